Source: an optimization exercise on an open RTL-to-GDS flow (aim: small area). Production flows keep margins and buffers that such runs may drop.
Only simulation tests tie the RTL to the original design; equivalence was not proved.
Runs are listed by start time; runs that overlapped did not see each other's results, and the first one shown may already differ from the original design.
Some runs may be left out. An edit can pass the tests and still lose a function that they never use.
Power and IR drop assume default switching activity.

`design.v`:
```
`timescale 1ns/1ps
`default_nettype none
module req_slice (
  input  logic [2:0] r_i,      
  input  logic [2:0] own_i,    
  input  logic [2:0] maj_i,    
  output logic [2:0] m_o,      
  output logic       x01_o,    
  output logic       e02_o     
);
  logic maj;
  assign x01_o = r_i[0] ^ r_i[1];
  assign e02_o = ~(r_i[0] ^ r_i[2]);
  assign maj   = x01_o ? r_i[2] : r_i[0];
  assign m_o   = (own_i & r_i) | (maj_i & {3{maj}});
endmodule
module odd_reduce #(
  parameter int N = 140
) (
  input  logic [N-1:0] x01_i,
  input  logic [N-1:0] e02_i,
  output logic [2:0]   odd_o
);
  assign odd_o[0] = |(x01_i & ~e02_i);
  assign odd_o[1] = |(x01_i & e02_i);
  assign odd_o[2] = |(~x01_i & ~e02_i);
endmodule
`default_nettype wire
`timescale 1ns/1ps
`default_nettype none
module rsp_master (
  input  logic [2:0] m_i,
  input  logic [2:0] master_i,
  output logic       mr_n_o
);
  assign mr_n_o = ~|(master_i & m_i);
endmodule
module rsp_out (
  input  logic m_i,
  input  logic own_i,
  input  logic mr_n_i,
  input  logic mst_n_i,
  output logic o_o
);
  assign o_o = (own_i & m_i) | ~(mr_n_i | mst_n_i);
endmodule
module rsp_out_l (
  input  logic m_i,
  input  logic own_i,
  input  logic mr_n_i,
  input  logic mst_n_i,
  input  logic l_i,
  output logic o_o
);
  assign o_o = (own_i & m_i) | ~(mr_n_i | mst_n_i) | l_i;
endmodule
module rsp_slice (
  input  logic [2:0] m_i,
  input  logic [2:0] master_i,
  input  logic [2:0] own_i,
  input  logic [2:0] mst_n_i,
  input  logic [2:0] l_i,
  output logic [2:0] o_o
);
  logic mr_n;
  rsp_master u_mr (.m_i(m_i), .master_i(master_i), .mr_n_o(mr_n));
  for (genvar h = 0; h < 3; h++) begin : gen_h
    rsp_out_l u_o (.m_i(m_i[h]), .own_i(own_i[h]), .mr_n_i(mr_n), .mst_n_i(mst_n_i[h]),
                   .l_i(l_i[h]), .o_o(o_o[h]));
  end
endmodule
module rsp_slice_0 (
  input  logic [2:0] m_i,
  input  logic [2:0] master_i,
  input  logic [2:0] own_i,
  input  logic [2:0] mst_n_i,
  output logic [2:0] o_o
);
  logic mr_n;
  rsp_master u_mr (.m_i(m_i), .master_i(master_i), .mr_n_o(mr_n));
  for (genvar h = 0; h < 3; h++) begin : gen_h
    rsp_out u_o (.m_i(m_i[h]), .own_i(own_i[h]), .mr_n_i(mr_n), .mst_n_i(mst_n_i[h]),
                 .o_o(o_o[h]));
  end
endmodule
`default_nettype wire
`timescale 1ns/1ps
`default_nettype none
module safe_bus_wrapper (
  input  logic                                clk_i,
  input  logic                                rst_ni,
  input  logic [3*70-1:0] hart_instr_req_i,
  output logic [3*34-1:0] hart_instr_rsp_o,
  input  logic [3*70-1:0] hart_data_req_i,
  output logic [3*34-1:0] hart_data_rsp_o,
  output logic [3*70-1:0] mem_instr_req_o,
  input  logic [3*34-1:0] mem_instr_rsp_i,
  output logic [3*70-1:0] mem_data_req_o,
  input  logic [3*34-1:0] mem_data_rsp_i,
  input  logic [3-1:0]             sleep_i,
  input  logic [8-1:0]              cfg_i,
  input  logic                                cfg_valid_i,
  output logic                                tmr_error_o,
  output logic                                dmr_error_o,
  output logic [3-1:0]             tmr_error_id_o
);
  localparam int NH = 3;
  localparam int RQ = 70;
  localparam int RS = 34;
  localparam int DW = 32;
  logic          tmr_q;
  logic [NH-1:0] master_q;
  logic [NH-1:0] iso_q;      
  always_ff @(posedge clk_i or negedge rst_ni) begin
    if (!rst_ni) begin
      tmr_q    <= 1'b0;
      master_q <= 3'b001;
      iso_q    <= 3'b000;
    end else if (cfg_valid_i && (&sleep_i)) begin
      tmr_q    <= cfg_i[6];
      master_q <= cfg_i[5:3];
      iso_q    <= {NH{cfg_i[7]}} & ~cfg_i[2:0];
    end
  end
  logic          dmr;
  logic          single;
  logic [NH-1:0] iso;        
  logic [NH-1:0] own_req;    
  logic [NH-1:0] maj_req;    
  logic [NH-1:0] own_rsp;    
  logic [NH-1:0] mst_rsp_n;  
  assign iso       = iso_q;
  assign dmr       = |iso_q;
  assign single    = !tmr_q && !dmr;
  assign own_req   = {NH{single}} | ({NH{dmr}} & master_q);
  assign maj_req   = {NH{tmr_q}} & master_q;
  assign own_rsp   = {NH{single}} | master_q;
  assign mst_rsp_n = own_rsp | iso;
  logic [NH-1:0] iso_prev_q;
  always_ff @(posedge clk_i or negedge rst_ni) begin
    if (!rst_ni) iso_prev_q <= '0;
    else         iso_prev_q <= iso;
  end
  logic [1:0][NH*RQ-1:0] hreq;
  logic [1:0][NH*RS-1:0] mrsp;
  logic [1:0][NH*RQ-1:0] mreq;
  logic [1:0][NH*RS-1:0] hrsp;
  logic [2*RQ-1:0]       x01, e02;
  logic [NH-1:0]         odd;
  assign hreq[0] = hart_instr_req_i;
  assign hreq[1] = hart_data_req_i;
  assign mrsp[0] = mem_instr_rsp_i;
  assign mrsp[1] = mem_data_rsp_i;
  assign mem_instr_req_o  = mreq[0];
  assign mem_data_req_o   = mreq[1];
  assign hart_instr_rsp_o = hrsp[0];
  assign hart_data_rsp_o  = hrsp[1];
  for (genvar b = 0; b < 2; b++) begin : gen_bus
    localparam logic [DW-1:0] IsoRdata = (b == 0) ? 32'h10500073 : 32'h00000000;
    for (genvar k = 0; k < RQ; k++) begin : gen_req
      req_slice u_req (
        .r_i   ({hreq[b][2*RQ+k], hreq[b][RQ+k], hreq[b][k]}),
        .own_i (own_req),
        .maj_i (maj_req),
        .m_o   ({mreq[b][2*RQ+k], mreq[b][RQ+k], mreq[b][k]}),
        .x01_o (x01[b*RQ+k]),
        .e02_o (e02[b*RQ+k])
      );
    end
    logic [NH-1:0] hreq_v, rv_q;
    for (genvar h = 0; h < NH; h++) begin : gen_hart
      assign hreq_v[h] = hreq[b][h*RQ + 69];
    end
    for (genvar k = 0; k < DW; k++) begin : gen_rdata
      if (IsoRdata[k]) begin : g_one
        rsp_slice u_rsp (
          .m_i      ({mrsp[b][2*RS+k], mrsp[b][RS+k], mrsp[b][k]}),
          .master_i (master_q),
          .own_i    (own_rsp),
          .mst_n_i  (mst_rsp_n),
          .l_i      (iso),
          .o_o      ({hrsp[b][2*RS+k], hrsp[b][RS+k], hrsp[b][k]})
        );
      end else begin : g_zero
        rsp_slice_0 u_rsp (
          .m_i      ({mrsp[b][2*RS+k], mrsp[b][RS+k], mrsp[b][k]}),
          .master_i (master_q),
          .own_i    (own_rsp),
          .mst_n_i  (mst_rsp_n),
          .o_o      ({hrsp[b][2*RS+k], hrsp[b][RS+k], hrsp[b][k]})
        );
      end
    end
    rsp_slice u_gnt (
      .m_i      ({mrsp[b][2*RS+33], mrsp[b][RS+33], mrsp[b][33]}),
      .master_i (master_q),
      .own_i    (own_rsp),
      .mst_n_i  (mst_rsp_n),
      .l_i      (iso & hreq_v),
      .o_o      ({hrsp[b][2*RS+33], hrsp[b][RS+33], hrsp[b][33]})
    );
    rsp_slice u_rvalid (
      .m_i      ({mrsp[b][2*RS+32], mrsp[b][RS+32],
                  mrsp[b][32]}),
      .master_i (master_q),
      .own_i    (own_rsp),
      .mst_n_i  (mst_rsp_n),
      .l_i      (iso & rv_q),
      .o_o      ({hrsp[b][2*RS+32], hrsp[b][RS+32],
                  hrsp[b][32]})
    );
    for (genvar h = 0; h < NH; h++) begin : gen_iso
      always_ff @(posedge clk_i or negedge rst_ni) begin
        if (!rst_ni) begin
          rv_q[h] <= 1'b0;
        end else if (!iso[h]) begin
          rv_q[h] <= (hreq_v[h] && hrsp[b][h*RS + 33]) ||
                     (rv_q[h] && !iso_prev_q[h] && !hrsp[b][h*RS + 32]);
        end else begin
          rv_q[h] <= hreq_v[h];
        end
      end
    end
  end
  odd_reduce #(.N(2*RQ)) u_odd (
    .x01_i (x01),
    .e02_i (e02),
    .odd_o (odd)
  );
  assign tmr_error_id_o = {NH{tmr_q}} & odd;
  assign tmr_error_o    = tmr_q && (|odd);
  assign dmr_error_o    = |(~iso_q & odd) && dmr;
endmodule
`default_nettype wire
```
`flow/run.sh`:
```
#!/bin/bash
# Own layout flow: the standard synthesis, gate sizing down to the
# smallest variant of each combinational cell, then the standard layout
# with one sky130_fd_sc_hd__buf_1 buffer on every input and output port.
set -euo pipefail
WORK=$(pwd)
RES=$WORK/orfs/results/$FLOW_PLATFORM/safe_bus_wrapper/base

bash standard.sh synth > log_1_synth.txt 2>&1

cat > downsize_run.tcl <<EOT
read_db $RES/1_synth.odb
source $WORK/flow/downsize.tcl
write_db $RES/1_synth.odb
EOT
openroad -no_init -exit downsize_run.tcl > log_2_downsize.txt 2>&1

export BUFFER_PORTS_ARGS="-buffer_cell sky130_fd_sc_hd__buf_1"
bash standard.sh > log_3_layout.txt 2>&1
```
`flow/downsize.tcl`:
```
# Gate sizing before floorplan: every combinational cell of the synthesized
# netlist goes to the smallest-area variant of its own function (same cell
# family, other drive strength); later repair steps size up where timing needs.
set db [ord::get_db]
set block [ord::get_db_block]
set masters {}
foreach lib [$db getLibs] {
  foreach m [$lib getMasters] {
    set n [$m getName]
    # The platform marks the low-power and probe cells do not use
    if {[regexp {lpflow|probe} $n]} { continue }
    if {[regexp {^(sky130_fd_sc_hd__.+)_([0-9]+)$} $n -> base drive]} {
      set area [expr {[$m getWidth] * [$m getHeight]}]
      if {![dict exists $masters $base] ||
          $area < [lindex [dict get $masters $base] 1] ||
          ($area == [lindex [dict get $masters $base] 1] &&
           $drive > [lindex [dict get $masters $base] 2])} {
        dict set masters $base [list $m $area $drive]
      }
    }
  }
}
set swapped 0
foreach inst [$block getInsts] {
  set m [$inst getMaster]
  set n [$m getName]
  # Registers and tie cells keep their cells
  if {[regexp {^sky130_fd_sc_hd__(df|dl|sdf|edf|conb)} $n]} { continue }
  if {![regexp {^(sky130_fd_sc_hd__.+)_([0-9]+)$} $n -> base drive]} { continue }
  if {![dict exists $masters $base]} { continue }
  set best [lindex [dict get $masters $base] 0]
  if {[$best getName] ne $n} {
    if {[$inst swapMaster $best]} { incr swapped } else { puts "could not swap [$inst getName] $n" }
  }
}
puts "downsized $swapped instances"
```
`standard.sh`:
```
#!/bin/bash
# synth_recipe.tcl (not shown) runs the flow's synth.tcl, then flattens the netlist and writes it again
# the make line also repeats each setting of config.mk as NAME=value (left out here)
make -C /OpenROAD-flow-scripts/flow DESIGN_CONFIG=/design/flow/config.mk WORK_HOME=/design/flow/orfs CLKGATE_MAP_FILE= SYNTH_SCRIPT=/design/flow/synth_recipe.tcl "${@:-finish}"
```
`config.mk`:
```
export PLATFORM = sky130hd
export DESIGN_NAME = safe_bus_wrapper
export DESIGN_NICKNAME = safe_bus_wrapper
export VERILOG_FILES = /design/flow/design.v
export SDC_FILE = /design/flow/constraint.sdc
export NUM_CORES = 4
export LEC_CHECK = 0
export CAP_MARGIN = 20
export CORE_AREA = 10 10 460 460
export DIE_AREA = 0 0 470 470
export SLEW_MARGIN = 20
export SYNTH_HIERARCHICAL = 1
```
`constraint.sdc`:
```
create_clock -name core_clock -period 7.0 [get_ports {clk_i}]
set_input_delay 1.4000 -clock core_clock [delete_from_list [all_inputs] [get_ports {clk_i}]]
set_output_delay 1.4000 -clock core_clock [all_outputs]
set_load 0.01 [all_outputs]
```
==> results.json, run 1 <==
{
  "max-cap-violations": 0,
  "fmax_mhz": 148.5,
  "path_class": "input pin to output port",
  "vias": 25687,
  "grt_use_total_pct": 23.42,
  "route.detailed.drc": 0,
  "reg2reg_depth": 7,
  "cts-root-buf": "clkbuf_16",
  "drtAntennaViolNets": 0,
  "ir_drop_uv": 230.1,
  "cts_buffer_depth": 2,
  "finalPower_uw": 6760,
  "slew_violations": 0,
  "coreArea_sq_um": 201900,
  "tns_ns": 0,
  "cts_tree": "done",
  "grt_remaining_overflow": 0,
  "row_count": 165,
  "synth_fp_nets": 2301,
  "gp_congestion": 1.048,
  "grt_max_degree": 77,
  "finalInstanceArea_sq_um": 22920,
  "multi_input_area_sq_um": 12770,
  "min_period_ns": 6.735,
  "pre_cts_ws_ns": 0.09946,
  "power.density_nw_per_um2": 294.9,
  "hpwl_mm": 249.3,
  "die_w_um": 470,
  "nNetsFinal": 3673,
  "hold_depth": 1,
  "slew-limit-headroom_pct": 12.66,
  "finClkSkew_ns": 0.001879,
  "startpoint_type": "input pin",
  "syn_inst": 1663,
  "die_h_um": 470,
  "path_clk_slew_ns": 0.05,
  "grt_pass1_vias": 24293,
  "die-area_sq_um": 220900,
  "io_buffers": 1266,
  "synth.cell_area_sq_um": 13370,
  "drive_gt1_share_pct": 8.405,
  "path_max_fanout": 4,
  "numCtsBuffers": 3,
  "worst_pin_slew_ns": 1.301,
  "outcome": "finished clean",
  "wirelength_mm": 276.3,
  "regArea_sq_um": 412.9,
  "end_kind": "output port",
  "avgSynthCellArea_sq_um": 8.039,
  "setup_ws_ns": 0.2654,
  "grt_first_pass_wirelength_mm": 333.1,
  "syn_to_final_growth_pct": 71.46,
  "dr.first_iter.drc_count": 3260,
  "first_pass_iters": 6,
  "finalSetupViolations": 0,
  "min_path_type": "flip-flop to flip-flop",
  "start_util_pct": 6.621,
  "clkLatencyLatePin_ns": 0.25,
  "arrival_ns": 5.33,
  "rsz0062_at_grt": "false",
  "cts_hold_buf": 0,
  "crit_required_ns": 5.60,
  "antenna_found_initial": 252,
  "placed_area_sq_um": 22580,
  "hold_viol_final": 0,
  "cts_sinks": 16,
  "vias_per_cell": 4.426,
  "cts_resized": 0,
  "p_leak_uw": 0.006791,
  "pin_count": 1267,
  "cts_setup_buffers": 0,
  "fill_cells": 23952,
  "routedWlPerCell_um": 47.61,
  "htree_num_levels": 1,
  "ys_warn_count": 7,
  "fin_crit_sh_pct": 96.21
}
[routing by layer]
layer,routed length (um),track usage (%)
met1,119000,30.24
met2,112600,33.70
met3,35190,11.58
met4,8953,7.329
met5,589,0
[power by group]
group | total [uW] | internal [uW] | switching (uW)
registers | 178 | 119 | 59.9
logic | 6460 | 1640 | 4810
clock network | 125 | 86.9 | 37.7
total | 6760 | 1850 | 4910
[flip-flops by register name, indices dropped and copies added, names as in the netlist]
name and flops:
tmr_q 1, gen_bus.rv_q 6, iso_prev_q 3, master_q 3
iso_q 3
[per-stage QoR]
step	utilization, %	hold WS (ns)	instances
final	11.35	0.4702	5804
after global routing	11.29	0.4916	5757
after CTS	11.23	0.4734	5705
after detailed placement	11.18	0.4668	5701
after global placement	11.06	0.4610	5692
after floorplan	-	0.4342	1663
[worst max-delay path: stages]
cell	delay, ns
buf_1	0.21
xor2_1	0.33
a22o_1	0.39
a221oi_1	0.84
nand4_1	0.17
nor3_1	0.49
nand4_1	0.37
buf_4	0.26
and2_1	0.17
or3_1	0.45
buf_1	0.24
[cell type report]
cell class              count  area share (%)
repair buffers           1372           24.71
inverters                 105           1.719
clock buffers               4          0.3876
multi-input cells        1537           55.73
diodes                     98           1.070
well taps                2672           14.59
flip-flops and latches     16           1.801
[final timing paths]
check	start	to	slack, ns
setup / recovery	hart_data_req_i[37]	tmr_error_o	0.27
hold / removal	iso_prev_q[1]	gen_bus[1].rv_q[1]	0.47
setup reg to reg	tmr_q	gen_bus[1].rv_q[2]	3.85
hold reg to reg	iso_prev_q[1]	gen_bus[1].rv_q[1]	0.47
max in group asynchronous	rst_ni	master_q[2]	5.01
min in group asynchronous	rst_ni	iso_q[1]	1.29
[placed cells by master, fill, tap and decap left out, drive strengths merged]
cell type / count
a22o: 440
clkbuf: 4
a22oi: 31
or4: 2
nand2: 6
nor3: 12
o2bb2ai: 168
xor2: 140
dfstp: 1
maj3: 140
or3: 4
o31ai: 3
buf: 1372
nor4: 12
inv: 105
xnor2: 140
a221oi: 20
mux2: 4
o41ai: 6
a21oi: 36
o211ai: 1
a222oi: 68
nand3: 6
nor2b: 2
o2111ai: 14
dfrtp: 15
nand2b: 48
diode: 98
nand4: 24
nor2: 36
o22ai: 112
and2: 16
o21ai: 46
==> run 2, diff against run 1 <==
--- a/design.v
+++ b/design.v
@@ -1,4 +1,17 @@
 `timescale 1ns/1ps
 `default_nettype none
+module maj3 (
+  input  logic [2:0] r_i,
+  output logic       y_o
+);
+  assign y_o = (r_i[0] & r_i[1]) | (r_i[1] & r_i[2]) | (r_i[0] & r_i[2]);
+endmodule
+module diff2 (
+  input  logic a_i,
+  input  logic b_i,
+  output logic y_o
+);
+  assign y_o = a_i ^ b_i;
+endmodule
 module req_slice (
   input  logic [2:0] r_i,      
@@ -6,23 +19,20 @@
   input  logic [2:0] maj_i,    
   output logic [2:0] m_o,      
-  output logic       x01_o,    
-  output logic       e02_o     
+  output logic [2:0] odd_o     
 );
   logic maj;
-  assign x01_o = r_i[0] ^ r_i[1];
-  assign e02_o = ~(r_i[0] ^ r_i[2]);
-  assign maj   = x01_o ? r_i[2] : r_i[0];
-  assign m_o   = (own_i & r_i) | (maj_i & {3{maj}});
-endmodule
-module odd_reduce #(
-  parameter int N = 140
+  maj3 u_maj (.r_i(r_i), .y_o(maj));
+  for (genvar h = 0; h < 3; h++) begin : gen_h
+    diff2 u_diff (.a_i(r_i[h]), .b_i(maj), .y_o(odd_o[h]));
+  end
+  assign m_o = (own_i & r_i) | (maj_i & {3{maj}});
+endmodule
+module any_high #(
+  parameter int N = 2
 ) (
-  input  logic [N-1:0] x01_i,
-  input  logic [N-1:0] e02_i,
-  output logic [2:0]   odd_o
-);
-  assign odd_o[0] = |(x01_i & ~e02_i);
-  assign odd_o[1] = |(x01_i & e02_i);
-  assign odd_o[2] = |(~x01_i & ~e02_i);
+  input  logic [N-1:0] p_i,
+  output logic         y_o
+);
+  assign y_o = |p_i;
 endmodule
 `default_nettype wire
@@ -146,5 +156,5 @@
   logic [1:0][NH*RQ-1:0] mreq;
   logic [1:0][NH*RS-1:0] hrsp;
-  logic [2*RQ-1:0]       x01, e02;
+  logic [NH-1:0][2*RQ-1:0] odd_bits;
   logic [NH-1:0]         odd;
   assign hreq[0] = hart_instr_req_i;
@@ -164,6 +174,5 @@
         .maj_i (maj_req),
         .m_o   ({mreq[b][2*RQ+k], mreq[b][RQ+k], mreq[b][k]}),
-        .x01_o (x01[b*RQ+k]),
-        .e02_o (e02[b*RQ+k])
+        .odd_o ({odd_bits[2][b*RQ+k], odd_bits[1][b*RQ+k], odd_bits[0][b*RQ+k]})
       );
     end
@@ -223,9 +232,7 @@
     end
   end
-  odd_reduce #(.N(2*RQ)) u_odd (
-    .x01_i (x01),
-    .e02_i (e02),
-    .odd_o (odd)
-  );
+  for (genvar h = 0; h < NH; h++) begin : gen_odd
+    any_high #(.N(2*RQ)) u_odd (.p_i(odd_bits[h]), .y_o(odd[h]));
+  end
   assign tmr_error_id_o = {NH{tmr_q}} & odd;
   assign tmr_error_o    = tmr_q && (|odd);
==> results.json, run 2 <==
{
  "ir_drop_uv": 151.3,
  "min_period_ns": 6.662,
  "vias": 23281,
  "path_class": "input pin to output port",
  "crit_required_ns": 5.60,
  "hold_depth": 1,
  "gp_congestion": 1.042,
  "wirelength_mm": 232.8,
  "drive_gt1_share_pct": 3.571,
  "worst_pin_slew_ns": 1.015,
  "pre_cts_ws_ns": -0.05024,
  "route.detailed.drc": 0,
  "power.density_nw_per_um2": 281.8,
  "end_kind": "output port",
  "hold_path.startpoint": "iso_prev_q[1]",
  "final_common_cell": "buf_1",
  "coreArea_sq_um": 201900,
  "syn_inst": 1525,
  "hold_viol_final": 0,
  "mostFrequentLayoutCells": "1,261 x buf_1, 420 x a22o_1, 420 x xor2_1",
  "grt_remaining_overflow": 0,
  "startpoint_type": "input pin",
  "die_w_um": 470,
  "grt_pass1_vias": 22133,
  "arrival_ns": 5.26,
  "fmax_mhz": 150.1,
  "cts-root-buf": "clkbuf_16",
  "row_count": 165,
  "syn_to_final_growth_pct": 69.41,
  "grt_first_pass_wirelength_mm": 283.3,
  "die-area_sq_um": 220900,
  "numCtsBuffers": 3,
  "htree_num_levels": 1,
  "cts_hold_buf": 0,
  "nNetsFinal": 3495,
  "fill_cells": 23976,
  "p_leak_uw": 0.006556,
  "max-cap-violations": 0,
  "setup_ws_ns": 0.3382,
  "avgSynthCellArea_sq_um": 8.534,
  "reg2reg_depth": 7,
  "grt_max_degree": 74,
  "largest_register": "gen_bus.rv_q",
  "hold_end": "gen_bus[0].rv_q[1]",
  "rsz0062_at_grt": "false",
  "clkLatencyLatePin_ns": 0.24,
  "path_clk_slew_ns": 0.05,
  "rrSetupSlack_ns": 4.05,
  "dr.first_iter.drc_count": 3040,
  "path_max_fanout": 6,
  "antenna_found_initial": 170,
  "r2r-start": "iso_q[1]",
  "cts_buffer_depth": 2,
  "pin_count": 1267,
  "cts_setup_buffers": 0,
  "largest_register_ffs": 6,
  "finClkSkew_ns": 0.001754,
  "start_util_pct": 6.446,
  "final_util_pct": 10.92,
  "slew_violations": 0,
  "first_pass_iters": 6,
  "io_buffers": 1266,
  "cts_sinks": 16,
  "cts_tree": "done",
  "synth_fp_nets": 2163,
  "finalPower_uw": 6213,
  "min_path_type": "flip-flop to flip-flop",
  "synth.cell_area_sq_um": 13010,
  "drtAntennaViolNets": 0,
  "ys_warn_count": 7,
  "fin_crit_sh_pct": 95.17,
  "rr_endpoint": "gen_bus[0].rv_q[2]",
  "routedWlPerCell_um": 41.63,
  "vias_per_cell": 4.163,
  "die_h_um": 470,
  "finalSetupViolations": 0,
  "slew-limit-headroom_pct": 31.73,
  "outcome": "finished clean",
  "hpwl_mm": 211.6,
  "grt_use_total_pct": 19.65
}
[run 2: layer usage]
layer  wire length [um]  up-vias  GRT usage (%)
li1                   -     9382              -
met1              87760    11496          22.03
met2             100200     1975          30.61
met3              34160      354          11.92
met4              10230       74          6.681
met5                507        -              0
[run 2: report_power, final]
| group | internal [uW] | switching [uW] | leakage [uW] | total [uW] |
|---|---|---|---|---|
| Sequential | 119 | 73.4 | 0.000198 | 193 |
| Clock | 86.8 | 35.8 | 0.0000446 | 123 |
| Combinational | 1550 | 4350 | 0.00631 | 5900 |
[run 2: how the worst max path moves through the flow]
stage                                startpoint                   to  slack [ns]  cells after the start
after floorplan                     master_q[1]  mem_data_req_o[100]        1.29                      2
after global placement    hart_instr_req_i[145]          dmr_error_o       -0.13                     12
after detailed placement  hart_instr_req_i[145]          dmr_error_o       -0.05                     12
after CTS                  hart_data_req_i[145]          dmr_error_o        0.05                     11
after global routing       hart_data_req_i[145]          dmr_error_o        0.02                     11
final                      hart_data_req_i[145]          dmr_error_o        0.34                     11
[run 2: layout make-up]
| class | instances | area (sq um) | share of cell area [%] |
|---|---|---|---|
| Multi-Input combinational cell | 1497 | 12640 | 57.32 |
| Timing Repair Buffer | 1332 | 5379 | 24.40 |
| Tap cell | 2672 | 3343 | 15.16 |
| Sequential cell | 16 | 412.9 | 1.873 |
| Antenna cell | 64 | 160.2 | 0.7264 |
| Clock buffer | 4 | 88.84 | 0.4029 |
| Inverter | 7 | 26.28 | 0.1192 |
[run 2: what timing repair did]
item / in CTS / in global routing
endpoints found under the hold margin: 0 / 0
setup endpoints to repair: 1 / 0
resized for setup: 1 / 0
[run 2: critical path, stage by stage]
cell and delay (ns):
buf_1 0.11, maj3_1 0.46, xor2_1 0.22, nor4_1 0.78, nand4_1 0.35, nor4_1 0.72
nand3_1 0.22, nor2b_1 0.21, a22oi_1 0.20, nand3_1 0.32, buf_12 0.26
[run 2: per-stage QoR]
stage	hold WS [ns]	setup TNS, ns	cells	cell area [sq um]
5_1_grt	0.4872	0	5552	21950
2_1_floorplan	0.4342	0	1525	13020
4_1_cts	0.4667	0	5528	21890
6_report	0.4676	0	5592	22050
3_5_place_dp	0.4597	-0.05024	5524	21800
3_3_place_gp	0.4587	-0.1282	5524	21800
==> run 3, diff against run 2 <==
--- a/design.v
+++ b/design.v
@@ -7,10 +7,9 @@
   assign y_o = (r_i[0] & r_i[1]) | (r_i[1] & r_i[2]) | (r_i[0] & r_i[2]);
 endmodule
-module diff2 (
+module inv1 (
   input  logic a_i,
-  input  logic b_i,
   output logic y_o
 );
-  assign y_o = a_i ^ b_i;
+  assign y_o = ~a_i;
 endmodule
 module req_slice (
@@ -19,12 +18,27 @@
   input  logic [2:0] maj_i,    
   output logic [2:0] m_o,      
-  output logic [2:0] odd_o     
+  output logic       maj_n_o   
 );
   logic maj;
   maj3 u_maj (.r_i(r_i), .y_o(maj));
-  for (genvar h = 0; h < 3; h++) begin : gen_h
-    diff2 u_diff (.a_i(r_i[h]), .b_i(maj), .y_o(odd_o[h]));
-  end
+  inv1 u_inv (.a_i(maj), .y_o(maj_n_o));
   assign m_o = (own_i & r_i) | (maj_i & {3{maj}});
+endmodule
+module odd_pair (
+  input  logic [1:0] r_i,
+  input  logic [1:0] maj_n_i,
+  output logic       up_n_o,
+  output logic       dn_o
+);
+  assign up_n_o = ~((r_i[0] & maj_n_i[0]) | (r_i[1] & maj_n_i[1]));
+  assign dn_o   = ~((r_i[0] | maj_n_i[0]) & (r_i[1] | maj_n_i[1]));
+endmodule
+module any_low #(
+  parameter int N = 2
+) (
+  input  logic [N-1:0] n_i,
+  output logic         y_o
+);
+  assign y_o = ~&n_i;
 endmodule
 module any_high #(
@@ -156,5 +170,6 @@
   logic [1:0][NH*RQ-1:0] mreq;
   logic [1:0][NH*RS-1:0] hrsp;
-  logic [NH-1:0][2*RQ-1:0] odd_bits;
+  logic [2*RQ-1:0]       maj_n;
+  logic [NH-1:0][RQ-1:0] up_n, dn;
   logic [NH-1:0]         odd;
   assign hreq[0] = hart_instr_req_i;
@@ -174,5 +189,5 @@
         .maj_i (maj_req),
         .m_o   ({mreq[b][2*RQ+k], mreq[b][RQ+k], mreq[b][k]}),
-        .odd_o ({odd_bits[2][b*RQ+k], odd_bits[1][b*RQ+k], odd_bits[0][b*RQ+k]})
+        .maj_n_o (maj_n[b*RQ+k])
       );
     end
@@ -233,5 +248,18 @@
   end
   for (genvar h = 0; h < NH; h++) begin : gen_odd
-    any_high #(.N(2*RQ)) u_odd (.p_i(odd_bits[h]), .y_o(odd[h]));
+    logic [2*RQ-1:0] rh;
+    logic            any_up, any_dn;
+    assign rh = {hreq[1][h*RQ +: RQ], hreq[0][h*RQ +: RQ]};
+    for (genvar k = 0; k < RQ; k++) begin : gen_pair
+      odd_pair u_pair (
+        .r_i     (rh[2*k +: 2]),
+        .maj_n_i (maj_n[2*k +: 2]),
+        .up_n_o  (up_n[h][k]),
+        .dn_o    (dn[h][k])
+      );
+    end
+    any_low  #(.N(RQ)) u_up (.n_i(up_n[h]), .y_o(any_up));
+    any_high #(.N(RQ)) u_dn (.p_i(dn[h]), .y_o(any_dn));
+    assign odd[h] = any_up | any_dn;
   end
   assign tmr_error_id_o = {NH{tmr_q}} & odd;
==> results.json, run 3 <==
{
  "grt_first_pass_wirelength_mm": 305.6,
  "cts_tree": "done",
  "route.detailed.drc": 0,
  "path_max_fanout": 6,
  "cts-root-buf": "clkbuf_16",
  "outcome": "finished clean",
  "slew-limit-headroom_pct": 28.31,
  "finClkSkew_ns": 0.005531,
  "vias_per_cell": 4.658,
  "nNetsFinal": 3643,
  "avgSynthCellArea_sq_um": 7.698,
  "vias": 26758,
  "finalSetupViolations": 0,
  "pin_count": 1267,
  "max-cap-violations": 0,
  "numCtsBuffers": 3,
  "path_class": "input pin to output port",
  "clkLatencyLatePin_ns": 0.25,
  "synth_fp_nets": 2293,
  "min_period_ns": 6.629,
  "cts_sinks": 16,
  "antenna_found_initial": 187,
  "arrival_ns": 5.23,
  "drtAntennaViolNets": 0,
  "power.density_nw_per_um2": 298.1,
  "hpwl_mm": 227.6,
  "rsz0062_at_grt": "false",
  "first_pass_iters": 9,
  "start_util_pct": 6.310,
  "grt_use_total_pct": 21.12,
  "gp_congestion": 1.027,
  "io_buffers": 1266,
  "drive_gt1_share_pct": 8.722,
  "wirelength_mm": 251.6,
  "end_kind": "output port",
  "path_clk_slew_ns": 0.06,
  "largest_register": "gen_bus.rv_q",
  "cts_buffer_depth": 2,
  "slew_violations": 0,
  "synth.cell_area_sq_um": 12740,
  "grt_pass1_vias": 24648,
  "dr.first_iter.drc_count": 4666,
  "final_common_cell": "buf_1",
  "ir_drop_uv": 129.5,
  "min_path_type": "flip-flop to flip-flop",
  "die_w_um": 470,
  "ys_warn_count": 7,
  "hold_viol_final": 0,
  "die-area_sq_um": 220900,
  "cts_resized": 0,
  "syn_inst": 1655,
  "p_leak_uw": 0.006228,
  "fin_crit_sh_pct": 94.71,
  "row_count": 165,
  "die_h_um": 470,
  "htree_num_levels": 1,
  "pre_cts_ws_ns": 0.4715,
  "cts_hold_buf": 0,
  "startpoint_type": "input pin",
  "tns_ns": 0,
  "routedWlPerCell_um": 43.80,
  "crit_required_ns": 5.60,
  "mostFrequentLayoutCells": "1,265 x buf_1, 420 x a22o_1, 210 x a22oi_1, 210 x o22ai_1, 168 x o2bb2ai_1",
  "fmax_mhz": 150.8,
  "largest_register_ffs": 6,
  "syn_to_final_growth_pct": 71.57,
  "setup_ws_ns": 0.3705,
  "grt_max_degree": 84,
  "fill_cells": 24059,
  "cts_setup_buffers": 0,
  "coreArea_sq_um": 201900,
  "grt_remaining_overflow": 0,
  "worst_pin_slew_ns": 1.075
}
-- run 3: cell types whose count changed in the layout (fill, tap and decap cells not counted), sizes merged, moves of 4 or more --
cell,change
nand4,+42
buf,+15
o22ai,+210
nor4,-42
inv,+139
xor2,-420
nand2b,-6
diode,+4
nand3,-4
or3,+4
a22oi,+209
o21ai,-4
-- run 3: final timing paths --
path | start | to | slack, ns | cells after the start
setup / recovery | hart_data_req_i[152] | tmr_error_o | 0.37 | 11
hold / removal | gen_bus[0].rv_q[0] | gen_bus[0].rv_q[0] | 0.53 | 2
setup reg to reg | iso_q[1] | gen_bus[1].rv_q[1] | 3.97 | 7
hold reg to reg | gen_bus[0].rv_q[0] | gen_bus[0].rv_q[0] | 0.53 | 2
max in group asynchronous | rst_ni | master_q[2] | 5.53 | 1
min in group asynchronous | rst_ni | gen_bus[0].rv_q[0] | 1.10 | 1
-- run 3: layout make-up --
type	instances	area, sq um	area share, %
Multi-Input combinational cell	1490	11870	54.28
Clock buffer	4	88.84	0.4064
Inverter	146	548.0	2.507
Sequential cell	16	412.9	1.889
Timing Repair Buffer	1348	5431	24.85
Antenna cell	68	170.2	0.7784
Tap cell	2672	3343	15.29
-- run 3: report_power, final --
| group | switching, uW | leakage [uW] | internal [uW] |
|---|---|---|---|
| logic | 4560 | 0.00599 | 1610 |
| registers | 107 | 0.000197 | 119 |
| clock network | 42.6 | 0.0000446 | 87.1 |
| total | 4710 | 0.00623 | 1810 |
-- run 3: layer usage --
| layer | part of all wire [%] | vias to the layer above | global-route usage, % | routed length, um |
|---|---|---|---|---|
| met3 | 20 | 540 | 17.48 | 50390 |
| met5 | 0.42 | - | 0 | 1061 |
| met1 | 37 | 12929 | 23.86 | 92370 |
| li1 | - | 10528 | - | - |
| met4 | 4.0 | 160 | 6.117 | 10020 |
| met2 | 39 | 2601 | 29.63 | 97750 |
-- run 3: per-stage QoR --
stage | instances | power, uW | cell area, sq um | hold slack [ns] | utilization [%]
after detailed placement | 5672 | 6317 | 21600 | 0.5241 | 10.70
after floorplan | 1655 | 2781 | 12740 | 0.4342 | -
after CTS | 5676 | 6473 | 21690 | 0.5327 | 10.74
after global placement | 5672 | 6342 | 21590 | 0.5164 | 10.69
after global routing | 5695 | 6817 | 21740 | 0.5455 | 10.77
final | 5744 | 6517 | 21860 | 0.5308 | 10.83
-- run 3: worst max-delay path: stages --
cell and delay [ns]:
buf_1 0.30, maj3_1 0.43, inv_2 0.11, a22oi_1 0.24, nand4_1 0.48, nor4_2 0.97, nand4_1 0.15, or3_1 0.36
o21a_1 0.20, or3_1 0.40, buf_1 0.17
==> run 4, diff against run 3 <==
--- a/design.v
+++ b/design.v
@@ -1,36 +1,55 @@
 `timescale 1ns/1ps
 `default_nettype none
-module maj3 (
+module aoi222 (
+  input  logic [1:0] a_i,
+  input  logic [1:0] b_i,
+  input  logic [1:0] c_i,
+  output logic       y_o
+);
+  assign y_o = ~((a_i[0] & a_i[1]) | (b_i[0] & b_i[1]) | (c_i[0] & c_i[1]));
+endmodule
+module req_out (
+  input  logic r_i,
+  input  logic own_i,
+  input  logic maj_n_i,
+  input  logic sel_maj_n_i,
+  output logic m_o
+);
+  assign m_o = (own_i & r_i) | ~(maj_n_i | sel_maj_n_i);
+endmodule
+module req_slice (
+  input  logic [2:0] r_i,         
+  input  logic [2:0] own_i,       
+  input  logic [2:0] maj_sel_n_i, 
+  output logic [2:0] m_o,         
+  output logic       maj_n_o      
+);
+  aoi222 u_maj (.a_i({r_i[1], r_i[0]}), .b_i({r_i[2], r_i[1]}), .c_i({r_i[2], r_i[0]}),
+                .y_o(maj_n_o));
+  for (genvar h = 0; h < 3; h++) begin : gen_h
+    req_out u_out (.r_i(r_i[h]), .own_i(own_i[h]), .maj_n_i(maj_n_o),
+                   .sel_maj_n_i(maj_sel_n_i[h]), .m_o(m_o[h]));
+  end
+endmodule
+module up3 (
   input  logic [2:0] r_i,
-  output logic       y_o
-);
-  assign y_o = (r_i[0] & r_i[1]) | (r_i[1] & r_i[2]) | (r_i[0] & r_i[2]);
-endmodule
-module inv1 (
-  input  logic a_i,
-  output logic y_o
-);
-  assign y_o = ~a_i;
-endmodule
-module req_slice (
-  input  logic [2:0] r_i,      
-  input  logic [2:0] own_i,    
-  input  logic [2:0] maj_i,    
-  output logic [2:0] m_o,      
-  output logic       maj_n_o   
-);
-  logic maj;
-  maj3 u_maj (.r_i(r_i), .y_o(maj));
-  inv1 u_inv (.a_i(maj), .y_o(maj_n_o));
-  assign m_o = (own_i & r_i) | (maj_i & {3{maj}});
-endmodule
-module odd_pair (
+  input  logic [2:0] maj_n_i,
+  output logic       up_n_o
+);
+  assign up_n_o = ~|(r_i & maj_n_i);
+endmodule
+module up2 (
   input  logic [1:0] r_i,
   input  logic [1:0] maj_n_i,
-  output logic       up_n_o,
+  output logic       up_n_o
+);
+  assign up_n_o = ~|(r_i & maj_n_i);
+endmodule
+module dn2 (
+  input  logic [1:0] r_i,
+  input  logic [1:0] maj_n_i,
   output logic       dn_o
 );
-  assign up_n_o = ~((r_i[0] & maj_n_i[0]) | (r_i[1] & maj_n_i[1]));
-  assign dn_o   = ~((r_i[0] | maj_n_i[0]) & (r_i[1] | maj_n_i[1]));
+  assign dn_o = ~&(r_i | maj_n_i);
 endmodule
 module any_low #(
@@ -151,5 +170,5 @@
   logic [NH-1:0] iso;        
   logic [NH-1:0] own_req;    
-  logic [NH-1:0] maj_req;    
+  logic [NH-1:0] maj_req_n;  
   logic [NH-1:0] own_rsp;    
   logic [NH-1:0] mst_rsp_n;  
@@ -158,5 +177,5 @@
   assign single    = !tmr_q && !dmr;
   assign own_req   = {NH{single}} | ({NH{dmr}} & master_q);
-  assign maj_req   = {NH{tmr_q}} & master_q;
+  assign maj_req_n = ~({NH{tmr_q}} & master_q);
   assign own_rsp   = {NH{single}} | master_q;
   assign mst_rsp_n = own_rsp | iso;
@@ -171,5 +190,7 @@
   logic [1:0][NH*RS-1:0] hrsp;
   logic [2*RQ-1:0]       maj_n;
-  logic [NH-1:0][RQ-1:0] up_n, dn;
+  localparam int NU = (2*RQ + 2) / 3;   
+  logic [NH-1:0][NU-1:0] up_n;
+  logic [NH-1:0][RQ-1:0] dn;
   logic [NH-1:0]         odd;
   assign hreq[0] = hart_instr_req_i;
@@ -187,5 +208,5 @@
         .r_i   ({hreq[b][2*RQ+k], hreq[b][RQ+k], hreq[b][k]}),
         .own_i (own_req),
-        .maj_i (maj_req),
+        .maj_sel_n_i (maj_req_n),
         .m_o   ({mreq[b][2*RQ+k], mreq[b][RQ+k], mreq[b][k]}),
         .maj_n_o (maj_n[b*RQ+k])
@@ -251,13 +272,24 @@
     logic            any_up, any_dn;
     assign rh = {hreq[1][h*RQ +: RQ], hreq[0][h*RQ +: RQ]};
-    for (genvar k = 0; k < RQ; k++) begin : gen_pair
-      odd_pair u_pair (
+    for (genvar k = 0; k < RQ; k++) begin : gen_dn
+      dn2 u_dn (
         .r_i     (rh[2*k +: 2]),
         .maj_n_i (maj_n[2*k +: 2]),
-        .up_n_o  (up_n[h][k]),
         .dn_o    (dn[h][k])
       );
     end
-    any_low  #(.N(RQ)) u_up (.n_i(up_n[h]), .y_o(any_up));
+    for (genvar k = 0; k < NU - 1; k++) begin : gen_up
+      up3 u_up (
+        .r_i     (rh[3*k +: 3]),
+        .maj_n_i (maj_n[3*k +: 3]),
+        .up_n_o  (up_n[h][k])
+      );
+    end
+    up2 u_up_last (
+      .r_i     (rh[2*RQ-1 -: 2]),
+      .maj_n_i (maj_n[2*RQ-1 -: 2]),
+      .up_n_o  (up_n[h][NU-1])
+    );
+    any_low  #(.N(NU)) u_up (.n_i(up_n[h]), .y_o(any_up));
     any_high #(.N(RQ)) u_dn (.p_i(dn[h]), .y_o(any_dn));
     assign odd[h] = any_up | any_dn;
--- a/config.mk
+++ b/config.mk
@@ -8,4 +8,5 @@
 export CAP_MARGIN = 20
 export CORE_AREA = 10 10 460 460
+export CTS_BUF_LIST = sky130_fd_sc_hd__clkbuf_2 sky130_fd_sc_hd__clkbuf_4
 export DIE_AREA = 0 0 470 470
 export SLEW_MARGIN = 20
==> results.json, run 4 <==
{
  "outcome": "finished clean",
  "grt_remaining_overflow": 0,
  "hold_viol_final": 0,
  "cpPeakStageDelay_ns": 1.01,
  "cts-root-buf": "clkbuf_4",
  "wirelength_mm": 286.7,
  "slew-limit-headroom_pct": 15.44,
  "syn_inst": 1423,
  "path_max_fanout": 9,
  "final_common_cell": "buf_1",
  "grt_max_degree": 103,
  "numCtsBuffers": 3,
  "min_period_ns": 6.867,
  "route.detailed.drc": 0,
  "setup_ws_ns": 0.1327,
  "power.density_nw_per_um2": 296.6,
  "crit_chain": "buf_1 > a222oi_1 > o22ai_1 > nor4_1 > nand4_1 > nor4_1 > buf_4 > nand3_1 > o21a_1 > or3_1 > buf_12",
  "largest_register_ffs": 6,
  "clkLatencyLatePin_ns": 0.30,
  "path_class": "input pin to output port",
  "htree_num_levels": 1,
  "drive_gt1_share_pct": 9.604,
  "coreArea_sq_um": 201900,
  "finalSetupViolations": 0,
  "io_buffers": 1266,
  "grt_pass1_vias": 24831,
  "start_util_pct": 5.888,
  "worst_pin_slew_ns": 1.268,
  "syn_to_final_growth_pct": 87.26,
  "setup.worst_path.end": "tmr_error_o",
  "avgSynthCellArea_sq_um": 8.355,
  "die_h_um": 470,
  "die-area_sq_um": 220900,
  "ir_drop_uv": 337.0,
  "rrSetupSlack_ns": 3.84,
  "vias_per_cell": 4.962,
  "largest_register": "gen_bus.rv_q",
  "vias": 28444,
  "antenna_found_initial": 320,
  "synth.cell_area_sq_um": 11890,
  "grt_use_total_pct": 24.12,
  "gp_congestion": 1.010,
  "startpoint_type": "input pin",
  "cts_tree": "done",
  "mostFrequentLayoutCells": "1,260 x buf_1, 588 x o2bb2ai_1, 346 x a222oi_1",
  "routedWlPerCell_um": 50.02,
  "pre_cts_ws_ns": -0.4816,
  "arrival_ns": 5.47,
  "rr_endpoint": "gen_bus[1].rv_q[2]",
  "setup.worst_path.start": "hart_instr_req_i[6]",
  "end_kind": "output port",
  "reg2reg_depth": 8,
  "min_path_type": "flip-flop to flip-flop",
  "nNetsFinal": 3565,
  "drtAntennaViolNets": 0,
  "ys_warn_count": 7,
  "critPathSlowestCell": "a222oi_1",
  "path_common_cell": "nor4_1",
  "row_count": 165,
  "dr.first_iter.drc_count": 6502,
  "cts_sinks": 16,
  "crit_required_ns": 5.60,
  "grt_first_pass_wirelength_mm": 344.4,
  "cts_buffer_depth": 2,
  "first_pass_iters": 17,
  "fmax_mhz": 145.6,
  "finClkSkew_ns": 0.01824,
  "path_clk_slew_ns": 0.10,
  "die_w_um": 470,
  "hpwl_mm": 257.0,
  "max-cap-violations": 0,
  "r2r-start": "iso_q[1]",
  "slew_violations": 0,
  "pin_count": 1267,
  "fin_crit_sh_pct": 98.10,
  "synth_fp_nets": 2061,
  "whs_ns": 0.5347,
  "p_leak_uw": 0.005501
}
## run 4: worst max-delay path, delay by kind of cell
family,cells,cell delay [ns]
and+or+nand+nor,5,1.83
AOI/OAI and AO/OA,3,1.74
buffers and inverters,3,0.47
## run 4: timing repair
action	4_1_cts	5_1_grt
setup buffers	3	10
gates resized for setup	2	3
endpoints found under the setup margin	3	2
pin swaps	1	5
hold buffers	0	0
## run 4: per-stage QoR
step | instances | instance area (sq um) | util (%) | power (uW) | TNS, ns
2_1_floorplan | 1423 | 11890 | - | 2630 | 0
3_3_place_gp | 5534 | 21500 | 10.65 | 6544 | -3.596
3_5_place_dp | 5545 | 21590 | 10.69 | 6541 | -1.139
4_1_cts | 5552 | 21650 | 10.72 | 6619 | 0
5_1_grt | 5659 | 22080 | 10.94 | 6795 | -0.01233
6_report | 5732 | 22260 | 11.03 | 6604 | 0
## run 4: worst min path at each step
stage | startpoint | endpoint | cells past startpoint
after global placement | gen_bus[1].rv_q[1] | gen_bus[1].rv_q[1] | 2
after CTS | gen_bus[0].rv_q[2] | gen_bus[0].rv_q[2] | 2
final | gen_bus[0].rv_q[2] | gen_bus[0].rv_q[2] | 2
after detailed placement | gen_bus[0].rv_q[2] | gen_bus[0].rv_q[2] | 2
after global routing | gen_bus[1].rv_q[1] | gen_bus[1].rv_q[1] | 2
after floorplan | iso_prev_q[0] | gen_bus[0].rv_q[0] | 1
## run 4: final cells by class
class | count | area [sq um]
fillers | 23975 | 179600
multi-input cells | 1397 | 11580
clock inverters | 1 | 3.754
clock buffers | 3 | 22.52
repair buffers | 1503 | 6544
flip-flops and latches | 16 | 412.9
inverters | 6 | 22.52
well taps | 2672 | 3343
diodes | 134 | 335.3
## run 4: routing by layer
metal | up-vias | track usage, % | part of all wire [%]
met5 | - | 0 | 0.54
met4 | 250 | 10.88 | 6.3
met3 | 791 | 13.99 | 15
met2 | 2899 | 38.46 | 44
met1 | 13604 | 25.71 | 34
li1 | 10900 | - | -
## run 4: power by group
group,switching (uW),internal [uW],leakage (uW)
combinational,4840,1520,0.00529
clock,35.5,20.8,0.0000162
sequential,62.5,119,0.000197
==> run 5, diff against run 4 <==
--- a/design.v
+++ b/design.v
@@ -1,34 +1,27 @@
 `timescale 1ns/1ps
 `default_nettype none
-module aoi222 (
-  input  logic [1:0] a_i,
-  input  logic [1:0] b_i,
-  input  logic [1:0] c_i,
+module maj3 (
+  input  logic [2:0] r_i,
   output logic       y_o
 );
-  assign y_o = ~((a_i[0] & a_i[1]) | (b_i[0] & b_i[1]) | (c_i[0] & c_i[1]));
-endmodule
-module req_out (
-  input  logic r_i,
-  input  logic own_i,
-  input  logic maj_n_i,
-  input  logic sel_maj_n_i,
-  output logic m_o
-);
-  assign m_o = (own_i & r_i) | ~(maj_n_i | sel_maj_n_i);
+  assign y_o = (r_i[0] & r_i[1]) | (r_i[1] & r_i[2]) | (r_i[0] & r_i[2]);
+endmodule
+module inv1 (
+  input  logic a_i,
+  output logic y_o
+);
+  assign y_o = ~a_i;
 endmodule
 module req_slice (
-  input  logic [2:0] r_i,         
-  input  logic [2:0] own_i,       
-  input  logic [2:0] maj_sel_n_i, 
-  output logic [2:0] m_o,         
-  output logic       maj_n_o      
-);
-  aoi222 u_maj (.a_i({r_i[1], r_i[0]}), .b_i({r_i[2], r_i[1]}), .c_i({r_i[2], r_i[0]}),
-                .y_o(maj_n_o));
-  for (genvar h = 0; h < 3; h++) begin : gen_h
-    req_out u_out (.r_i(r_i[h]), .own_i(own_i[h]), .maj_n_i(maj_n_o),
-                   .sel_maj_n_i(maj_sel_n_i[h]), .m_o(m_o[h]));
-  end
+  input  logic [2:0] r_i,      
+  input  logic [2:0] own_i,    
+  input  logic [2:0] maj_i,    
+  output logic [2:0] m_o,      
+  output logic       maj_n_o   
+);
+  logic maj;
+  maj3 u_maj (.r_i(r_i), .y_o(maj));
+  inv1 u_inv (.a_i(maj), .y_o(maj_n_o));
+  assign m_o = (own_i & r_i) | (maj_i & {3{maj}});
 endmodule
 module up3 (
@@ -155,4 +148,8 @@
   logic [NH-1:0] master_q;
   logic [NH-1:0] iso_q;      
+  logic          cfg_load;
+  logic [NH-1:0] iso_d;      
+  assign cfg_load = cfg_valid_i && (&sleep_i);
+  assign iso_d    = cfg_load ? ({NH{cfg_i[7]}} & ~cfg_i[2:0]) : iso_q;
   always_ff @(posedge clk_i or negedge rst_ni) begin
     if (!rst_ni) begin
@@ -160,8 +157,10 @@
       master_q <= 3'b001;
       iso_q    <= 3'b000;
-    end else if (cfg_valid_i && (&sleep_i)) begin
-      tmr_q    <= cfg_i[6];
-      master_q <= cfg_i[5:3];
-      iso_q    <= {NH{cfg_i[7]}} & ~cfg_i[2:0];
+    end else begin
+      if (cfg_load) begin
+        tmr_q    <= cfg_i[6];
+        master_q <= cfg_i[5:3];
+      end
+      iso_q <= iso_d;
     end
   end
@@ -170,5 +169,5 @@
   logic [NH-1:0] iso;        
   logic [NH-1:0] own_req;    
-  logic [NH-1:0] maj_req_n;  
+  logic [NH-1:0] maj_req;    
   logic [NH-1:0] own_rsp;    
   logic [NH-1:0] mst_rsp_n;  
@@ -177,12 +176,7 @@
   assign single    = !tmr_q && !dmr;
   assign own_req   = {NH{single}} | ({NH{dmr}} & master_q);
-  assign maj_req_n = ~({NH{tmr_q}} & master_q);
+  assign maj_req   = {NH{tmr_q}} & master_q;
   assign own_rsp   = {NH{single}} | master_q;
   assign mst_rsp_n = own_rsp | iso;
-  logic [NH-1:0] iso_prev_q;
-  always_ff @(posedge clk_i or negedge rst_ni) begin
-    if (!rst_ni) iso_prev_q <= '0;
-    else         iso_prev_q <= iso;
-  end
   logic [1:0][NH*RQ-1:0] hreq;
   logic [1:0][NH*RS-1:0] mrsp;
@@ -208,5 +202,5 @@
         .r_i   ({hreq[b][2*RQ+k], hreq[b][RQ+k], hreq[b][k]}),
         .own_i (own_req),
-        .maj_sel_n_i (maj_req_n),
+        .maj_i (maj_req),
         .m_o   ({mreq[b][2*RQ+k], mreq[b][RQ+k], mreq[b][k]}),
         .maj_n_o (maj_n[b*RQ+k])
@@ -261,7 +255,7 @@
         end else if (!iso[h]) begin
           rv_q[h] <= (hreq_v[h] && hrsp[b][h*RS + 33]) ||
-                     (rv_q[h] && !iso_prev_q[h] && !hrsp[b][h*RS + 32]);
+                     (rv_q[h] && !hrsp[b][h*RS + 32]);
         end else begin
-          rv_q[h] <= hreq_v[h];
+          rv_q[h] <= hreq_v[h] && iso_d[h];
         end
       end
==> results.json, run 5 <==
{
  "outcome": "finished clean",
  "finalPower_uw": 5459,
  "path_clk_slew_ns": 0.10,
  "vias_per_cell": 4.721,
  "cts_resized": 0,
  "finalSetupViolations": 0,
  "clkLatencyLatePin_ns": 0.29,
  "switching_share_pct": 73.33,
  "tns_ns": 0,
  "finClkSkew_ns": 0.002597,
  "rsz0062_at_grt": "false",
  "hold_viol_final": 0,
  "rrSetupSlack_ns": 3.59,
  "grt_pass1_vias": 25815,
  "cts_hold_buf": 0,
  "crit_chain": "buf_1 > maj3_1 > inv_2 > a222oi_1 > nand4_1 > buf_4 > nor4_1 > buf_4 > nand3_1 > nor2_1 > buf_4 > nor2b_1 > or3_1 > buf_12",
  "first_pass_iters": 14,
  "setup_ws_ns": 0.2722,
  "final_common_cell": "buf_1",
  "fin_cells": 5726,
  "mostFrequentLayoutCells": "1,260 x buf_1, 420 x a22o_1, 216 x o22ai_1",
  "p_int_uw": 1456,
  "combPwrFrac_pct": 96.4,
  "cts_buffer_depth": 2,
  "start_util_pct": 6.119,
  "arrival_ns": 5.33,
  "final_util_pct": 10.90,
  "cts_tree": "done",
  "cpPeakStageDelay_ns": 0.65,
  "drtAntennaViolNets": 0,
  "synth_fp_nets": 2218,
  "power.density_nw_per_um2": 248.1,
  "nNetsFinal": 3633,
  "grt_first_pass_wirelength_mm": 325.9,
  "synth.cell_area_sq_um": 12360,
  "power_frac_clock_pct": 0.9,
  "largest_register_ffs": 6,
  "end_kind": "output port",
  "die_h_um": 470,
  "vias": 27031,
  "min_path_type": "flip-flop to flip-flop",
  "largest_register": "gen_bus.rv_q",
  "die-area_sq_um": 220900,
  "seqPwrFrac_pct": 2.6,
  "routedWlPerCell_um": 46.86,
  "io_buffers": 1266,
  "grt_use_total_pct": 22.54,
  "top_regs": "gen_bus.rv_q: 6 flops, iso_q: 3 flops, master_q: 3 flops",
  "min_period_ns": 6.728,
  "path_common_cell": "buf_4",
  "p_sw_uw": 4003,
  "cts-root-buf": "clkbuf_4",
  "dr.first_iter.drc_count": 4656,
  "path_buf_inv": 6,
  "row_count": 165,
  "cts_setup_buffers": 0,
  "critPathTopFamily": "simple AND/OR/NAND/NOR gates",
  "fin_crit_sh_pct": 96.11,
  "critPathSlowestCell": "a222oi_1",
  "multi_input_area_sq_um": 11510,
  "pre_cts_ws_ns": 0.1553,
  "fmax_mhz": 148.6,
  "dp.cells": 5662,
  "slew_violations": 0,
  "path_class": "input pin to output port",
  "path_max_fanout": 6,
  "route.detailed.drc": 0,
  "slew-limit-headroom_pct": 24.69,
  "htree_num_levels": 1,
  "syn_inst": 1580,
  "worst_pin_slew_ns": 1.130,
  "ir_drop_uv": 158.7,
  "ys_warn_count": 7,
  "p_leak_uw": 0.006256,
  "crit_required_ns": 5.60,
  "die_w_um": 470,
  "hpwl_mm": 241.7,
  "startpoint_type": "input pin",
  "numCtsBuffers": 3,
  "pin_count": 1267,
  "grt_remaining_overflow": 0,
  "fill_cells": 24050,
  "coreArea_sq_um": 201900,
  "wirelength_mm": 268.3,
  "max-cap-violations": 0,
  "cts_sinks": 13,
  "regArea_sq_um": 335.3,
  "avgSynthCellArea_sq_um": 7.820,
  "gp_congestion": 1.058,
  "syn_to_final_growth_pct": 78.05,
  "drive_gt1_share_pct": 10.92,
  "grt_max_degree": 79,
  "antenna_found_initial": 129
}
==> run 5: through the flow <==
step / cell area (sq um) / hold WS, ns
final: 22000 / 0.5607
after global routing: 21970 / 0.5744
after CTS: 21850 / 0.5564
after detailed placement: 21820 / 0.5433
after global placement: 21800 / 0.5391
after floorplan: 12360 / 0.5194
==> run 5: final timing paths <==
path / start / end / depth (start not counted)
max: hart_data_req_i[2] / tmr_error_o / 14
max reg2reg: iso_q[0] / gen_bus[0].rv_q[1] / 7
max in group asynchronous: rst_ni / master_q[1] / 1
min in group asynchronous: rst_ni / master_q[2] / 1
min reg2reg: gen_bus[1].rv_q[0] / gen_bus[1].rv_q[0] / 2
min: gen_bus[1].rv_q[0] / gen_bus[1].rv_q[0] / 2
==> run 5: final cells by class <==
cell class,instances,area share (%)
Timing Repair Buffer,1414,27.59
Sequential cell,13,1.524
Inverter,151,2.577
Antenna cell,60,0.6825
Multi-Input combinational cell,1412,52.31
Tap cell,2672,15.20
Clock inverter,1,0.02275
Clock buffer,3,0.1024
==> run 5: worst reg2reg max path: stages (launching register included) <==
cell,delay [ns]
dfrtp_1,0.39
or3_1,0.57
nor2_1,0.63
or3_2,0.84
buf_4,0.36
o21ai_1,0.19
a22oi_1,0.22
o22ai_1,0.10
==> run 5: power groups by stage <==
stage               clock network, uW  registers (uW)  logic, uW
finish                           51.5             143       5260
global route                     56.0             145       5460
CTS                              51.6             141       5230
detailed placement                  0             143       5210
global placement                    0             142       5250
floorplan                           0             151       2050
==> run 5: routing by layer <==
layer	wire length, um	global-route usage, %	up-vias
li1	-	-	10483
met1	80420	20.49	13181
met2	121000	36.67	2656
met3	43160	14.66	639
met4	23240	15.53	72
met5	513	0	-
==> run 6, diff against run 5 <==
--- a/config.mk
+++ b/config.mk
@@ -10,4 +10,5 @@
 export CTS_BUF_LIST = sky130_fd_sc_hd__clkbuf_2 sky130_fd_sc_hd__clkbuf_4
 export DIE_AREA = 0 0 470 470
+export PLACE_DENSITY = 0.85
 export SLEW_MARGIN = 20
 export SYNTH_HIERARCHICAL = 1
==> results.json, run 6 <==
{
  "outcome": "failed layout checks",
  "so.violations": "negative setup slack",
  "start_util_pct": 6.119,
  "finalSetupViolations": 2,
  "antenna_found_initial": 165,
  "largest_register": "gen_bus.rv_q",
  "die_w_um": 470,
  "dp.cells": 5670,
  "crit_chain": "buf_1 > maj3_1 > inv_2 > o22ai_1 > nor4_2 > nand4_1 > nor4_1 > nand3_1 > nor2_1 > o22ai_1 > buf_12 > o21a_1 > buf_1",
  "regArea_sq_um": 337.8,
  "vias_per_cell": 4.767,
  "slew-limit-headroom_pct": 12.99,
  "die_h_um": 470,
  "cts_hold_buf": 0,
  "htree_num_levels": 1,
  "finClkSkew_ns": 0.004532,
  "rsz0062_at_grt": "false",
  "routedWlPerCell_um": 49.39,
  "fill_cells": 23972,
  "path_buf_inv": 4,
  "grt_use_total_pct": 23.99,
  "route.detailed.drc": 0,
  "vias": 27543,
  "power_frac_clock_pct": 0.9,
  "ir_drop_uv": 119.2,
  "cts_buffer_depth": 2,
  "crit_required_ns": 5.60,
  "multi_input_area_sq_um": 11660,
  "finalInstanceArea_sq_um": 22280,
  "critPathTopFamily": "simple AND/OR/NAND/NOR gates",
  "worst_pin_slew_ns": 1.305,
  "grt_max_degree": 65,
  "startpoint_type": "input pin",
  "dr.first_iter.drc_count": 5304,
  "cpPeakStageDelay_ns": 0.70,
  "seqPwrFrac_pct": 2.6,
  "wirelength_mm": 285.4,
  "tns_ns": -0.1927,
  "hold_viol_final": 0,
  "fin_crit_sh_pct": 101.6,
  "row_count": 165,
  "avgSynthCellArea_sq_um": 7.820,
  "path_clk_slew_ns": 0.08,
  "grt_first_pass_wirelength_mm": 342.6,
  "io_buffers": 1266,
  "end_kind": "output port",
  "cts_setup_buffers": 0,
  "clkLatencyLatePin_ns": 0.29,
  "power.density_nw_per_um2": 250.2,
  "pin_count": 1267,
  "placed_area_sq_um": 21950,
  "cts_sinks": 13,
  "arrival_ns": 5.71,
  "syn_inst": 1580,
  "synth.cell_area_sq_um": 12360,
  "switching_share_pct": 74.10,
  "cts-root-buf": "clkbuf_4",
  "final_util_pct": 11.03,
  "p_leak_uw": 0.006290,
  "synth_fp_nets": 2218,
  "cts_tree": "done",
  "numCtsBuffers": 3,
  "hpwl_mm": 258.8,
  "drive_gt1_share_pct": 11.89,
  "mostFrequentLayoutCells": "1,263 x buf_1, 420 x a22o_1, 216 x o22ai_1",
  "max-cap-violations": 0,
  "syn_to_final_growth_pct": 80.32,
  "fmax_mhz": 140.6,
  "coreArea_sq_um": 201900,
  "ys_warn_count": 7,
  "combPwrFrac_pct": 96.5,
  "p_int_uw": 1443,
  "critPathSlowestCell": "nor4_2",
  "slew_violations": 0,
  "grt_pass1_vias": 25626,
  "path_max_fanout": 6,
  "fin_cells": 5778,
  "setup_ws_ns": -0.1119,
  "final_common_cell": "buf_1",
  "first_pass_iters": 14,
  "finalPower_uw": 5574,
  "grt_remaining_overflow": 0,
  "top_regs": "gen_bus.rv_q: 6 flops, iso_q: 3 flops, master_q: 3 flops",
  "gp_congestion": 1.093,
  "path_class": "input pin to output port",
  "min_period_ns": 7.112,
  "largest_register_ffs": 6,
  "min_path_type": "flip-flop to flip-flop",
  "p_sw_uw": 4131,
  "drtAntennaViolNets": 0,
  "die-area_sq_um": 220900,
  "nNetsFinal": 3641
}
## run 6: final cells by class
class                           count  share of cell area [%]
Sequential cell                    13                   1.516
Clock inverter                      1                 0.02246
Inverter                          151                   2.544
Clock buffer                        3                  0.1011
Multi-Input combinational cell   1412                   52.34
Timing Repair Buffer             1422                   27.30
Tap cell                         2672                   15.01
Antenna cell                      104                   1.168
## run 6: power groups by stage
stage                     registers (uW)  clock network [uW]  logic (uW)
after floorplan                      151                   0        2050
after global placement               141                   0        5300
after detailed placement             142                   0        5280
after CTS                            140                49.2        5310
after global routing                 144                53.3        5540
final                                146                49.5        5380
## run 6: final timing paths
path	from	to	slack, ns	depth (start not counted)
min reg2reg	gen_bus[1].rv_q[0]	gen_bus[1].rv_q[0]	0.57	2
min in group asynchronous	rst_ni	master_q[2]	1.17	1
min	gen_bus[1].rv_q[0]	gen_bus[1].rv_q[0]	0.57	2
max	hart_data_req_i[168]	dmr_error_o	-0.11	13
max in group asynchronous	rst_ni	master_q[1]	5.28	1
max reg2reg	iso_q[0]	gen_bus[1].rv_q[1]	3.44	9
## run 6: repair_timing
action                                  in CTS  in global routing
resized for setup                            7                  2
pin swaps                                    2                  0
gates cloned                                 0                  0
endpoints found under the setup margin       2                  1
## run 6: worst register-to-register path: stages (launching register included)
cell	delay (ns)
dfrtp_1	0.39
or3_1	0.54
nor2_1	0.72
or2_4	0.73
buf_4	0.43
a21oi_1	0.12
o21ai_1	0.23
inv_2	0.04
a22oi_1	0.14
o22ai_1	0.09
## run 6: stage by stage
stage / hold slack (ns) / setup WS [ns]
floorplan: 0.5194 / 1.287
global placement: 0.5497 / -1.659
detailed placement: 0.5537 / -0.3581
CTS: 0.5675 / 0.03528
global route: 0.6024 / 0.02285
finish: 0.5743 / -0.1119
## run 6: layer usage
layer	global-route usage [%]	up-vias	share of wire, %
li1	-	10548	-
met1	21.92	13327	30
met2	38.98	2900	45
met3	16.10	712	17
met4	15.56	56	8.1
met5	0	-	0.13
==> run 7, diff against run 6 <==
--- a/design.v
+++ b/design.v
@@ -25,24 +25,12 @@
   assign m_o = (own_i & r_i) | (maj_i & {3{maj}});
 endmodule
-module up3 (
-  input  logic [2:0] r_i,
-  input  logic [2:0] maj_n_i,
-  output logic       up_n_o
-);
-  assign up_n_o = ~|(r_i & maj_n_i);
-endmodule
-module up2 (
+module odd_pair (
   input  logic [1:0] r_i,
   input  logic [1:0] maj_n_i,
-  output logic       up_n_o
-);
-  assign up_n_o = ~|(r_i & maj_n_i);
-endmodule
-module dn2 (
-  input  logic [1:0] r_i,
-  input  logic [1:0] maj_n_i,
+  output logic       up_n_o,
   output logic       dn_o
 );
-  assign dn_o = ~&(r_i | maj_n_i);
+  assign up_n_o = ~((r_i[0] & maj_n_i[0]) | (r_i[1] & maj_n_i[1]));
+  assign dn_o   = ~((r_i[0] | maj_n_i[0]) & (r_i[1] | maj_n_i[1]));
 endmodule
 module any_low #(
@@ -184,7 +172,5 @@
   logic [1:0][NH*RS-1:0] hrsp;
   logic [2*RQ-1:0]       maj_n;
-  localparam int NU = (2*RQ + 2) / 3;   
-  logic [NH-1:0][NU-1:0] up_n;
-  logic [NH-1:0][RQ-1:0] dn;
+  logic [NH-1:0][RQ-1:0] up_n, dn;
   logic [NH-1:0]         odd;
   assign hreq[0] = hart_instr_req_i;
@@ -266,24 +252,13 @@
     logic            any_up, any_dn;
     assign rh = {hreq[1][h*RQ +: RQ], hreq[0][h*RQ +: RQ]};
-    for (genvar k = 0; k < RQ; k++) begin : gen_dn
-      dn2 u_dn (
+    for (genvar k = 0; k < RQ; k++) begin : gen_pair
+      odd_pair u_pair (
         .r_i     (rh[2*k +: 2]),
         .maj_n_i (maj_n[2*k +: 2]),
+        .up_n_o  (up_n[h][k]),
         .dn_o    (dn[h][k])
       );
     end
-    for (genvar k = 0; k < NU - 1; k++) begin : gen_up
-      up3 u_up (
-        .r_i     (rh[3*k +: 3]),
-        .maj_n_i (maj_n[3*k +: 3]),
-        .up_n_o  (up_n[h][k])
-      );
-    end
-    up2 u_up_last (
-      .r_i     (rh[2*RQ-1 -: 2]),
-      .maj_n_i (maj_n[2*RQ-1 -: 2]),
-      .up_n_o  (up_n[h][NU-1])
-    );
-    any_low  #(.N(NU)) u_up (.n_i(up_n[h]), .y_o(any_up));
+    any_low  #(.N(RQ)) u_up (.n_i(up_n[h]), .y_o(any_up));
     any_high #(.N(RQ)) u_dn (.p_i(dn[h]), .y_o(any_dn));
     assign odd[h] = any_up | any_dn;
--- a/config.mk
+++ b/config.mk
@@ -10,5 +10,4 @@
 export CTS_BUF_LIST = sky130_fd_sc_hd__clkbuf_2 sky130_fd_sc_hd__clkbuf_4
 export DIE_AREA = 0 0 470 470
-export PLACE_DENSITY = 0.85
 export SLEW_MARGIN = 20
 export SYNTH_HIERARCHICAL = 1
==> results.json, run 7 <==
{
  "critPathSlowestCell": "buf_1",
  "p_leak_uw": 0.006128,
  "min_path_type": "flip-flop to flip-flop",
  "final_util_pct": 10.76,
  "cts_buffer_depth": 2,
  "routedWlPerCell_um": 44.84,
  "min_period_ns": 6.469,
  "antenna_found_initial": 111,
  "die_h_um": 470,
  "slew-limit-headroom_pct": 11.74,
  "finClkSkew_ns": 0.002007,
  "largest_register_ffs": 6,
  "row_count": 165,
  "hold_viol_final": 0,
  "hpwl_mm": 232.8,
  "arrival_ns": 5.07,
  "top_regs": "gen_bus.rv_q: 6 flops, iso_q: 3 flops, master_q: 3 flops",
  "rsz0062_at_grt": "false",
  "max-cap-violations": 0,
  "path_common_cell": "buf_4",
  "drive_gt1_share_pct": 8.709,
  "grt_use_total_pct": 21.60,
  "fmax_mhz": 154.6,
  "fill_cells": 24033,
  "pin_count": 1267,
  "cts_sinks": 13,
  "outcome": "finished clean",
  "die-area_sq_um": 220900,
  "start_util_pct": 6.279,
  "vias": 26757,
  "r2r-start": "iso_q[1]",
  "tns_ns": 0,
  "syn_inst": 1673,
  "slew_violations": 0,
  "path_clk_slew_ns": 0.08,
  "path_max_fanout": 6,
  "crit_chain": "buf_1 > maj3_1 > inv_2 > a22oi_1 > buf_4 > nand4_1 > nor4_1 > buf_4 > nand4_1 > or3_1 > nor2_1 > buf_4 > nor2b_1 > or3_1 > buf_1",
  "end_kind": "output port",
  "rrSetupSlack_ns": 3.62,
  "finalSetupViolations": 0,
  "startpoint_type": "input pin",
  "nNetsFinal": 3659,
  "cts_resized": 0,
  "reg2reg_depth": 7,
  "largest_register": "gen_bus.rv_q",
  "clkLatencyLatePin_ns": 0.28,
  "cpPeakStageDelay_ns": 0.53,
  "cts-root-buf": "clkbuf_4",
  "die_w_um": 470,
  "grt_max_degree": 76,
  "syn_to_final_growth_pct": 71.40,
  "worst_pin_slew_ns": 1.312,
  "avgSynthCellArea_sq_um": 7.578,
  "grt_first_pass_wirelength_mm": 313.2,
  "ir_drop_uv": 136.5,
  "first_pass_iters": 7,
  "vias_per_cell": 4.656,
  "path_class": "input pin to output port",
  "cts_setup_buffers": 0,
  "wirelength_mm": 257.7,
  "fin_crit_sh_pct": 92.41,
  "grt_pass1_vias": 25026,
  "crit_required_ns": 5.60,
  "htree_num_levels": 1,
  "gp_congestion": 1.055,
  "route.detailed.drc": 0,
  "numCtsBuffers": 3,
  "hold_path.startpoint": "gen_bus[1].rv_q[0]",
  "power.density_nw_per_um2": 246.1,
  "cts_tree": "done",
  "dr.first_iter.drc_count": 4157,
  "synth.cell_area_sq_um": 12680,
  "io_buffers": 1266,
  "synth_fp_nets": 2311,
  "rr_endpoint": "gen_bus[1].rv_q[2]",
  "final_common_cell": "buf_1",
  "whs_ns": 0.5691,
  "hold_end": "gen_bus[1].rv_q[0]",
  "cts_hold_buf": 0,
  "hold_depth": 2,
  "coreArea_sq_um": 201900,
  "grt_remaining_overflow": 0,
  "ys_warn_count": 7,
  "mostFrequentLayoutCells": "1,260 x buf_1, 420 x a22o_1, 216 x o22ai_1",
  "drtAntennaViolNets": 0
}
-- run 7: where the power goes --
part / internal (uW) / leakage [uW] / switching (uW) / total [uW]
clock: 26.0 / 0.0000187 / 25.1 / 51.1
sequential: 96.5 / 0.000154 / 25.0 / 122
combinational: 1260 / 0.00595 / 3910 / 5180
-- run 7: area by class of cell --
class                           count  area (sq um)  share of cell area (%)
Antenna cell                       55         137.6                  0.6333
Clock buffer                        4         30.03                  0.1382
Inverter                          151         566.8                   2.608
Multi-Input combinational cell   1505         11860                   54.58
Sequential cell                    13         337.8                   1.555
Tap cell                         2672          3343                   15.38
Timing Repair Buffer             1347          5455                   25.10
-- run 7: layer usage --
layer | GRT usage (%) | up-vias | wire [um] | part of all wire, %
met5 | 0 | - | 336 | 0.13
met2 | 33.52 | 2548 | 110900 | 43
met1 | 21.82 | 13195 | 85810 | 33
met3 | 14.59 | 429 | 42820 | 17
li1 | - | 10537 | - | -
met4 | 11.59 | 48 | 17790 | 6.9
-- run 7: worst max-delay path, delay by kind of cell --
kind	cells	cell delay (ns)
AO/OA/AOI/OAI	1	0.19
buffers and inverters	6	1.39
adder cells (fa/ha/maj)	1	0.38
AND/OR/NAND/NOR	7	1.67
-- run 7: worst max-delay path by stage --
stage / from / to / slack (ns) / cells past startpoint
floorplan: master_q[1] / mem_data_req_o[100] / 1.29 / 2
global placement: hart_data_req_i[102] / tmr_error_o / 0.60 / 14
detailed placement: hart_instr_req_i[74] / tmr_error_o / 0.55 / 15
CTS: hart_instr_req_i[74] / tmr_error_o / 0.54 / 15
global route: hart_data_req_i[96] / tmr_error_o / 0.42 / 14
finish: hart_instr_req_i[74] / tmr_error_o / 0.53 / 15
-- run 7: per-stage QoR --
stage / total power [uW] / instances / area [sq um] / setup slack [ns]
3_3_place_gp: 5301 / 5687 / 21560 / 0.5987
5_1_grt: 5572 / 5714 / 21650 / 0.4213
3_5_place_dp: 5273 / 5687 / 21560 / 0.5526
6_report: 5348 / 5747 / 21730 / 0.5311
4_1_cts: 5346 / 5691 / 21590 / 0.5352
2_1_floorplan: 2216 / 1673 / 12680 / 1.287
==> run 8, diff against run 7 <==
--- a/config.mk
+++ b/config.mk
@@ -10,4 +10,5 @@
 export CTS_BUF_LIST = sky130_fd_sc_hd__clkbuf_2 sky130_fd_sc_hd__clkbuf_4
 export DIE_AREA = 0 0 470 470
+export PLACE_DENSITY = 0.8
 export SLEW_MARGIN = 20
 export SYNTH_HIERARCHICAL = 1
==> results.json, run 8 <==
{
  "coreArea_sq_um": 201900,
  "gp_congestion": 1.087,
  "routedWlPerCell_um": 47.05,
  "grt_use_total_pct": 22.86,
  "path_class": "input pin to output port",
  "hpwl_mm": 246.1,
  "final_common_cell": "buf_1",
  "vias_per_cell": 4.694,
  "slew-limit-headroom_pct": -1.821,
  "power.density_nw_per_um2": 241.1,
  "so.violations": "max-slew violations",
  "placed_area_sq_um": 21680,
  "p_leak_uw": 0.006152,
  "numCtsBuffers": 3,
  "htree_num_levels": 1,
  "nNetsFinal": 3666,
  "grt_pass1_vias": 25057,
  "synth_fp_nets": 2311,
  "row_count": 165,
  "rsz0062_at_grt": "false",
  "clkLatencyLatePin_ns": 0.28,
  "min_path_type": "flip-flop to flip-flop",
  "finClkSkew_ns": 0.009393,
  "outcome": "failed layout checks",
  "grt_max_degree": 141,
  "fill_cells": 24006,
  "die_w_um": 470,
  "critPathSlowestCell": "or3_1",
  "vias": 27079,
  "min_period_ns": 6.753,
  "pin_count": 1267,
  "die_h_um": 470,
  "grt_first_pass_wirelength_mm": 327.4,
  "mostFrequentLayoutCells": "1,266 x buf_1, 420 x a22o_1, 216 x o22ai_1",
  "avgSynthCellArea_sq_um": 7.578,
  "ys_warn_count": 7,
  "cpPeakStageDelay_ns": 0.56,
  "io_buffers": 1266,
  "antenna_found_initial": 199,
  "crit_chain": "buf_1 > maj3_1 > inv_2 > a22oi_1 > nand4_1 > buf_4 > nor4_1 > buf_4 > nand4_1 > or3_1 > nor2_2 > nor2b_1 > or3_1 > buf_1",
  "crit_required_ns": 5.60,
  "path_max_fanout": 6,
  "syn_inst": 1673,
  "fin_crit_sh_pct": 96.48,
  "cts_hold_buf": 0,
  "drive_gt1_share_pct": 9.184,
  "grt_remaining_overflow": 0,
  "max-cap-violations": 0,
  "dr.first_iter.drc_count": 4307,
  "finalSetupViolations": 0,
  "largest_register": "gen_bus.rv_q",
  "cts_sinks": 13,
  "finalPower_uw": 5277,
  "cts_tree": "done",
  "synth.cell_area_sq_um": 12680,
  "ir_drop_uv": 169.3,
  "cts-root-buf": "clkbuf_4",
  "start_util_pct": 6.279,
  "cts_buffer_depth": 2,
  "largest_register_ffs": 6,
  "arrival_ns": 5.35,
  "wirelength_mm": 271.4,
  "first_pass_iters": 9,
  "path_clk_slew_ns": 0.09,
  "drtAntennaViolNets": 0,
  "slew_violations": 32,
  "hold_viol_final": 0,
  "route.detailed.drc": 0,
  "startpoint_type": "input pin",
  "die-area_sq_um": 220900,
  "syn_to_final_growth_pct": 72.68,
  "end_kind": "output port",
  "top_regs": "gen_bus.rv_q: 6 flops, iso_q: 3 flops, master_q: 3 flops",
  "fmax_mhz": 148.1,
  "finalInstanceArea_sq_um": 21890,
  "worst_pin_slew_ns": 1.527
}
[run 8: cell count changes in the layout (fill, tap and decap cells not counted), sizes merged]
cell | before | now
diode | 55 | 70
buf | 1347 | 1354
[run 8: repair_timing]
item / in CTS / in global routing
pin swaps: 1 / 0
endpoints found under the setup margin: 1 / 1
setup buffers: 0 / 0
resized for setup: 2 / 1
[run 8: metal layers]
metal | share of wire, % | global-route usage (%) | up-vias
li1 | - | - | 10589
met1 | 33 | 22.33 | 13180
met2 | 44 | 36.08 | 2580
met3 | 17 | 16.92 | 602
met4 | 6.1 | 10.70 | 128
met5 | 0.30 | 0 | -
[run 8: worst max-delay path: cells and delay by family]
kind / cells / cell delay, ns
AO/OA/AOI/OAI: 1 / 0.45
adder cells (fa/ha/maj): 1 / 0.32
buffers and inverters: 5 / 0.99
AND/OR/NAND/NOR: 7 / 2.16
[run 8: worst paths after layout]
path                                     start                 end  slack [ns]  depth (start not counted)
hold reg to reg             gen_bus[1].rv_q[0]  gen_bus[1].rv_q[0]        0.56                          2
hold / removal              gen_bus[1].rv_q[0]  gen_bus[1].rv_q[0]        0.56                          2
setup / recovery           hart_data_req_i[43]         tmr_error_o        0.25                         14
min in group asynchronous               rst_ni         master_q[2]        1.15                          1
setup reg to reg                      iso_q[0]  gen_bus[0].rv_q[2]        3.58                          9
max in group asynchronous               rst_ni         master_q[1]        5.29                          1
[run 8: final cells by class]
type,count,area (sq um),share of cell area (%)
multi-input cells,1505,11940,54.54
repair buffers,1354,5500,25.12
well taps,2672,3343,15.27
inverters,151,566.8,2.589
flip-flops and latches,13,337.8,1.543
diodes,70,175.2,0.8001
clock buffers,4,30.03,0.1372
[run 8: power breakdown]
part           switching, uW  internal (uW)
registers               82.9           96.7
clock network           25.3           26.0
logic                   3790           1260
[run 8: metrics by stage]
stage / hold slack, ns / cells / util (%) / setup slack (ns) / setup TNS, ns
3_3_place_gp: 0.5351 / 5692 / 10.71 / -1.162 / -3.890
6_report: 0.5563 / 5769 / 10.84 / 0.2467 / 0
4_1_cts: 0.5521 / 5699 / 10.76 / 0.007771 / 0
3_5_place_dp: 0.5381 / 5695 / 10.74 / -0.1283 / -0.1283
2_1_floorplan: 0.5194 / 1673 / - / 1.287 / 0
5_1_grt: 0.5684 / 5723 / 10.79 / 0.1063 / 0
==> run 9, diff against run 8 <==
--- a/config.mk
+++ b/config.mk
@@ -7,8 +7,7 @@
 export LEC_CHECK = 0
 export CAP_MARGIN = 20
-export CORE_AREA = 10 10 460 460
+export CORE_AREA = 10 10 430 430
 export CTS_BUF_LIST = sky130_fd_sc_hd__clkbuf_2 sky130_fd_sc_hd__clkbuf_4
-export DIE_AREA = 0 0 470 470
-export PLACE_DENSITY = 0.8
+export DIE_AREA = 0 0 440 440
 export SLEW_MARGIN = 20
 export SYNTH_HIERARCHICAL = 1
==> results.json, run 9 <==
{
  "busiest_layer": "met2",
  "ir_drop_uv": 174.0,
  "clkLatencyLatePin_ns": 0.28,
  "die-area_sq_um": 193600,
  "start_util_pct": 7.215,
  "path_clk_slew_ns": 0.08,
  "regArea_sq_um": 337.8,
  "avgSynthCellArea_sq_um": 7.578,
  "min_period_ns": 6.244,
  "cts_resized": 0,
  "rsz0062_at_grt": "false",
  "cts_sinks": 13,
  "largest_register": "gen_bus.rv_q",
  "final_common_cell": "buf_1",
  "grt_first_pass_wirelength_mm": 267.2,
  "cts_setup_buffers": 0,
  "fill_cells": 20872,
  "gp_congestion": 1.121,
  "cts_buffer_depth": 2,
  "row_count": 154,
  "power.density_nw_per_um2": 235.4,
  "first_pass_iters": 12,
  "cts-root-buf": "clkbuf_4",
  "max-cap-violations": 0,
  "multi_input_area_sq_um": 11850,
  "largest_register_ffs": 6,
  "grt_remaining_overflow": 0,
  "grt_use_total_pct": 20.73,
  "finalPower_uw": 5014,
  "cts_hold_buf": 0,
  "ys_warn_count": 7,
  "die_w_um": 440,
  "cts_tree": "done",
  "setup_ws_ns": 0.7559,
  "nNetsFinal": 3658,
  "finalSetupViolations": 0,
  "startpoint_type": "input pin",
  "path_max_fanout": 6,
  "critPathSlowestCell": "or3_1",
  "pre_cts_ws_ns": 0.7273,
  "dr.first_iter.drc_count": 5045,
  "syn_to_final_growth_pct": 67.97,
  "die_h_um": 440,
  "vias_per_cell": 4.837,
  "rr_endpoint": "gen_bus[0].rv_q[0]",
  "reg2reg_depth": 8,
  "grt_pass1_vias": 23647,
  "hold_viol_final": 0,
  "arrival_ns": 4.84,
  "outcome": "finished clean",
  "vias": 26253,
  "slew-limit-headroom_pct": 30.18,
  "grt_use_met2_pct": 31.39,
  "top_regs": "gen_bus.rv_q: 6 flops, iso_q: 3 flops, master_q: 3 flops",
  "path_buf_inv": 4,
  "hold_depth": 2,
  "rrSetupSlack_ns": 3.86,
  "synth_fp_nets": 2311,
  "path_class": "input pin to output port",
  "drtAntennaViolNets": 0,
  "worst_pin_slew_ns": 1.047,
  "htree_num_levels": 1,
  "syn_inst": 1673,
  "hold_path.startpoint": "gen_bus[1].rv_q[0]",
  "synth.cell_area_sq_um": 12680,
  "antenna_found_initial": 114,
  "tns_ns": 0,
  "end_kind": "output port",
  "routedWlPerCell_um": 40.52,
  "route.detailed.drc": 0,
  "coreArea_sq_um": 175700,
  "hold_end": "gen_bus[1].rv_q[0]",
  "fin_crit_sh_pct": 89.20,
  "hpwl_mm": 195.0,
  "p_leak_uw": 0.006102,
  "slew_violations": 0,
  "critPathTopFamily": "simple AND/OR/NAND/NOR gates",
  "whs_ns": 0.5550,
  "io_buffers": 1266,
  "numCtsBuffers": 3,
  "grt_max_degree": 141,
  "gr-usage-met3_pct": 15.83,
  "crit_required_ns": 5.60,
  "mostFrequentLayoutCells": "1,266 x buf_1, 420 x a22o_1, 215 x o22ai_1, 215 x a22oi_1, 169 x o2bb2ai_1",
  "min_path_type": "flip-flop to flip-flop",
  "wirelength_mm": 219.9,
  "finClkSkew_ns": 0.004892,
  "cpPeakStageDelay_ns": 0.48,
  "r2r-start": "iso_q[0]",
  "fmax_mhz": 160.2,
  "grt_util_met1_pct": 20.71,
  "drive_gt1_share_pct": 8.413,
  "pin_count": 1267,
  "crit_chain": "buf_1 > maj3_1 > inv_2 > a22oi_1 > nand4_1 > nor4_2 > buf_4 > nand4_1 > or3_1 > nor2_1 > nor2b_1 > or3_1 > buf_1"
}
-- run 9: worst max path at each step --
stage	start	to	slack [ns]	cells past startpoint
after CTS	hart_data_req_i[206]	tmr_error_o	0.71	14
after detailed placement	hart_data_req_i[206]	tmr_error_o	0.73	14
after floorplan	master_q[1]	mem_data_req_o[100]	1.29	2
after global routing	hart_data_req_i[207]	tmr_error_o	0.65	14
final	hart_data_req_i[129]	tmr_error_o	0.76	13
after global placement	hart_data_req_i[206]	tmr_error_o	0.73	14
-- run 9: where the power goes --
group	total (uW)	internal [uW]	switching (uW)
sequential	140	96.6	43.6
clock	50.2	26.0	24.2
combinational	4820	1250	3570
-- run 9: final cells by class --
| cell class | count | share of cell area [%] |
|---|---|---|
| timing repair buffer | 1346 | 25.43 |
| tap | 2340 | 13.75 |
| antenna | 68 | 0.7991 |
| multi-input combinational | 1505 | 55.63 |
| clock buffer | 4 | 0.1410 |
| inverter | 151 | 2.662 |
| sequential | 13 | 1.586 |
-- run 9: per-stage QoR --
stage	cells	area, sq um	utilization [%]
after floorplan	1673	12680	-
after global placement	5353	21070	11.99
after detailed placement	5355	21100	12.00
after CTS	5359	21130	12.02
after global routing	5391	21210	12.07
final	5427	21300	12.12
-- run 9: per-layer routing --
metal  wire length [um]  share of wire, %
met5                352              0.16
met4              13330               6.1
met3              42020                19
met2              94440                43
met1              69770                32
-- run 9: worst min-delay path: cells and delay by family (launching register included) --
family | cells | cell delay (ns)
DFF | 1 | 0.38
and+or+nand+nor | 1 | 0.07
AOI/OAI and AO/OA | 1 | 0.07
==> run 10, diff against run 9 <==
--- a/flow/run.sh
+++ b/flow/run.sh
@@ -2,5 +2,6 @@
 # Own layout flow: the standard synthesis, gate sizing down to the
 # smallest variant of each combinational cell, then the standard layout
-# with one sky130_fd_sc_hd__buf_1 buffer on every input and output port.
+# with one sky130_fd_sc_hd__buf_1 buffer on every input and output port, and
+# gates with slack to spare sized down after global routing.
 set -euo pipefail
 WORK=$(pwd)
@@ -17,3 +18,5 @@
 
 export BUFFER_PORTS_ARGS="-buffer_cell sky130_fd_sc_hd__buf_1"
+# After global routing, size down gates on paths with slack to spare
+export RECOVER_POWER=100
 bash standard.sh > log_3_layout.txt 2>&1
--- a/config.mk
+++ b/config.mk
@@ -7,7 +7,7 @@
 export LEC_CHECK = 0
 export CAP_MARGIN = 20
-export CORE_AREA = 10 10 430 430
+export CORE_AREA = 10 10 460 460
 export CTS_BUF_LIST = sky130_fd_sc_hd__clkbuf_2 sky130_fd_sc_hd__clkbuf_4
-export DIE_AREA = 0 0 440 440
+export DIE_AREA = 0 0 470 470
 export SLEW_MARGIN = 20
 export SYNTH_HIERARCHICAL = 1
==> results.json, run 10 <==
{
  "cts-root-buf": "clkbuf_4",
  "nNetsFinal": 3659,
  "r2r-start": "iso_q[1]",
  "io_buffers": 1266,
  "syn_to_final_growth_pct": 70.62,
  "ir_drop_uv": 132.9,
  "final_common_cell": "buf_1",
  "ys_warn_count": 7,
  "antenna_found_initial": 111,
  "path_max_fanout": 60,
  "rrSetupSlack_ns": 2.66,
  "top_regs": "gen_bus.rv_q: 6 flops, iso_q: 3 flops, master_q: 3 flops",
  "fmax_mhz": 150.5,
  "placed_area_sq_um": 21560,
  "hpwl_mm": 232.8,
  "path_class": "flip-flop to output port",
  "cts_setup_buffers": 0,
  "coreArea_sq_um": 201900,
  "die_w_um": 470,
  "first_pass_iters": 10,
  "die_h_um": 470,
  "min_period_ns": 6.646,
  "cts_tree": "done",
  "finalInstanceArea_sq_um": 21630,
  "gp_congestion": 1.055,
  "setup.worst_path.end": "mem_data_req_o[100]",
  "end_kind": "output port",
  "drtAntennaViolNets": 0,
  "wirelength_mm": 257.4,
  "rr_endpoint": "gen_bus[1].rv_q[0]",
  "path_clk_slew_ns": 0.08,
  "min_path_type": "flip-flop to flip-flop",
  "grt_pass1_vias": 25026,
  "avgSynthCellArea_sq_um": 7.578,
  "cts_resized": 0,
  "grt_remaining_overflow": 0,
  "finalPower_uw": 5314,
  "crit_required_ns": 5.60,
  "die-area_sq_um": 220900,
  "vias_per_cell": 4.667,
  "cts_hold_buf": 0,
  "finClkSkew_ns": 0.0002513,
  "cts_sinks": 13,
  "so.violations": "max-capacitance violations, max-slew violations",
  "tns_ns": 0,
  "row_count": 165,
  "power.density_nw_per_um2": 245.6,
  "grt_first_pass_wirelength_mm": 313.2,
  "clkLatencyLatePin_ns": 0.28,
  "reg2reg_depth": 7,
  "setup.worst_path.start": "iso_q[1]",
  "fin_crit_sh_pct": 94.95,
  "pin_count": 1267,
  "p_leak_uw": 0.006095,
  "slew-limit-headroom_pct": -83.79,
  "numCtsBuffers": 3,
  "dr.first_iter.drc_count": 4070,
  "max-cap-violations": 5,
  "finalSetupViolations": 0,
  "routedWlPerCell_um": 44.86,
  "syn_inst": 1673,
  "route.detailed.drc": 0,
  "mostFrequentLayoutCells": "906 x buf_1, 420 x a22o_1, 361 x clkbuf_1",
  "vias": 26786,
  "cts_buffer_depth": 2,
  "htree_num_levels": 1,
  "grt_max_degree": 76,
  "hold_viol_final": 0,
  "outcome": "failed layout checks",
  "drive_gt1_share_pct": 8.311,
  "largest_register": "gen_bus.rv_q",
  "grt_use_total_pct": 21.60,
  "startpoint_type": "flip-flop",
  "slew_violations": 206,
  "dp.cells": 5687,
  "start_util_pct": 6.279,
  "arrival_ns": 5.25,
  "fin_cells": 5739,
  "rsz0062_at_grt": "false",
  "synth.cell_area_sq_um": 12680,
  "worst_pin_slew_ns": 2.757,
  "synth_fp_nets": 2311,
  "largest_register_ffs": 6
}
run 10: cell types whose count changed in the layout (fill, tap and decap cells not counted), moves of 8 or more:
cell | previous run | this run
buf_1 | 1266 | 906
buf_4 | 75 | 67
clkbuf_1 | 0 | 361
diode_2 | 68 | 47
o21ai_0 | 0 | 22
o21ai_1 | 37 | 15
run 10: report_power, final:
part | leakage, uW | switching [uW] | internal, uW
combinational | 0.00592 | 3900 | 1240
clock | 0.0000187 | 25.5 | 26.0
sequential | 0.000154 | 25.5 | 96.5
total | 0.00609 | 3950 | 1370
run 10: per-layer routing:
layer	up-vias	global-route usage (%)	wire length, um
li1	10522	-	-
met1	13235	21.82	85550
met2	2527	33.52	109600
met3	446	14.59	43010
met4	56	11.59	18930
met5	-	0	387
run 10: critical path, cell delays in order, from the launching register on:
cell	delay, ns
dfrtp_1	0.37
buf_4	0.23
or3_1	0.48
nor2_1	0.46
a21o_1	1.92
buf_12	0.37
clkbuf_2	0.50
a22o_1	0.30
buf_1	0.19
run 10: area by class of cell:
class,count,area [sq um]
fill,24055,180300
multi-input combinational,1505,11840
timing repair buffer,1347,5399
tap,2672,3343
inverter,151,566.8
sequential,13,337.8
antenna,47,117.6
clock buffer,4,30.03
run 10: worst min path at each step:
stage                                  start                 end  slack [ns]  cells past startpoint
final                     gen_bus[1].rv_q[0]  gen_bus[1].rv_q[0]        0.57                      2
after floorplan           gen_bus[1].rv_q[0]  gen_bus[1].rv_q[0]        0.52                      2
after CTS                 gen_bus[1].rv_q[0]  gen_bus[1].rv_q[0]        0.56                      2
after global routing      gen_bus[1].rv_q[0]  gen_bus[1].rv_q[0]        0.60                      2
after global placement    gen_bus[1].rv_q[0]  gen_bus[1].rv_q[0]        0.54                      2
after detailed placement  gen_bus[1].rv_q[0]  gen_bus[1].rv_q[0]        0.55                      2
run 10: per-stage QoR:
stage | util (%) | setup slack (ns) | hold WS [ns]
floorplan | - | 1.287 | 0.5194
global route | 10.68 | 0.2489 | 0.5990
CTS | 10.69 | 0.5352 | 0.5647
global placement | 10.68 | 0.5987 | 0.5386
detailed placement | 10.68 | 0.5526 | 0.5509
finish | 10.71 | 0.3537 | 0.5713
==> run 11, diff against run 10 <==
==> flow/run.sh (replaced) <==
#!/bin/bash
# Own layout flow: the standard synthesis, gate sizing down to the
# smallest variant of each combinational cell, then the standard layout
# with one sky130_fd_sc_hd__buf_1 buffer on every input and output port.
set -euo pipefail
WORK=$(pwd)
RES=$WORK/orfs/results/$FLOW_PLATFORM/safe_bus_wrapper/base

bash standard.sh synth > log_1_synth.txt 2>&1

cat > downsize_run.tcl <<EOT
read_db $RES/1_synth.odb
source $WORK/flow/downsize.tcl
write_db $RES/1_synth.odb
EOT
openroad -no_init -exit downsize_run.tcl > log_2_downsize.txt 2>&1

export BUFFER_PORTS_ARGS="-buffer_cell sky130_fd_sc_hd__buf_1"
bash standard.sh > log_3_layout.txt 2>&1
--- a/config.mk
+++ b/config.mk
@@ -7,7 +7,7 @@
 export LEC_CHECK = 0
 export CAP_MARGIN = 20
-export CORE_AREA = 10 10 460 460
+export CORE_AREA = 10 10 490 370
 export CTS_BUF_LIST = sky130_fd_sc_hd__clkbuf_2 sky130_fd_sc_hd__clkbuf_4
-export DIE_AREA = 0 0 470 470
+export DIE_AREA = 0 0 500 380
 export SLEW_MARGIN = 20
 export SYNTH_HIERARCHICAL = 1
==> results.json, run 11 <==
{
  "ir_drop_uv": 115.4,
  "max-cap-violations": 0,
  "path_common_cell": "nor4_1",
  "finClkSkew_ns": 0.006258,
  "routedLengthMet1_mm": 93.23,
  "finalSetupViolations": 0,
  "arrival_ns": 5.34,
  "cts_hold_buf": 0,
  "cts_setup_buffers": 0,
  "cts_buffer_depth": 2,
  "cts_tree": "done",
  "top_layer": "met5",
  "outcome": "finished clean",
  "pin_count": 1267,
  "end_kind": "output port",
  "ys_warn_count": 7,
  "hpwl_mm": 202.8,
  "met3_length_mm": 31.92,
  "die_h_um": 380,
  "slew_violations": 0,
  "top_regs": "gen_bus.rv_q: 6 flops, iso_q: 3 flops, master_q: 3 flops",
  "crit_chain": "buf_1 > maj3_1 > inv_2 > o22ai_1 > nor4_1 > nand4_1 > nor4_1 > nand3_1 > nor2_1 > nor2b_1 > or3_1 > buf_12",
  "critPathTopFamily": "simple AND/OR/NAND/NOR gates",
  "grt_first_pass_wirelength_mm": 280.0,
  "wl_met2_mm": 90.79,
  "grt_use_total_pct": 22.08,
  "startpoint_type": "input pin",
  "grt_max_degree": 69,
  "htree_num_levels": 1,
  "seqPwrFrac_pct": 2.2,
  "switching_share_pct": 72.66,
  "clkLatencyLatePin_ns": 0.28,
  "gp_congestion": 1.156,
  "cts_sinks": 13,
  "slew-limit-headroom_pct": 25.75,
  "fin_crit_sh_pct": 96.31,
  "coreArea_sq_um": 172300,
  "avgSynthCellArea_sq_um": 7.578,
  "path_clk_slew_ns": 0.08,
  "critPathSlowestCell": "nor4_1",
  "drive_gt1_share_pct": 8.477,
  "syn_inst": 1673,
  "die_w_um": 500,
  "antenna_found_initial": 158,
  "power.density_nw_per_um2": 241.1,
  "nNetsFinal": 3659,
  "tns_ns": 0,
  "dr.first_iter.drc_count": 4435,
  "synth.cell_area_sq_um": 12680,
  "final_common_cell": "buf_1",
  "power_frac_clock_pct": 1.0,
  "grt_remaining_overflow": 0,
  "wirelength_mm": 226.6,
  "largest_register": "gen_bus.rv_q",
  "mostFrequentLayoutCells": "1,263 x buf_1, 420 x a22o_1, 216 x o22ai_1",
  "synth_fp_nets": 2311,
  "die-area_sq_um": 190000,
  "vias_per_cell": 4.895,
  "combPwrFrac_pct": 96.9,
  "drtAntennaViolNets": 0,
  "start_util_pct": 7.360,
  "min_period_ns": 6.742,
  "syn_to_final_growth_pct": 67.19,
  "crit_required_ns": 5.60,
  "cts-root-buf": "clkbuf_4",
  "cpPeakStageDelay_ns": 0.89,
  "first_pass_iters": 9,
  "numCtsBuffers": 3,
  "vias": 26191,
  "path_max_fanout": 6,
  "grt_pass1_vias": 23876,
  "largest_register_ffs": 6,
  "worst_pin_slew_ns": 1.114,
  "row_count": 132,
  "cts_resized": 0,
  "p_sw_uw": 3714,
  "path_class": "input pin to output port",
  "fmax_mhz": 148.3,
  "rsz0062_at_grt": "false",
  "path_buf_inv": 3,
  "min_path_type": "flip-flop to flip-flop",
  "hold_viol_final": 0,
  "final_util_pct": 12.31,
  "routedWlPerCell_um": 42.35,
  "route.detailed.drc": 0,
  "p_int_uw": 1397,
  "io_buffers": 1266,
  "p_leak_uw": 0.006134
}
-- run 11: area by class of cell --
type,count,area [sq um]
fillers,20531,151100
multi-input cells,1505,11820
repair buffers,1347,5472
well taps,2278,2850
inverters,151,566.8
flip-flops and latches,13,329.1
diodes,53,132.6
clock buffers,4,30.03
-- run 11: through the flow --
step	hold WS, ns	total power [uW]	worst slack [ns]	std cells	instance area (sq um)
floorplan	0.5194	2216	1.287	1673	12680
global placement	0.5473	4995	0.3244	5294	21030
detailed placement	0.5448	4950	0.3937	5294	21030
CTS	0.5583	5020	0.3922	5298	21060
global route	0.5935	5258	0.1681	5325	21130
finish	0.5549	5111	0.2581	5351	21200
-- run 11: per-layer routing --
metal	vias up	GRT usage, %
met3	435	12.39
met5	-	0
li1	10544	-
met1	12841	27.69
met2	2249	31.18
met4	122	7.999
-- run 11: power by group through the flow --
stage	clock [uW]	combinational [uW]	sequential [uW]
after floorplan	0	2070	151
after global placement	0	4880	113
after detailed placement	0	4840	112
after CTS	51.2	4860	111
after global routing	55.9	5090	113
final	50.1	4950	110
-- run 11: worst register-to-register path: cells and delay by family, from the launching register on --
kind                   cells  cell delay [ns]
and+or+nand+nor            3             1.88
DFF                        1             0.37
AOI/OAI and AO/OA          4             0.48
buffers and inverters      2             0.47
-- run 11: worst paths after layout --
| kind | start | to | slack (ns) | depth (start not counted) |
|---|---|---|---|---|
| max in group asynchronous | rst_ni | master_q[1] | 5.35 | 1 |
| min in group asynchronous | rst_ni | tmr_q | 1.16 | 1 |
| worst max register to register | iso_q[0] | gen_bus[0].rv_q[1] | 3.67 | 9 |
| worst min-delay path | gen_bus[1].rv_q[0] | gen_bus[1].rv_q[0] | 0.55 | 2 |
| worst max-delay path | hart_instr_req_i[71] | tmr_error_o | 0.26 | 12 |
| worst min register to register | gen_bus[1].rv_q[0] | gen_bus[1].rv_q[0] | 0.55 | 2 |
==> run 12, diff against run 11 <==
--- a/config.mk
+++ b/config.mk
@@ -7,7 +7,8 @@
 export LEC_CHECK = 0
 export CAP_MARGIN = 20
-export CORE_AREA = 10 10 490 370
+export CORE_AREA = 10 10 430 430
 export CTS_BUF_LIST = sky130_fd_sc_hd__clkbuf_2 sky130_fd_sc_hd__clkbuf_4
-export DIE_AREA = 0 0 500 380
+export DIE_AREA = 0 0 440 440
+export GPL_ROUTABILITY_DRIVEN = 0
 export SLEW_MARGIN = 20
 export SYNTH_HIERARCHICAL = 1
==> results.json, run 12 <==
{
  "start_util_pct": 7.215,
  "hold_viol_final": 0,
  "die-area_sq_um": 193600,
  "path_clk_slew_ns": 0.07,
  "critPathSlowestCell": "nor4_1",
  "pin_count": 1267,
  "numCtsBuffers": 3,
  "syn_to_final_growth_pct": 67.80,
  "p_sw_uw": 3629,
  "die_h_um": 440,
  "coreArea_sq_um": 175700,
  "cts_buffer_depth": 2,
  "hold_depth": 2,
  "min_period_ns": 6.275,
  "drive_gt1_share_pct": 8.228,
  "largest_register": "gen_bus.rv_q",
  "tns_ns": 0,
  "cts_tree": "done",
  "clkLatencyLatePin_ns": 0.28,
  "min_path_type": "flip-flop to flip-flop",
  "mostFrequentLayoutCells": "1,266 x buf_1, 420 x a22o_1, 216 x o22ai_1",
  "syn_inst": 1673,
  "dp.cells": 5350,
  "fmax_mhz": 159.4,
  "drtAntennaViolNets": 0,
  "nNetsFinal": 3653,
  "synth.cell_area_sq_um": 12680,
  "p_int_uw": 1366,
  "final_common_cell": "buf_1",
  "finalPower_uw": 4995,
  "vias": 26833,
  "grt_pass1_vias": 23860,
  "cts_hold_buf": 0,
  "rsz0062_at_grt": "false",
  "ir_drop_uv": 194.7,
  "finClkSkew_ns": 0.008806,
  "cts-root-buf": "clkbuf_4",
  "slew-limit-headroom_pct": 26.08,
  "avgSynthCellArea_sq_um": 7.578,
  "die_w_um": 440,
  "path_class": "input pin to output port",
  "cts_resized": 0,
  "switching_share_pct": 72.65,
  "io_buffers": 1266,
  "path_max_fanout": 6,
  "ys_warn_count": 7,
  "hold_path.startpoint": "gen_bus[1].rv_q[0]",
  "largest_register_ffs": 6,
  "placed_area_sq_um": 21040,
  "hpwl_mm": 192.1,
  "synth_fp_nets": 2311,
  "outcome": "finished clean",
  "finalSetupViolations": 0,
  "grt_max_degree": 76,
  "routedWlPerCell_um": 39.89,
  "hold_end": "gen_bus[1].rv_q[0]",
  "r2r-start": "iso_q[0]",
  "crit_required_ns": 5.60,
  "rrSetupSlack_ns": 3.60,
  "crit_chain": "buf_1 > maj3_1 > inv_2 > a22oi_1 > nand4_1 > nor4_1 > buf_4 > nand4_1 > or3_1 > nor2_1 > nor2b_1 > or3_1 > buf_1",
  "finalInstanceArea_sq_um": 21270,
  "max-cap-violations": 0,
  "route.detailed.drc": 0,
  "htree_num_levels": 1,
  "fin_crit_sh_pct": 89.64,
  "worst_pin_slew_ns": 1.109,
  "grt_first_pass_wirelength_mm": 263.8,
  "grt_use_total_pct": 20.40,
  "antenna_found_initial": 114,
  "cts_setup_buffers": 0,
  "grt_remaining_overflow": 0,
  "fill_cells": 20798,
  "slew_violations": 0,
  "vias_per_cell": 4.936,
  "dr.first_iter.drc_count": 5566,
  "wirelength_mm": 216.9,
  "cts_sinks": 13,
  "end_kind": "output port",
  "startpoint_type": "input pin",
  "seqPwrFrac_pct": 2.9,
  "cpPeakStageDelay_ns": 0.73,
  "row_count": 154,
  "first_pass_iters": 13,
  "p_leak_uw": 0.006071,
  "top_regs": "gen_bus.rv_q: 6 flops, iso_q: 3 flops, master_q: 3 flops",
  "fin_cells": 5436,
  "final_util_pct": 12.11,
  "arrival_ns": 4.87,
  "power_frac_clock_pct": 1.0,
  "power.density_nw_per_um2": 234.8,
  "combPwrFrac_pct": 96.1,
  "rr_endpoint": "gen_bus[1].rv_q[2]",
  "reg2reg_depth": 9
}
==> run 12: stage by stage <==
| step | hold slack, ns | setup WS, ns |
|---|---|---|
| detailed placement | 0.5413 | 0.4897 |
| CTS | 0.5527 | 0.4810 |
| global placement | 0.5372 | 0.5504 |
| floorplan | 0.5194 | 1.287 |
| global route | 0.6047 | 0.4681 |
| finish | 0.5545 | 0.7250 |
==> run 12: power by group through the flow <==
stage               logic [uW]  clock network [uW]  registers, uW
floorplan                 2070                   0            151
global placement          4710                   0            152
detailed placement        4710                   0            152
CTS                       4730                51.3            150
global route              4990                54.8            152
finish                    4800                50.1            145
==> run 12: worst max path at each step <==
stage | start | endpoint | slack (ns) | cells after the start
after floorplan | master_q[1] | mem_data_req_o[100] | 1.29 | 2
after global placement | hart_data_req_i[66] | tmr_error_o | 0.55 | 14
after detailed placement | hart_data_req_i[206] | tmr_error_o | 0.49 | 14
after CTS | hart_data_req_i[206] | tmr_error_o | 0.48 | 14
after global routing | hart_data_req_i[207] | tmr_error_o | 0.47 | 14
final | hart_data_req_i[180] | tmr_error_o | 0.73 | 13
==> run 12: worst max-delay path: cells and delay by family <==
kind / cells / cell delay, ns
buffers and inverters: 4 / 0.78
AOI/OAI and AO/OA: 1 / 0.18
adders and majority gates: 1 / 0.33
and+or+nand+nor: 7 / 2.17
==> run 12: area by class of cell <==
type / count / area, sq um / share of cell area, %
Inverter: 151 / 566.8 / 2.664
Clock buffer: 4 / 30.03 / 0.1412
Timing Repair Buffer: 1341 / 5365 / 25.22
Tap cell: 2340 / 2928 / 13.76
Multi-Input combinational cell: 1505 / 11840 / 55.66
Sequential cell: 13 / 337.8 / 1.588
Antenna cell: 82 / 205.2 / 0.9645
==> run 12: routing by layer <==
layer | up-vias | track usage [%] | routed length (um) | share of wire [%]
li1 | 10565 | - | - | -
met1 | 12747 | 19.87 | 66000 | 30
met2 | 2785 | 30.65 | 92170 | 43
met3 | 678 | 16.18 | 43780 | 20
met4 | 58 | 10.79 | 14160 | 6.5
met5 | - | 1.836 | 732 | 0.34

==> re-timing with driven ports <==
No port has a modelled driver above. Below, the same layouts with a new extraction and two added sets of constraints. Step 1 (the two cells are an assumption about what drives the block):
set clk [get_ports {clk_i}]
set_driving_cell -lib_cell sky130_fd_sc_hd__clkbuf_16 $clk
set_driving_cell -lib_cell sky130_fd_sc_hd__buf_2 [delete_from_list [all_inputs] $clk]
Step 2, shift: input delay + t, output delay - t, t = (earliest + latest rising clock arrival at the registers) / 2. This alone moves slack from input paths to output paths. Slacks: no drivers / after step 1 / after step 2; pairs: no drivers / after step 1.
| run | shift t [ns] | setup slack, ns | worst setup path at the end |
|---|---|---|---|
| run 1 | 0.282 | 0.265 / 0.150 / 0.150 | input to output |
| run 2 | 0.274 | 0.338 / 0.272 / 0.272 | input to output |
| run 3 | 0.285 | 0.371 / 0.289 / 0.289 | input to output |
| run 4 | 0.327 | 0.133 / -0.018 / -0.018 | input to output |
| run 5 | 0.315 | 0.272 / 0.229 / 0.229 | input to output |
| run 6 | 0.317 | -0.112 / -0.170 / -0.170 | input to output |
| run 7 | 0.296 | 0.531 / 0.457 / 0.457 | input to output |
| run 8 | 0.297 | 0.247 / 0.203 / 0.203 | input to output |
| run 9 | 0.303 | 0.756 / 0.718 / 0.718 | input to output |
| run 10 | 0.299 | 0.354 / 0.332 / 0.332 | input to output |
| run 11 | 0.307 | 0.258 / 0.130 / 0.130 | input to output |
| run 12 | 0.300 | 0.725 / 0.658 / 0.658 | input to output |
With both steps, setup timing fails in run 4, where it was met with ideal ports. For run 4, which loses most, drivers alone change the setup slack by -0.151 ns; drivers and shift together by -0.151 ns.
